This is an optimization exercise on Yosys and OpenROAD, whose aim is a short achievable clock period and few clock cycles per item, not a production implementation.
Function was checked by simulation only, so behaviour that the tests miss may differ from the original.
The runs stand in the order in which they began. Some may have run side by side, so a run need not build on the results above it, and the first need not be the original design.
Not every run is shown, and edits may drop behaviour that the tests do not exercise.
In runs 3 to 7 the design's own scripts or RTL, not TritonCTS, make the clock network.
The clock input has no modelled driver; a real chip could not lean on it and would need a root buffer or a full tree.
Power is estimated from default activity; no workload was simulated.

**config.mk**
```make
export PLATFORM = sky130hd
export DESIGN_NAME = selective_repeat_receive_window
export DESIGN_NICKNAME = selective_repeat_receive_window
export VERILOG_FILES = /design/flow/design.v
export SDC_FILE = /design/flow/constraint.sdc
export NUM_CORES = 4
export LEC_CHECK = 0
export CAP_MARGIN = 20
export CORE_MARGIN = 2
export CORE_UTILIZATION = 40
export SLEW_MARGIN = 20
```
**constraint.sdc**
```tcl
create_clock -name core_clock -period 3.0 [get_ports {clock}]
set_input_delay 0.6000 -clock core_clock [delete_from_list [all_inputs] [get_ports {clock}]]
set_output_delay 0.6000 -clock core_clock [all_outputs]
set_load 0.01 [all_outputs]
```
**design.v**
```verilog
`timescale 1ns / 1ps
package srrw_pkg;
   localparam int SLOTS        = 31;
   localparam int WINDOW       = 5;
   localparam int PACKET_BYTES = 1024;
   localparam int SEQ_W    = 16;
   localparam int HANDLE_W = 32;
   localparam int LEN_W    = 10;
   localparam int HEAD_W   = 24;
   localparam int KIND_W   = 2;
   localparam int SLOT_W = $clog2(SLOTS);
   localparam int BLK_W  = SEQ_W - $clog2(PACKET_BYTES);
   localparam int CNT_W  = $clog2(WINDOW + 1);
   localparam int QDEPTH = 2;
   localparam int QPTR_W = $clog2(QDEPTH);
   localparam int QCNT_W = $clog2(QDEPTH + 1);
   localparam logic [HEAD_W-1:0] FIN_WORD = 24'h46494E;
   localparam logic [KIND_W-1:0] KIND_ACK = 2'd0;
   localparam logic [KIND_W-1:0] KIND_REL = 2'd1;
   localparam logic [KIND_W-1:0] KIND_FIN = 2'd2;
   localparam int D_SLOT   = 0;
   localparam int D_LEN    = D_SLOT + SLOT_W;
   localparam int D_HANDLE = D_LEN + LEN_W;
   localparam int D_SEQ    = D_HANDLE + HANDLE_W;
   localparam int D_FIN    = D_SEQ + SEQ_W;
   localparam int DESC_W   = D_FIN + 1;
   localparam int QS_EMPTY = 0;
   localparam int QS_FULL  = 1;
   function automatic logic [SLOT_W-1:0] slot_of(input logic [SEQ_W-1:0] seq);
      logic [BLK_W-1:0] r;
      r = seq[SEQ_W-1 -: BLK_W];
      for (int k = BLK_W - 1; k >= 0; k--) begin
         if (32'(r) >= (SLOTS << k)) begin
            r = r - BLK_W'(SLOTS << k);
         end
      end
      slot_of = SLOT_W'(r);
   endfunction
   function automatic logic [SLOT_W-1:0] next_slot(input logic [SLOT_W-1:0] s);
      next_slot = (s == SLOT_W'(SLOTS - 1)) ? '0 : s + SLOT_W'(1);
   endfunction
endpackage
`timescale 1ns / 1ps
module srrw_front (
   input  logic                clock,
   input  logic                reset,
   input  logic                req_valid,
   output logic                req_stall,
   input  logic [srrw_pkg::SEQ_W-1:0]    req_seq_value,
   input  logic [srrw_pkg::HANDLE_W-1:0] req_payload_handle,
   input  logic [srrw_pkg::LEN_W-1:0]    req_payload_len,
   input  logic [srrw_pkg::HEAD_W-1:0]   req_head_bytes,
   input  logic [1:0]      q_status,
   output logic                push,
   output logic [srrw_pkg::DESC_W-1:0]       push_data
);
   logic started_ff, started_in;
   logic finished_ff, finished_in;
   logic accept, is_fin;
   assign req_stall = q_status[srrw_pkg::QS_FULL];
   assign accept    = req_valid && !req_stall;
   assign is_fin    = started_ff && (req_head_bytes == srrw_pkg::FIN_WORD);
   assign push      = accept && !finished_ff;
   assign push_data[srrw_pkg::D_FIN] = is_fin;
   assign push_data[srrw_pkg::D_SEQ +: srrw_pkg::SEQ_W]    = req_seq_value;
   assign push_data[srrw_pkg::D_HANDLE +: srrw_pkg::HANDLE_W] = req_payload_handle;
   assign push_data[srrw_pkg::D_LEN +: srrw_pkg::LEN_W]    = req_payload_len;
   assign push_data[srrw_pkg::D_SLOT +: srrw_pkg::SLOT_W]   = srrw_pkg::slot_of(req_seq_value);
   always_comb begin
      started_in  = started_ff;
      finished_in = finished_ff;
      if (push) begin
         started_in = 1'b1;
         if (is_fin) begin
            finished_in = 1'b1;
         end
      end
   end
   always_ff @(posedge clock) begin
      if (reset) begin
         started_ff  <= 1'b0;
         finished_ff <= 1'b0;
      end else begin
         started_ff  <= started_in;
         finished_ff <= finished_in;
      end
   end
endmodule
`timescale 1ns / 1ps
module srrw_queue (
   input  logic           clock,
   input  logic           reset,
   input  logic           push,
   input  logic [srrw_pkg::DESC_W-1:0]  push_data,
   input  logic           pop,
   output logic [srrw_pkg::DESC_W-1:0]  pop_data,
   output logic [1:0] status
);
   logic [srrw_pkg::DESC_W-1:0]     entry_ff [srrw_pkg::QDEPTH];
   logic [srrw_pkg::QPTR_W-1:0] wr_ptr_ff, wr_ptr_in;
   logic [srrw_pkg::QPTR_W-1:0] rd_ptr_ff, rd_ptr_in;
   logic [srrw_pkg::QCNT_W-1:0] count_ff, count_in;
   logic              do_push, do_pop;
   assign status[srrw_pkg::QS_FULL]  = (count_ff == srrw_pkg::QCNT_W'(srrw_pkg::QDEPTH));
   assign status[srrw_pkg::QS_EMPTY] = (count_ff == '0);
   assign do_push  = push && !status[srrw_pkg::QS_FULL];
   assign do_pop   = pop && !status[srrw_pkg::QS_EMPTY];
   assign pop_data = entry_ff[rd_ptr_ff];
   always_comb begin
      wr_ptr_in = wr_ptr_ff;
      rd_ptr_in = rd_ptr_ff;
      count_in  = count_ff;
      if (do_push) begin
         wr_ptr_in = (wr_ptr_ff == srrw_pkg::QPTR_W'(srrw_pkg::QDEPTH - 1)) ? '0 : wr_ptr_ff + srrw_pkg::QPTR_W'(1);
      end
      if (do_pop) begin
         rd_ptr_in = (rd_ptr_ff == srrw_pkg::QPTR_W'(srrw_pkg::QDEPTH - 1)) ? '0 : rd_ptr_ff + srrw_pkg::QPTR_W'(1);
      end
      if (do_push && !do_pop) begin
         count_in = count_ff + srrw_pkg::QCNT_W'(1);
      end else if (do_pop && !do_push) begin
         count_in = count_ff - srrw_pkg::QCNT_W'(1);
      end
   end
   always_ff @(posedge clock) begin
      if (reset) begin
         wr_ptr_ff <= '0;
         rd_ptr_ff <= '0;
         count_ff  <= '0;
      end else begin
         wr_ptr_ff <= wr_ptr_in;
         rd_ptr_ff <= rd_ptr_in;
         count_ff  <= count_in;
      end
   end
   always_ff @(posedge clock) begin
      if (do_push) begin
         entry_ff[wr_ptr_ff] <= push_data;
      end
   end
endmodule
`timescale 1ns / 1ps
module srrw_back (
   input  logic                clock,
   input  logic                reset,
   input  logic [1:0]      q_status,
   input  logic [srrw_pkg::DESC_W-1:0]       q_data,
   output logic                pop,
   output logic                rsp_valid,
   input  logic                rsp_stall,
   output logic [srrw_pkg::KIND_W-1:0]   rsp_kind,
   output logic [srrw_pkg::SEQ_W-1:0]    rsp_ack_seq,
   output logic [srrw_pkg::HANDLE_W-1:0] rsp_out_handle,
   output logic [srrw_pkg::LEN_W-1:0]    rsp_out_len,
   output logic                rsp_last
);
   localparam logic ST_IDLE = 1'b0;
   localparam logic ST_REL  = 1'b1;
   logic                state_ff, state_in;
   logic [srrw_pkg::SLOT_W-1:0]   expected_ff, expected_in;
   logic [srrw_pkg::SLOT_W-1:0]   idx_ff, idx_in;
   logic [srrw_pkg::CNT_W-1:0]    cnt_ff, cnt_in;
   logic [srrw_pkg::SLOTS-1:0]    pending_ff;
   logic [srrw_pkg::HANDLE_W-1:0] store_handle [srrw_pkg::SLOTS];
   logic [srrw_pkg::LEN_W-1:0]    store_len [srrw_pkg::SLOTS];
   logic                valid_ff, valid_in;
   logic [srrw_pkg::KIND_W-1:0]   kind_ff, kind_in;
   logic [srrw_pkg::SEQ_W-1:0]    seq_ff, seq_in;
   logic [srrw_pkg::HANDLE_W-1:0] handle_ff, handle_in;
   logic [srrw_pkg::LEN_W-1:0]    len_ff, len_in;
   logic                last_ff, last_in;
   logic              out_free, wr_en, pend_set, pend_clr;
   logic [srrw_pkg::SLOT_W-1:0] nxt;
   logic [srrw_pkg::CNT_W-1:0]  cnt_nx;
   assign out_free = !valid_ff || !rsp_stall;
   assign nxt      = srrw_pkg::next_slot(idx_ff);
   assign cnt_nx   = cnt_ff + srrw_pkg::CNT_W'(1);
   always_comb begin
      state_in    = state_ff;
      expected_in = expected_ff;
      idx_in      = idx_ff;
      cnt_in      = cnt_ff;
      valid_in    = valid_ff && rsp_stall;
      kind_in     = kind_ff;
      seq_in      = seq_ff;
      handle_in   = handle_ff;
      len_in      = len_ff;
      last_in     = last_ff;
      pop         = 1'b0;
      wr_en       = 1'b0;
      pend_set    = 1'b0;
      pend_clr    = 1'b0;
      unique case (state_ff)
         ST_IDLE: begin
            if (!q_status[srrw_pkg::QS_EMPTY] && out_free) begin
               pop       = 1'b1;
               valid_in  = 1'b1;
               seq_in    = '0;
               handle_in = '0;
               len_in    = '0;
               if (q_data[srrw_pkg::D_FIN]) begin
                  kind_in = srrw_pkg::KIND_FIN;
                  last_in = 1'b1;
               end else begin
                  kind_in = srrw_pkg::KIND_ACK;
                  seq_in  = q_data[srrw_pkg::D_SEQ +: srrw_pkg::SEQ_W];
                  wr_en   = 1'b1;
                  if (q_data[srrw_pkg::D_SLOT +: srrw_pkg::SLOT_W] == expected_ff) begin
                     last_in  = 1'b0;
                     state_in = ST_REL;
                     idx_in   = q_data[srrw_pkg::D_SLOT +: srrw_pkg::SLOT_W];
                     cnt_in   = '0;
                  end else begin
                     last_in  = 1'b1;
                     pend_set = 1'b1;
                  end
               end
            end
         end
         ST_REL: begin
            if (out_free) begin
               valid_in  = 1'b1;
               kind_in   = srrw_pkg::KIND_REL;
               seq_in    = '0;
               handle_in = store_handle[idx_ff];
               len_in    = store_len[idx_ff];
               pend_clr  = 1'b1;
               cnt_in    = cnt_nx;
               idx_in    = nxt;
               if (cnt_nx == srrw_pkg::CNT_W'(srrw_pkg::WINDOW) || !pending_ff[nxt]) begin
                  last_in     = 1'b1;
                  expected_in = nxt;
                  state_in    = ST_IDLE;
               end else begin
                  last_in = 1'b0;
               end
            end
         end
         default: begin
            state_in = ST_IDLE;
         end
      endcase
   end
   always_ff @(posedge clock) begin
      if (reset) begin
         state_ff    <= ST_IDLE;
         expected_ff <= '0;
         idx_ff      <= '0;
         cnt_ff      <= '0;
         valid_ff    <= 1'b0;
         pending_ff  <= '0;
      end else begin
         state_ff    <= state_in;
         expected_ff <= expected_in;
         idx_ff      <= idx_in;
         cnt_ff      <= cnt_in;
         valid_ff    <= valid_in;
         if (pend_set) begin
            pending_ff[q_data[srrw_pkg::D_SLOT +: srrw_pkg::SLOT_W]] <= 1'b1;
         end
         if (pend_clr) begin
            pending_ff[idx_ff] <= 1'b0;
         end
      end
   end
   always_ff @(posedge clock) begin
      kind_ff   <= kind_in;
      seq_ff    <= seq_in;
      handle_ff <= handle_in;
      len_ff    <= len_in;
      last_ff   <= last_in;
      if (wr_en) begin
         store_handle[q_data[srrw_pkg::D_SLOT +: srrw_pkg::SLOT_W]] <= q_data[srrw_pkg::D_HANDLE +: srrw_pkg::HANDLE_W];
         store_len[q_data[srrw_pkg::D_SLOT +: srrw_pkg::SLOT_W]]    <= q_data[srrw_pkg::D_LEN +: srrw_pkg::LEN_W];
      end
   end
   assign rsp_valid      = valid_ff;
   assign rsp_kind       = kind_ff;
   assign rsp_ack_seq    = seq_ff;
   assign rsp_out_handle = handle_ff;
   assign rsp_out_len    = len_ff;
   assign rsp_last       = last_ff;
endmodule
`timescale 1ns / 1ps
module selective_repeat_receive_window (
   input  logic                clock,
   input  logic                reset,
   input  logic                req_valid,
   output logic                req_stall,
   input  logic [srrw_pkg::SEQ_W-1:0]    req_seq_value,
   input  logic [srrw_pkg::HANDLE_W-1:0] req_payload_handle,
   input  logic [srrw_pkg::LEN_W-1:0]    req_payload_len,
   input  logic [srrw_pkg::HEAD_W-1:0]   req_head_bytes,
   output logic                rsp_valid,
   input  logic                rsp_stall,
   output logic [srrw_pkg::KIND_W-1:0]   rsp_kind,
   output logic [srrw_pkg::SEQ_W-1:0]    rsp_ack_seq,
   output logic [srrw_pkg::HANDLE_W-1:0] rsp_out_handle,
   output logic [srrw_pkg::LEN_W-1:0]    rsp_out_len,
   output logic                rsp_last
);
   logic [1:0] q_status;
   logic [srrw_pkg::DESC_W-1:0]  push_data, pop_data;
   logic           push, pop;
   srrw_front u_front (
      .clock              (clock),
      .reset              (reset),
      .req_valid          (req_valid),
      .req_stall          (req_stall),
      .req_seq_value      (req_seq_value),
      .req_payload_handle (req_payload_handle),
      .req_payload_len    (req_payload_len),
      .req_head_bytes     (req_head_bytes),
      .q_status           (q_status),
      .push               (push),
      .push_data          (push_data)
   );
   srrw_queue u_queue (
      .clock     (clock),
      .reset     (reset),
      .push      (push),
      .push_data (push_data),
      .pop       (pop),
      .pop_data  (pop_data),
      .status    (q_status)
   );
   srrw_back u_back (
      .clock          (clock),
      .reset          (reset),
      .q_status       (q_status),
      .q_data         (pop_data),
      .pop            (pop),
      .rsp_valid      (rsp_valid),
      .rsp_stall      (rsp_stall),
      .rsp_kind       (rsp_kind),
      .rsp_ack_seq    (rsp_ack_seq),
      .rsp_out_handle (rsp_out_handle),
      .rsp_out_len    (rsp_out_len),
      .rsp_last       (rsp_last)
   );
endmodule
```
**run.sh**
```bash
#!/bin/bash
# synth_recipe.tcl (not shown) runs the flow's synth.tcl, then flattens the netlist and writes it again
# the make line also repeats each setting of config.mk as NAME=value (left out here)
make -C /OpenROAD-flow-scripts/flow DESIGN_CONFIG=/design/flow/config.mk WORK_HOME=/design/flow/orfs CLKGATE_MAP_FILE= SYNTH_SCRIPT=/design/flow/synth_recipe.tcl finish
```
==> results by group, run 1 <==
Run status
  • Run status: complete, no violations

Clock tree
  • CTS tree: built
  • Number of sinks handled by clock tree synthesis: approximately 1,500
  • Clock root buffer: sky130_fd_sc_hd__clkbuf_16
  • Maximum buffer depth of the clock tree: 3
  • Clk Latency, worst-skew pair: 0.77 ns
  • Number of H-tree branching levels: 4
  • Post-CTS setup buffers: 0
  • Total clock buffers created by CTS: 153
  • # hold bufs at CTS: 0
  • Post-CTS resize count: 0
  • Clock slew at the register clock pins of the worst setup and hold paths: 0.06 ns

Floorplanning
  • Core Footprint: 148,000 sq um
  • Die width: between 300 and 400 um
  • # IOs: 149
  • Initial core utilization: 40.40%
  • Total number of placement rows: 141
  • Area of the die: 152,600 sq um
  • DIE HEIGHT: 390.7 um

GRT
  • Largest net degree at the start of global routing: 46
  • Wire length of the first global-routing pass: 204.1 mm
  • Remaining global-route overflow: 0
  • Antenna violations before repair: 7
  • GRT Util Overall: 18.37%
  • Number of global-route vias before repair: 30,124

Synth
  • Avg Synthesized Cell Area: ~22 sq um
  • Primary flip-flop cell chosen by synthesis mapping: sky130_fd_sc_hd__edfxtp_1
  • Fraction of post-synthesis cell area in the top cell type by area: around three quarters
  • Nets in the synthesized netlist: between 2,000 and 3,000
  • Main combinational cell family by area after synthesis: multiplexers
  • Number of flops mapped to enable cells by yosys: 1,491
  • Share of the yosys chip area belonging to registers: 76.81%
  • Post-synthesis cell type with the largest combined area: sky130_fd_sc_hd__edfxtp_1
  • Simple-gate portion of the synthesized area: approximately 2.4%
  • Syn. warnings: 3
  • Netlist area before placement: 59,800 sq um
  • Xor-xnor portion of the synthesized cell area: 0.3180%
  • Area share of fa/ha/maj cells after synthesis: 0.3138%
  • Post-synthesis cell type count: 73
  • Top area cells in the synthesized netlist: sky130_fd_sc_hd__edfxtp_1, sky130_fd_sc_hd__mux4_2, sky130_fd_sc_hd__mux2i_1
  • Fraction of synthesis flops using an asynchronous set or reset pin: 0%
  • Multiplexer area fraction after synthesis: 17.24%
  • Synthesized-area fraction occupied by ao, oa, aoi and oai cells: 1.862%
  • Flop and latch count out of synthesis: 1,549
  • Post-synthesis cell count: 2,763

Drt
  • Post-detailed-route count of antenna-violating nets: 0
  • Number of detailed-route iterations in the first pass: 5
  • Vias: 28,928
  • Detailed-route wire length: ~140 mm
  • Mean routed wirelength per cell: 27.01 um
  • Initial DRC count: 3,230
  • DRC Markers: 0
  • Number of vias per cell after detailed routing: 5.587

Pwr
  • Total power per unit cell area: 755.1 nW/um^2
  • Maximum resistive drop on vdd: 628.6 uV
  • Leakage: 0.02149 uW

Layout
  • Footprint of the multi-input gates: ~13,000 sq um
  • Area overhead of the layout relative to synthesis: 18.38%
  • Nets@finish: 3,226
  • Fill count: 11,786
  • Fraction of final layout cells sized beyond drive strength 1: 28.43%
  • Sequential Area: 45,960 sq um

Setup path
  • Element type at the critical path end: flop
  • Register-to-register path setup slack: 0.14 ns
  • Buf+Inv Stages, Crit Path: 2
  • Crit-path max cell delay: about 0.59 ns
  • Cell type group with the largest total delay on the critical path: multiplexers
  • Critical Path, Cell by Cell: buf_12 > buf_12 > mux4_2 > mux4_2 > mux2i_1 > nor2_1
  • Largest fanout on the critical path: 25
  • Data arrival, critical path: between 3 and 4 ns
  • Startpoint type of the worst setup path: flop
  • Slowest CP cell: sky130_fd_sc_hd__mux4_2
  • Required time at the endpoint of the critical path: 3.48 ns
  • Type of the worst setup path: flop to flop

Flow run
  • Max Cap Viol: 0

Min path
  • Hold_sp: reset
  • Hold Path Class: input pin to flop

Place
  • Quantity of I/O buffers inserted on ports: 148
  • Final Wtd Congestion: 0.8109
  • Worst slack, placed: -0.1081 ns
  • HPWL reported at the end of detailed placement: a little under 90 mm

Timing
  • Post-layout min period: 2.855 ns
  • Setup ws final: 0.1448 ns
  • Hold_ws: 0.2526 ns
  • Slew at the pin with the worst max-slew slack: 0.8847 ns
  • Max-slew headroom at the worst pin: 40.48%
  • Unrepaired setup endpoints after global routing: no
  • Ratio of final minimum period to clock period: 95.17%
  • Final setup violating endpoints: 0
  • Count of endpoints failing hold in the final timing report: 0
  • Final-layout setup total negative slack: 0 ns
  • Maximum frequency from static timing analysis: 350.2 MHz
  • Final setup skew: 0.03040 ns
  • Pins Over Slew Limit: 0
per-stage QoR:
stage          instance area (sq um)  cells  utilization, %  total power (uW)
2_1_floorplan                  59890   2763               -             30860
3_3_place_gp                   65710   4900           44.40             34340
3_5_place_dp                   65710   4900           44.40             34610
4_1_cts                        70790   5177           47.83             53960
5_1_grt                        70790   5177           47.83             55260
6_report                       70790   5178           47.83             53460
cells in the final DEF, fill, tap and decap left out, types with 4 or more instances in the layout:
| cell | instances |
|---|---|
| sky130_fd_sc_hd__a211oi_1 | 32 |
| sky130_fd_sc_hd__a31oi_1 | 4 |
| sky130_fd_sc_hd__dfxtp_1 | 52 |
| sky130_fd_sc_hd__nand2_1 | 90 |
| sky130_fd_sc_hd__buf_12 | 69 |
| sky130_fd_sc_hd__buf_4 | 130 |
| sky130_fd_sc_hd__clkbuf_1 | 19 |
| sky130_fd_sc_hd__dfxtp_4 | 6 |
| sky130_fd_sc_hd__nor2_4 | 31 |
| sky130_fd_sc_hd__nand3b_1 | 4 |
| sky130_fd_sc_hd__o21ai_0 | 55 |
| sky130_fd_sc_hd__clkinv_2 | 28 |
| sky130_fd_sc_hd__bufinv_16 | 20 |
| sky130_fd_sc_hd__clkinvlp_4 | 9 |
| sky130_fd_sc_hd__nor4_1 | 9 |
| sky130_fd_sc_hd__xnor2_1 | 10 |
| sky130_fd_sc_hd__xor2_1 | 8 |
| sky130_fd_sc_hd__mux2i_1 | 119 |
| sky130_fd_sc_hd__a21oi_1 | 46 |
| sky130_fd_sc_hd__mux4_2 | 378 |
| sky130_fd_sc_hd__clkinv_1 | 34 |
| sky130_fd_sc_hd__inv_6 | 4 |
| sky130_fd_sc_hd__nor2_1 | 96 |
| sky130_fd_sc_hd__nor2_2 | 4 |
| sky130_fd_sc_hd__mux2_2 | 46 |
| sky130_fd_sc_hd__inv_1 | 10 |
| sky130_fd_sc_hd__clkbuf_16 | 158 |
| sky130_fd_sc_hd__ha_1 | 15 |
| sky130_fd_sc_hd__clkdlybuf4s50_1 | 147 |
| sky130_fd_sc_hd__nor3_1 | 12 |
| sky130_fd_sc_hd__a311oi_1 | 6 |
| sky130_fd_sc_hd__nand3_1 | 25 |
| sky130_fd_sc_hd__edfxtp_1 | 1491 |
final cells by class:
| type | instances | share of cell area, % |
|---|---|---|
| Antenna cell | 1 | 0.003535 |
| Clock buffer | 177 | 5.686 |
| Clock inverter | 100 | 1.488 |
| Inverter | 13 | 0.07246 |
| Multi-Input combinational cell | 1061 | 19.01 |
| Sequential cell | 1549 | 64.92 |
| Tap cell | 1930 | 3.411 |
| Timing Repair Buffer | 347 | 5.415 |
per-layer routing:
| metal | track usage [%] | routed length (um) | part of all wire [%] |
|---|---|---|---|
| met5 | 0 | 43 | 0.031 |
| met1 | 25.86 | 60330 | 43 |
| met3 | 4.553 | 10820 | 7.7 |
| met4 | 5.104 | 3003 | 2.1 |
| met2 | 28.57 | 65660 | 47 |
flip-flops by register name, summed over array words and instances (netlist names), 2 cells and up, named ones only:
name	count
u_back.store_handle	992
u_back.store_len	310
u_queue.entry_ff	128
u_back.handle_ff	32
u_back.pending_ff	31
u_back.seq_ff	16
u_back.len_ff	10
u_back.expected_ff	5
u_back.idx_ff	5
u_back.cnt_ff	3
u_back.kind_ff	2
u_queue.count_ff	2
kinds of logic after synthesis:
logic type	count (synthesis)
AO/OA/AOI/OAI	171
AND/OR/NAND/NOR	307
XOR/XNOR	20
buffers and inverters	153
multiplexers	548
flip-flops	1549
adder cells (fa/ha/maj)	15
worst register-to-register path, stage by stage (launching register included):
cell and delay [ns]:
sky130_fd_sc_hd__dfxtp_4 0.43, sky130_fd_sc_hd__buf_12 0.23, sky130_fd_sc_hd__buf_12 0.26, sky130_fd_sc_hd__mux4_2 0.63
sky130_fd_sc_hd__mux4_2 0.47, sky130_fd_sc_hd__mux2i_1 0.46, sky130_fd_sc_hd__nor2_1 0.11
cells in the mapped netlist, types with 3 or more instances:
| library cell | number |
|---|---|
| sky130_fd_sc_hd__nor2b_1 | 3 |
| sky130_fd_sc_hd__a31oi_1 | 4 |
| sky130_fd_sc_hd__nand3b_1 | 4 |
| sky130_fd_sc_hd__xor2_1 | 8 |
| sky130_fd_sc_hd__edfxtp_1 | 1491 |
| sky130_fd_sc_hd__nor4b_1 | 3 |
| sky130_fd_sc_hd__inv_1 | 11 |
| sky130_fd_sc_hd__mux2i_1 | 119 |
| sky130_fd_sc_hd__a311oi_1 | 6 |
| sky130_fd_sc_hd__nor2_1 | 127 |
| sky130_fd_sc_hd__nand3_1 | 25 |
| sky130_fd_sc_hd__and2_1 | 4 |
| sky130_fd_sc_hd__nor2_2 | 4 |
| sky130_fd_sc_hd__buf_2 | 44 |
| sky130_fd_sc_hd__nand4_1 | 3 |
| sky130_fd_sc_hd__nand2_1 | 90 |
| sky130_fd_sc_hd__clkbuf_1 | 72 |
| sky130_fd_sc_hd__ha_1 | 15 |
| sky130_fd_sc_hd__xnor2_1 | 10 |
| sky130_fd_sc_hd__mux2_2 | 46 |
| sky130_fd_sc_hd__nor4_1 | 9 |
| sky130_fd_sc_hd__nor3_1 | 13 |
| sky130_fd_sc_hd__o21ai_0 | 55 |
| sky130_fd_sc_hd__dfxtp_1 | 58 |
| sky130_fd_sc_hd__mux4_2 | 378 |
| sky130_fd_sc_hd__a211oi_1 | 32 |
| sky130_fd_sc_hd__buf_1 | 20 |
| sky130_fd_sc_hd__a21oi_1 | 46 |
report_power, final:
part / internal [uW] / switching, uW
sequential: 26700 / 418
clock: 11300 / 8030
combinational: 2270 / 4660
total: 40400 / 13100
final timing paths:
kind                                        endpoint  cells after the start
worst max-delay path            u_back.handle_ff[16]                      6
worst min-delay path               u_queue.rd_ptr_ff                      2
worst max register to register  u_back.handle_ff[16]                      6
worst min register to register    u_front.started_ff                      2
Testbench counts, summed over its fixed seeds: cycles 14,345, packets 8,000.
==> inputs of run 2 (changes only) <==
==> design.v (replaced) <==
`timescale 1ns / 1ps
package srrw_pkg;
   localparam int SLOTS        = 31;
   localparam int WINDOW       = 5;
   localparam int SEQ_W    = 16;
   localparam int HANDLE_W = 32;
   localparam int LEN_W    = 10;
   localparam int HEAD_W   = 24;
   localparam int KIND_W   = 2;
   localparam int BLK_W    = 6;
   localparam logic [HEAD_W-1:0] FIN_WORD = 24'h46494E;
   localparam logic [KIND_W-1:0] KIND_ACK = 2'd0;
   localparam logic [KIND_W-1:0] KIND_REL = 2'd1;
   localparam logic [KIND_W-1:0] KIND_FIN = 2'd2;
   localparam int PAIR_W   = HANDLE_W + LEN_W;
endpackage
`timescale 1ns / 1ps
module srrw_front (
   input  logic                                clock,
   input  logic                                reset,
   input  logic                                acc,
   input  logic [srrw_pkg::SEQ_W-1:0]          req_seq_value,
   input  logic [srrw_pkg::HEAD_W-1:0]         req_head_bytes,
   output logic                                take,
   output logic                                fin,
   output logic [srrw_pkg::SLOTS-1:0]          s_oh
);
   logic        opened_ff, finished_ff;
   logic [63:0] blk_dec;
   always_comb begin
      blk_dec = 64'd1 << req_seq_value[srrw_pkg::SEQ_W-1 -: srrw_pkg::BLK_W];
      for (int i = 0; i < srrw_pkg::SLOTS; i++) begin
         s_oh[i] = blk_dec[i] | blk_dec[i + 31] | ((i < 2) ? blk_dec[(i + 62) % 64] : 1'b0);
      end
   end
   assign fin  = opened_ff && (req_head_bytes == srrw_pkg::FIN_WORD);
   assign take = acc && !finished_ff;
   always_ff @(posedge clock) begin
      if (reset) begin
         opened_ff   <= 1'b0;
         finished_ff <= 1'b0;
      end else if (take) begin
         opened_ff <= 1'b1;
         if (fin) begin
            finished_ff <= 1'b1;
         end
      end
   end
endmodule
`timescale 1ns / 1ps
module srrw_queue (
   input  logic                         clock,
   input  logic                         reset,
   input  logic                         load,
   input  logic                         hold,
   input  logic                         fin,
   input  logic                         last,
   input  logic [srrw_pkg::SEQ_W-1:0]   seq,
   output logic                         v_ff,
   output logic                         fin_ff,
   output logic                         last_ff,
   output logic [srrw_pkg::SEQ_W-1:0]   seq_ff
);
   always_ff @(posedge clock) begin
      if (reset) begin
         v_ff <= 1'b0;
      end else begin
         v_ff <= v_ff ? hold : load;
      end
   end
   always_ff @(posedge clock) begin
      if (!v_ff) begin
         fin_ff  <= fin;
         last_ff <= last;
         seq_ff  <= seq;
      end
   end
endmodule
`timescale 1ns / 1ps
module srrw_back (
   input  logic                          clock,
   input  logic                          reset,
   input  logic                          take,
   input  logic                          fin,
   input  logic [srrw_pkg::SLOTS-1:0]    s_oh,
   input  logic [srrw_pkg::SEQ_W-1:0]    seq,
   input  logic [srrw_pkg::PAIR_W-1:0]   pair,
   input  logic                          rsp_stall,
   output logic                          stall_ff,
   output logic                          rsp_valid,
   output logic [srrw_pkg::KIND_W-1:0]   rsp_kind,
   output logic [srrw_pkg::SEQ_W-1:0]    rsp_ack_seq,
   output logic [srrw_pkg::HANDLE_W-1:0] rsp_out_handle,
   output logic [srrw_pkg::LEN_W-1:0]    rsp_out_len,
   output logic                          rsp_last
);
   localparam int S = srrw_pkg::SLOTS;
   localparam int P = srrw_pkg::PAIR_W;
   logic                        rel_ff, rel_in;
   logic [S-1:0]                ptr_ff;
   logic [S-1:0]                pend_ff;
   logic [srrw_pkg::WINDOW-2:0] cnt_ff;    
   logic                        pn_ff;
   logic                        out_v;
   logic [srrw_pkg::KIND_W-1:0] out_kind;
   logic [srrw_pkg::SEQ_W-1:0]  out_seq;
   logic [P-1:0]                out_pair;
   logic                        out_last;
   logic                        sk_v, sk_fin, sk_last;
   logic [srrw_pkg::SEQ_W-1:0]  sk_seq;
   logic                        hold, hit, dat, adv, last_rel, sk_in;
   logic [S-1:0]                ptr_r1, ptr_r2;
   logic [P-1:0]                rd;
   assign ptr_r1 = {ptr_ff[S-2:0], ptr_ff[S-1]};
   assign ptr_r2 = {ptr_ff[S-3:0], ptr_ff[S-1:S-2]};
   assign hold     = out_v && rsp_stall;
   assign hit      = |(s_oh & ptr_ff);
   assign dat      = take && !fin;
   assign adv      = rel_ff && !sk_v && !hold;
   assign last_rel = cnt_ff[srrw_pkg::WINDOW-2] || !pn_ff;
   assign rel_in   = rel_ff ? !(adv && last_rel) : (dat && hit);
   assign sk_in    = sk_v ? hold : (take && hold);
   logic [P-1:0] st [S];
   genvar g;
   generate
      for (g = 0; g < S; g++) begin : g_st
         logic [P-1:0] st_ff;
         always_ff @(posedge clock) begin
            if (dat && s_oh[g]) begin
               st_ff <= pair;
            end
         end
         assign st[g] = st_ff;
      end
   endgenerate
   always_comb begin
      rd = '0;
      for (int i = 0; i < S; i++) begin
         rd = rd | (st[i] & {P{ptr_ff[i]}});
      end
   end
   always_ff @(posedge clock) begin
      if (reset) begin
         rel_ff   <= 1'b0;
         stall_ff <= 1'b0;
         ptr_ff   <= {{(S-1){1'b0}}, 1'b1};
         pend_ff  <= '0;
         cnt_ff   <= '0;
         pn_ff    <= 1'b0;
      end else begin
         rel_ff   <= rel_in;
         stall_ff <= rel_in || sk_in;
         if (adv) begin
            pn_ff   <= |(ptr_r2 & pend_ff);
            cnt_ff  <= {cnt_ff[srrw_pkg::WINDOW-3:0], 1'b1};
            pend_ff <= pend_ff & ~ptr_ff;
            ptr_ff  <= ptr_r1;
         end else if (dat) begin
            pn_ff  <= |(ptr_r1 & pend_ff);
            cnt_ff <= '0;
            if (!hit) begin
               pend_ff <= pend_ff | s_oh;
            end
         end
      end
   end
   srrw_queue u_queue (
      .clock   (clock),
      .reset   (reset),
      .load    (take && hold),
      .hold    (hold),
      .fin     (fin),
      .last    (fin || !hit),
      .seq     (fin ? {srrw_pkg::SEQ_W{1'b0}} : seq),
      .v_ff    (sk_v),
      .fin_ff  (sk_fin),
      .last_ff (sk_last),
      .seq_ff  (sk_seq)
   );
   always_ff @(posedge clock) begin
      if (reset) begin
         out_v <= 1'b0;
      end else if (!hold) begin
         out_v <= sk_v || rel_ff || take;
      end
   end
   always_ff @(posedge clock) begin
      if (!hold) begin
         if (sk_v) begin
            out_kind <= sk_fin ? srrw_pkg::KIND_FIN : srrw_pkg::KIND_ACK;
            out_seq  <= sk_seq;
            out_pair <= '0;
            out_last <= sk_last;
         end else if (rel_ff) begin
            out_kind <= srrw_pkg::KIND_REL;
            out_seq  <= '0;
            out_pair <= rd;
            out_last <= last_rel;
         end else begin
            out_kind <= fin ? srrw_pkg::KIND_FIN : srrw_pkg::KIND_ACK;
            out_seq  <= fin ? {srrw_pkg::SEQ_W{1'b0}} : seq;
            out_pair <= '0;
            out_last <= fin || !hit;
         end
      end
   end
   assign rsp_valid      = out_v;
   assign rsp_kind       = out_kind;
   assign rsp_ack_seq    = out_seq;
   assign rsp_out_handle = out_pair[P-1 -: srrw_pkg::HANDLE_W];
   assign rsp_out_len    = out_pair[srrw_pkg::LEN_W-1:0];
   assign rsp_last       = out_last;
endmodule
`timescale 1ns / 1ps
module selective_repeat_receive_window (
   input  logic                clock,
   input  logic                reset,
   input  logic                req_valid,
   output logic                req_stall,
   input  logic [srrw_pkg::SEQ_W-1:0]    req_seq_value,
   input  logic [srrw_pkg::HANDLE_W-1:0] req_payload_handle,
   input  logic [srrw_pkg::LEN_W-1:0]    req_payload_len,
   input  logic [srrw_pkg::HEAD_W-1:0]   req_head_bytes,
   output logic                rsp_valid,
   input  logic                rsp_stall,
   output logic [srrw_pkg::KIND_W-1:0]   rsp_kind,
   output logic [srrw_pkg::SEQ_W-1:0]    rsp_ack_seq,
   output logic [srrw_pkg::HANDLE_W-1:0] rsp_out_handle,
   output logic [srrw_pkg::LEN_W-1:0]    rsp_out_len,
   output logic                rsp_last
);
   logic                        stall_ff, take, fin;
   logic [srrw_pkg::SLOTS-1:0]  s_oh;
   assign req_stall = stall_ff;
   srrw_front u_front (
      .clock          (clock),
      .reset          (reset),
      .acc            (req_valid && !stall_ff),
      .req_seq_value  (req_seq_value),
      .req_head_bytes (req_head_bytes),
      .take           (take),
      .fin            (fin),
      .s_oh           (s_oh)
   );
   srrw_back u_back (
      .clock          (clock),
      .reset          (reset),
      .take           (take),
      .fin            (fin),
      .s_oh           (s_oh),
      .seq            (req_seq_value),
      .pair           ({req_payload_handle, req_payload_len}),
      .rsp_stall      (rsp_stall),
      .stall_ff       (stall_ff),
      .rsp_valid      (rsp_valid),
      .rsp_kind       (rsp_kind),
      .rsp_ack_seq    (rsp_ack_seq),
      .rsp_out_handle (rsp_out_handle),
      .rsp_out_len    (rsp_out_len),
      .rsp_last       (rsp_last)
   );
endmodule
--- a/config.mk
+++ b/config.mk
@@ -6,6 +6,11 @@
 export NUM_CORES = 4
 export LEC_CHECK = 0
+export ABC_CLOCK_PERIOD_IN_PS = 1500
 export CAP_MARGIN = 20
 export CORE_MARGIN = 2
 export CORE_UTILIZATION = 40
+export CTS_CLUSTER_DIAMETER = 60
+export CTS_CLUSTER_SIZE = 30
+export SETUP_SLACK_MARGIN = 1.2
 export SLEW_MARGIN = 20
+export TNS_END_PERCENT = 10
==> results by group, run 2 <==
GRT
  • Largest net degree at the start of global routing: 41
  • Remaining global-route overflow: 0
  • Number of global-route vias before repair: roughly 33,000
  • GRT Util Overall: between 20 and 30%
  • Wire length of the first global-routing pass: around 270 mm
  • Antenna violations before repair: 10

Drt
  • Number of vias per cell after detailed routing: 6.633
  • WL met2: 93.97 mm
  • Top Layer Used: met5
  • Detailed-route wire length: ~210 mm
  • Post-detailed-route count of antenna-violating nets: 0
  • Vias: ~36,000
  • DRC Markers: 0
  • Number of detailed-route iterations in the first pass: 14
  • Met3 wire length: around 31 mm
  • Initial DRC count: 6,849
  • Met1 Wirelength: around 74 mm
  • Mean routed wirelength per cell: 39.52 um

Setup path
  • Largest fanout on the critical path: 1
  • Crit-path max cell delay: 0.54 ns
  • Critical Path, Cell by Cell: clkdlybuf4s50_1
  • Startpoint type of the worst setup path: flop
  • Buf+Inv Stages, Crit Path: 1
  • Type of the worst setup path: flop to primary output
  • Data arrival, critical path: 1.62 ns
  • Element type at the critical path end: primary output
  • Slowest CP cell: sky130_fd_sc_hd__clkdlybuf4s50_1
  • Required time at the endpoint of the critical path: around 2.4 ns
  • Cell type group with the largest total delay on the critical path: buffers and inverters

Pwr
  • Total power per unit cell area: 574.7 nW/um^2
  • Final total power: 39,390 uW
  • Maximum resistive drop on vdd: 505.7 uV
  • Leakage: approximately 0.023 uW

Layout
  • Highest-count cells in the layout ignoring fill and taps: sky130_fd_sc_hd__edfxtp_1, sky130_fd_sc_hd__buf_4, sky130_fd_sc_hd__a22o_1
  • Most common library cell in the layout ignoring fill and taps: sky130_fd_sc_hd__edfxtp_1
  • Sequential Area: 43,050 sq um
  • Fill count: between 10,000 and 15,000
  • Summed area of non-filler cells in the final layout: 68,540 sq um
  • Flip-flop count of the largest register after layout: between 1,000 and 1,500
  • Area overhead of the layout relative to synthesis: 30.39%
  • Footprint of the multi-input gates: around 10,000 sq um
  • Fraction of final layout cells sized beyond drive strength 1: 28.06%
  • Nets@finish: 3,646
  • Post-Layout Cell Count: 5,405

Synth
  • Post-synthesis cell type count: 63
  • Xor-xnor portion of the synthesized cell area: less than 1%
  • Area share of fa/ha/maj cells after synthesis: 0%
  • Avg Synthesized Cell Area: 18.10 sq um
  • Post-synthesis cell type with the largest combined area: sky130_fd_sc_hd__edfxtp_1
  • Netlist area before placement: 52,570 sq um
  • Simple-gate portion of the synthesized area: between 4 and 5%
  • Post-synthesis cell count: 2,905
  • Fraction of post-synthesis cell area in the top cell type by area: roughly four fifths
  • Share of the yosys chip area belonging to registers: 81.67%
  • Syn. warnings: 4
  • Multiplexer area fraction after synthesis: less than 1%
  • Most frequent cell after synthesis: sky130_fd_sc_hd__edfxtp_1
  • Primary flip-flop cell chosen by synthesis mapping: sky130_fd_sc_hd__edfxtp_1
  • Flop and latch count out of synthesis: 1,454
  • Main combinational cell family by area after synthesis: compound AO/OA/AOI/OAI gates
  • Nets in the synthesized netlist: 2,991
  • Top post-synthesis cells by count: sky130_fd_sc_hd__edfxtp_1, sky130_fd_sc_hd__a22o_1, sky130_fd_sc_hd__a221oi_1, sky130_fd_sc_hd__a22oi_1, sky130_fd_sc_hd__clkbuf_1
  • Fraction of synthesis flops using an asynchronous set or reset pin: 0%
  • Synthesized-area fraction occupied by ao, oa, aoi and oai cells: about an eighth
  • Number of flops mapped to enable cells by yosys: 1,381
  • Top area cells in the synthesized netlist: sky130_fd_sc_hd__edfxtp_1, sky130_fd_sc_hd__a22o_1, sky130_fd_sc_hd__a221oi_1

Timing
  • Maximum frequency from static timing analysis: 451.0 MHz
  • Setup ws final: slightly below 0.8 ns
  • Pins Over Slew Limit: 0
  • Count of endpoints failing hold in the final timing report: 0
  • Unrepaired setup endpoints after global routing: yes
  • Max-slew headroom at the worst pin: 43.84%
  • Final setup violating endpoints: 0
  • Ratio of final minimum period to clock period: 73.91%
  • Post-layout min period: 2.217 ns
  • Slew at the pin with the worst max-slew slack: 0.8394 ns
  • Final setup skew: 0.04832 ns

Flow run
  • Max Cap Viol: 0

Place
  • HPWL reported at the end of detailed placement: 100.6 mm
  • Final Wtd Congestion: 0.8776
  • Placed cell count: 4,900
  • Worst slack, placed: -0.2872 ns
  • Cell Area, Placed: 59,250 sq um
  • Quantity of I/O buffers inserted on ports: 148

Floorplanning
  • Area of the die: 134,300 sq um
  • Initial core utilization: 40.14%
  • Total number of placement rows: ~130
  • Core Footprint: 131,000 sq um
  • # IOs: 149
  • DIE HEIGHT: approximately 370 um
  • Die width: between 300 and 400 um

Clock tree
  • # hold bufs at CTS: 0
  • Clock slew at the register clock pins of the worst setup and hold paths: 0.08 ns
  • Total clock buffers created by CTS: 99
  • Clk Latency, worst-skew pair: 0.74 ns
  • Clock root buffer: sky130_fd_sc_hd__clkbuf_16
  • Maximum buffer depth of the clock tree: 3
  • CTS tree: built
  • Number of sinks handled by clock tree synthesis: 1,454
  • Number of H-tree branching levels: 3

Min path
  • Hold Path Class: input pin to flop

Run status
  • Run status: complete, no violations
run 2: final cells by class:
class	instances	share of cell area, %
Antenna cell	4	0.01460
Clock buffer	105	3.693
Clock inverter	82	1.727
Inverter	5	0.02738
Multi-Input combinational cell	1247	14.77
Sequential cell	1454	62.81
Tap cell	1755	3.204
Timing Repair Buffer	753	13.76
run 2: what timing repair did:
item	4_1_cts	5_1_grt
pin swaps	31	76
cloned	25	12
gates resized for setup	147	202
setup buffers	133	144
setup endpoints to repair	1478	1465
run 2: path summary, 6_finish.rpt:
kind	endpoint	startpoint	slack, ns	cells past startpoint
worst min-delay path	u_back.out_v	req_valid	0.36	3
worst max-delay path	rsp_last	u_back.out_last	0.78	1
worst max register to register	u_back.g_st[15].st_ff[10]	u_front.opened_ff	0.80	12
worst min register to register	u_back.cnt_ff[3]	u_back.cnt_ff[2]	0.47	2
run 2: power breakdown:
group          total [uW]  switching, uW  internal, uW
combinational        1520            945           578
clock               15400           8410          6980
sequential          22500           87.4         22400
run 2: cells by family after synthesis:
logic type	after synthesis
flops	1454
compound gates	776
simple gates	463
buf+inv	204
mux	6
xor+xnor	2
run 2: metal layers:
metal  vias up  track usage, %
li1      13635               -
met3       644           6.477
met5         -               0
met1     18116           39.56
met2      3452           45.12
met4         2           14.67
run 2: through the flow:
stage / hold slack (ns) / setup TNS, ns / utilization (%)
2_1_floorplan: 0.4321 / 0 / -
3_3_place_gp: 0.4370 / -118.69 / 45.22
3_5_place_dp: 0.4540 / -105.07 / 45.24
4_1_cts: 0.4186 / 0 / 50.31
5_1_grt: 0.3671 / 0 / 52.33
6_report: 0.3574 / 0 / 52.34
Testbench counts for the RTL of run 2, summed over its fixed seeds: cycles 14,337, packets 8,000.
==> inputs of run 3 (changes only) <==
--- a/design.v
+++ b/design.v
@@ -84,4 +84,5 @@
    input  logic                          fin,
    input  logic [srrw_pkg::SLOTS-1:0]    s_oh,
+   input  logic [srrw_pkg::BLK_W-1:0]    blk,
    input  logic [srrw_pkg::SEQ_W-1:0]    seq,
    input  logic [srrw_pkg::PAIR_W-1:0]   pair,
@@ -102,4 +103,7 @@
    logic [srrw_pkg::WINDOW-2:0] cnt_ff;    
    logic                        pn_ff;
+   logic [4:0]                  c0_ff;
+   logic [5:0]                  c1_ff;
+   logic [6:0]                  c2_ff;
    logic                        out_v;
    logic [srrw_pkg::KIND_W-1:0] out_kind;
@@ -111,9 +115,11 @@
    logic                        hold, hit, dat, adv, last_rel, sk_in;
    logic [S-1:0]                ptr_r1, ptr_r2;
-   logic [P-1:0]                rd;
+   logic [P-1:0]                rd0, rd1, rd0_ff, rd1_ff, wb_pair;
+   logic                        adv_ff;
+   logic [S-1:0]                wb_we;
    assign ptr_r1 = {ptr_ff[S-2:0], ptr_ff[S-1]};
    assign ptr_r2 = {ptr_ff[S-3:0], ptr_ff[S-1:S-2]};
    assign hold     = out_v && rsp_stall;
-   assign hit      = |(s_oh & ptr_ff);
+   assign hit      = (blk == {1'b0, c0_ff}) || (blk == c1_ff) || ({1'b0, blk} == c2_ff);
    assign dat      = take && !fin;
    assign adv      = rel_ff && !sk_v && !hold;
@@ -121,4 +127,16 @@
    assign rel_in   = rel_ff ? !(adv && last_rel) : (dat && hit);
    assign sk_in    = sk_v ? hold : (take && hold);
+   always_ff @(posedge clock) begin
+      if (reset) begin
+         wb_we <= '0;
+      end else if (!stall_ff) begin
+         wb_we <= dat ? s_oh : '0;
+      end
+   end
+   always_ff @(posedge clock) begin
+      if (!stall_ff) begin
+         wb_pair <= pair;
+      end
+   end
    logic [P-1:0] st [S];
    genvar g;
@@ -127,6 +145,6 @@
          logic [P-1:0] st_ff;
          always_ff @(posedge clock) begin
-            if (dat && s_oh[g]) begin
-               st_ff <= pair;
+            if (wb_we[g]) begin
+               st_ff <= wb_pair;
             end
          end
@@ -135,8 +153,15 @@
    endgenerate
    always_comb begin
-      rd = '0;
+      rd0 = '0;
+      rd1 = '0;
       for (int i = 0; i < S; i++) begin
-         rd = rd | (st[i] & {P{ptr_ff[i]}});
-      end
+         rd0 = rd0 | (st[i] & {P{ptr_ff[i]}});
+         rd1 = rd1 | (st[i] & {P{ptr_r1[i]}});
+      end
+   end
+   always_ff @(posedge clock) begin
+      rd0_ff <= rd0;
+      rd1_ff <= rd1;
+      adv_ff <= adv;
    end
    always_ff @(posedge clock) begin
@@ -145,4 +170,7 @@
          stall_ff <= 1'b0;
          ptr_ff   <= {{(S-1){1'b0}}, 1'b1};
+         c0_ff    <= 5'd0;
+         c1_ff    <= 6'd31;
+         c2_ff    <= 7'd62;
          pend_ff  <= '0;
          cnt_ff   <= '0;
@@ -156,4 +184,7 @@
             pend_ff <= pend_ff & ~ptr_ff;
             ptr_ff  <= ptr_r1;
+            c0_ff   <= (c0_ff == 5'd30) ? 5'd0 : c0_ff + 5'd1;
+            c1_ff   <= (c1_ff == 6'd61) ? 6'd31 : c1_ff + 6'd1;
+            c2_ff   <= (c2_ff == 7'd92) ? 7'd62 : c2_ff + 7'd1;
          end else if (dat) begin
             pn_ff  <= |(ptr_r1 & pend_ff);
@@ -195,5 +226,5 @@
             out_kind <= srrw_pkg::KIND_REL;
             out_seq  <= '0;
-            out_pair <= rd;
+            out_pair <= !cnt_ff[0] ? wb_pair : adv_ff ? rd1_ff : rd0_ff;
             out_last <= last_rel;
          end else begin
@@ -249,4 +280,5 @@
       .fin            (fin),
       .s_oh           (s_oh),
+      .blk            (req_seq_value[srrw_pkg::SEQ_W-1 -: srrw_pkg::BLK_W]),
       .seq            (req_seq_value),
       .pair           ({req_payload_handle, req_payload_len}),
==> flow/run.sh (new file) <==
#!/bin/bash
# Own layout flow: the standard ORFS flow (standard.sh) with two changes.
#  - Ports are buffered with buf_4 cells instead of the smallest buffer in the library.
#  - The clock tree comes from flow/mycts.tcl, sourced before CTS in place of TritonCTS: the
#    clock port drives four root buffers, each root drives the leaf buffers of a quadrant, each
#    leaf buffer drives a cluster of about 20 nearby flip-flops.
# Everything else (synthesis, floorplan, placement, timing repair, routing, finishing) is the
# standard flow. The make output goes to standard.log; each ORFS step keeps its own log under
# orfs/logs.
set -euo pipefail
W=$(pwd)
bash standard.sh finish \
   "PRE_CTS_TCL=$W/flow/mycts.tcl" \
   "BUFFER_PORTS_ARGS=-buffer_cell sky130_fd_sc_hd__buf_4" > "$W/standard.log" 2>&1
==> flow/mycts.tcl (new file) <==
# Two-level clock tree in place of TritonCTS: the clock port drives four root buffers, one per
# quadrant of the sinks; each root drives the leaf buffers of its quadrant; each leaf buffer
# drives a cluster of nearby flip-flops. Sourced as PRE_CTS_TCL, it replaces the
# clock_tree_synthesis command that cts.tcl then calls.
if { ![info exists ::env(MYCTS_LEAF)] } { set ::env(MYCTS_LEAF) 20 }
if { ![info exists ::env(MYCTS_LEAF_BUF)] } { set ::env(MYCTS_LEAF_BUF) sky130_fd_sc_hd__clkbuf_16 }
if { ![info exists ::env(MYCTS_ROOT_BUF)] } { set ::env(MYCTS_ROOT_BUF) sky130_fd_sc_hd__clkbuf_16 }

proc mycts_split { items {frac 0.5} } {
  # items: list of {x y iterm}; split along the longer side, the first part taking frac of them
  set xs [lmap i $items { lindex $i 0 }]
  set ys [lmap i $items { lindex $i 1 }]
  set w [expr { [tcl::mathfunc::max {*}$xs] - [tcl::mathfunc::min {*}$xs] }]
  set h [expr { [tcl::mathfunc::max {*}$ys] - [tcl::mathfunc::min {*}$ys] }]
  set k [expr { $w >= $h ? 0 : 1 }]
  set s [lsort -real -index $k $items]
  set n [expr { int(round([llength $s] * $frac)) }]
  return [list [lrange $s 0 [expr { $n - 1 }]] [lrange $s $n end]]
}

proc mycts_cluster { items maxn } {
  # clusters of at most maxn items, as few as that allows, of near equal size
  set n [llength $items]
  set k [expr { ($n + $maxn - 1) / $maxn }]
  if { $k <= 1 } { return [list $items] }
  set k1 [expr { $k / 2 }]
  set out {}
  foreach part [mycts_split $items [expr { double($k1) / $k }]] {
    lappend out {*}[mycts_cluster $part $maxn]
  }
  return $out
}

proc mycts_centroid { items } {
  set sx 0.0
  set sy 0.0
  foreach i $items {
    set sx [expr { $sx + [lindex $i 0] }]
    set sy [expr { $sy + [lindex $i 1] }]
  }
  set n [llength $items]
  return [list [expr { int($sx / $n) }] [expr { int($sy / $n) }]]
}

proc mycts_buffer { block master name x y innet outnet } {
  set inst [odb::dbInst_create $block $master $name]
  set w [[$inst getMaster] getWidth]
  set h [[$inst getMaster] getHeight]
  $inst setLocation [expr { $x - $w / 2 }] [expr { $y - $h / 2 }]
  $inst setPlacementStatus PLACED
  [$inst findITerm A] connect $innet
  [$inst findITerm X] connect $outnet
  return $inst
}

rename clock_tree_synthesis tritoncts_clock_tree_synthesis
proc clock_tree_synthesis { args } {
  set db [ord::get_db]
  set block [ord::get_db_block]
  set clk [$block findNet clock]
  set leafm [$db findMaster $::env(MYCTS_LEAF_BUF)]
  set rootm [$db findMaster $::env(MYCTS_ROOT_BUF)]
  set sinks {}
  foreach it [$clk getITerms] {
    set inst [$it getInst]
    set loc [$inst getLocation]
    set m [$inst getMaster]
    set x [expr { [lindex $loc 0] + [$m getWidth] / 2 }]
    set y [expr { [lindex $loc 1] + [$m getHeight] / 2 }]
    lappend sinks [list $x $y $it]
  }
  puts "mycts: [llength $sinks] sinks"
  # quadrants of equal sink count, then leaf clusters inside each
  set quads {}
  foreach half [mycts_split $sinks] {
    lappend quads {*}[mycts_split $half]
  }
  set nleaf 0
  set q 0
  foreach quad $quads {
    set rootnet [odb::dbNet_create $block "clknet_root_$q"]
    $rootnet setSigType CLOCK
    set leaves {}
    foreach cl [mycts_cluster $quad $::env(MYCTS_LEAF)] {
      set c [mycts_centroid $cl]
      set net [odb::dbNet_create $block "clknet_leaf_$nleaf"]
      $net setSigType CLOCK
      foreach s $cl {
        set it [lindex $s 2]
        $it disconnect
        $it connect $net
      }
      mycts_buffer $block $leafm "clkbuf_leaf_$nleaf" [lindex $c 0] [lindex $c 1] $rootnet $net
      lappend leaves $c
      incr nleaf
    }
    set rc [mycts_centroid $leaves]
    mycts_buffer $block $rootm "clkbuf_root_$q" [lindex $rc 0] [lindex $rc 1] $clk $rootnet
    incr q
  }
  puts "mycts: 4 roots, $nleaf leaves"
  global_connect
  set_propagated_clock [all_clocks]
}
==> standard.sh (new file) <==
#!/bin/bash
# synth_recipe.tcl (not shown) runs the flow's synth.tcl, then flattens the netlist and writes it again
# the make line also repeats each setting of config.mk as NAME=value (left out here)
make -C /OpenROAD-flow-scripts/flow DESIGN_CONFIG=/design/flow/config.mk WORK_HOME=/design/flow/orfs CLKGATE_MAP_FILE= SYNTH_SCRIPT=/design/flow/synth_recipe.tcl "${@:-finish}"
--- a/config.mk
+++ b/config.mk
@@ -6,11 +6,9 @@
 export NUM_CORES = 4
 export LEC_CHECK = 0
-export ABC_CLOCK_PERIOD_IN_PS = 1500
+export ABC_CLOCK_PERIOD_IN_PS = 1200
 export CAP_MARGIN = 20
 export CORE_MARGIN = 2
 export CORE_UTILIZATION = 40
-export CTS_CLUSTER_DIAMETER = 60
-export CTS_CLUSTER_SIZE = 30
-export SETUP_SLACK_MARGIN = 1.2
+export SETUP_SLACK_MARGIN = 1.4
 export SLEW_MARGIN = 20
 export TNS_END_PERCENT = 10
removed: run.sh
==> results by group, run 3 <==
Run status
  • Run status: complete, no violations

Setup path
  • Critical Path, Cell by Cell: buf_12 > buf_6 > buf_4 > a222oi_1 > nand3_1 > or4_1
  • Crit-path max cell delay: around 0.45 ns
  • Required time at the endpoint of the critical path: roughly 3.5 ns
  • Data arrival, critical path: 2.49 ns
  • Buf+Inv Stages, Crit Path: 3
  • Startpoint type of the worst setup path: flop
  • Element type at the critical path end: flop
  • Type of the worst setup path: flop to flop
  • Largest fanout on the critical path: 6
  • Cell type group with the largest total delay on the critical path: simple AND/OR/NAND/NOR gates
  • Slowest CP cell: sky130_fd_sc_hd__dfxtp_4

Layout
  • Fraction of final layout cells sized beyond drive strength 1: 22.18%
  • Summed area of non-filler cells in the final layout: 78,250 sq um
  • Sequential Area: between 40,000 and 50,000 sq um
  • Most common library cell in the layout ignoring fill and taps: sky130_fd_sc_hd__edfxtp_1
  • Fill count: 13,814
  • Flip-flop count of the largest register after layout: 1,302
  • Core occupancy in the finished layout: between 40% and 50%
  • Area overhead of the layout relative to synthesis: 19.54%
  • Nets@finish: 4,791
  • Post-Layout Cell Count: 6,877
  • Highest-count cells in the layout ignoring fill and taps: sky130_fd_sc_hd__edfxtp_1, sky130_fd_sc_hd__a22oi_1, sky130_fd_sc_hd__buf_4
  • Footprint of the multi-input gates: ~18,000 sq um

Synth
  • Flop and latch count out of synthesis: 1,630
  • Number of flops mapped to enable cells by yosys: 1,423
  • Primary flip-flop cell chosen by synthesis mapping: sky130_fd_sc_hd__edfxtp_1
  • Nets in the synthesized netlist: 4,409
  • Fraction of synthesis flops using an asynchronous set or reset pin: 0%
  • Avg Synthesized Cell Area: 15.16 sq um
  • Post-synthesis cell type count: between 50 and 60
  • Netlist area before placement: 65,460 sq um
  • Top post-synthesis cells by count: sky130_fd_sc_hd__edfxtp_1, sky130_fd_sc_hd__a22oi_1, sky130_fd_sc_hd__nand3_1, sky130_fd_sc_hd__dfxtp_1, sky130_fd_sc_hd__a22o_1
  • Top area cells in the synthesized netlist: sky130_fd_sc_hd__edfxtp_1, sky130_fd_sc_hd__a22oi_1, sky130_fd_sc_hd__dfxtp_1
  • Post-synthesis cell type with the largest combined area: sky130_fd_sc_hd__edfxtp_1
  • Share of the yosys chip area belonging to registers: between 70 and 80%
  • Fraction of post-synthesis cell area in the top cell type by area: about two thirds
  • Syn. warnings: 4
  • Post-synthesis cell count: 4,317
  • Most frequent cell after synthesis: sky130_fd_sc_hd__edfxtp_1

Floorplanning
  • Die width: 408.5 um
  • DIE HEIGHT: 408.5 um
  • Core Footprint: 162,600 sq um
  • Initial core utilization: 40.26%
  • # IOs: 149
  • Area of the die: between 150,000 and 200,000 sq um
  • Total number of placement rows: 148

GRT
  • GRT Util Overall: 33.40%
  • Wire length of the first global-routing pass: 392.7 mm
  • Number of global-route vias before repair: ~48,000
  • Remaining global-route overflow: 0
  • Largest net degree at the start of global routing: 63
  • Antenna violations before repair: 10

Flow run
  • Max Cap Viol: 0

Timing
  • Maximum frequency from static timing analysis: approximately 490 MHz
  • Hold_ws: roughly 0.18 ns
  • Count of endpoints failing hold in the final timing report: 0
  • Final-layout setup total negative slack: 0 ns
  • Pins Over Slew Limit: 0
  • Final setup violating endpoints: 0
  • Post-layout min period: 2.038 ns
  • Unrepaired setup endpoints after global routing: yes
  • Ratio of final minimum period to clock period: approximately 68%
  • Max-slew headroom at the worst pin: 27.86%
  • Final setup skew: 0.03161 ns
  • Slew at the pin with the worst max-slew slack: around 1.1 ns

Pwr
  • Total power per unit cell area: 491.3 nW/um^2
  • Leakage: 0.02535 uW
  • Maximum resistive drop on vdd: about 610 uV

Drt
  • DRC Markers: 0
  • Initial DRC count: around 12,000
  • Detailed-route wire length: 298.2 mm
  • Mean routed wirelength per cell: between 40 and 50 um
  • Post-detailed-route count of antenna-violating nets: 0
  • Number of vias per cell after detailed routing: 7.454
  • Number of detailed-route iterations in the first pass: 14
  • Vias: 51,262

Clock tree
  • Clk Latency, worst-skew pair: around 0.59 ns
  • # hold bufs at CTS: 0
  • Clock slew at the register clock pins of the worst setup and hold paths: 0.09 ns

Place
  • Quantity of I/O buffers inserted on ports: 148
  • Placed cell count: 6,455
  • Final Wtd Congestion: 0.9119
  • HPWL reported at the end of detailed placement: 135.4 mm
  • Cell Area, Placed: roughly 70,000 sq um

Min path
  • Hold Path Class: input pin to flop
[run 3: changes by cell type after synthesis, moves of 51 or more]
cell	delta
sky130_fd_sc_hd__buf_2	+106
sky130_fd_sc_hd__a221oi_2	+51
sky130_fd_sc_hd__a22oi_1	+642
sky130_fd_sc_hd__dfxtp_1	+134
sky130_fd_sc_hd__or4_1	+84
sky130_fd_sc_hd__nor3_1	-54
sky130_fd_sc_hd__nand3_1	+159
sky130_fd_sc_hd__a221oi_1	-78
[run 3: report_power, final]
group          leakage, uW  internal, uW  switching [uW]  total [uW]
clock              0.00108          5130            6970       12100
combinational      0.00949           377             703        1080
sequential          0.0148         24900             353       25300
[run 3: repair_timing]
item / in CTS / in global routing
cloned: 35 / 14
resized for setup: 223 / 123
pin swaps: 66 / 77
setup buffers: 210 / 70
endpoints found under the setup margin: 446 / 407
[run 3: kinds of logic (layout without fill, tap and decap cells)]
| family | count (synthesis) | in the layout | synth area share [%] |
|---|---|---|---|
| AO/OA/AOI/OAI | 1473 | 1473 | 18.06 |
| XOR/XNOR | 32 | 32 | 0.4281 |
| adder cells (fa/ha/maj) | 6 | 6 | 0.1147 |
| buffers and inverters | 388 | 767 | 2.978 |
| flip-flops | 1630 | 1630 | 71.61 |
| multiplexers | 42 | 42 | 0.6422 |
| other | 0 | 5 | 0 |
| AND/OR/NAND/NOR | 746 | 747 | 6.170 |
[run 3: path summary, 6_finish.rpt]
path                           from            endpoint  slack, ns  cells past startpoint
max                u_back.ptr_ff[7]   u_back.rd1_ff[38]       0.96                      6
min          req_payload_handle[24]  u_back.wb_pair[34]       0.18                      1
max reg2reg        u_back.ptr_ff[7]   u_back.rd1_ff[38]       0.96                      6
min reg2reg        u_back.cnt_ff[2]    u_back.cnt_ff[3]       0.47                      2
[run 3: final cells by class]
cell class	instances	share of cell area [%]
buffer	88	2.814
tap	2175	3.478
sequential	1630	60.23
multi-input combinational	2300	22.36
inverter	10	0.1135
antenna	5	0.01599
timing repair inverter	3	0.03198
timing repair buffer	666	10.95
[run 3: metrics by stage]
step / total power (uW) / setup slack, ns
floorplan: 26140 / 0.9804
global placement: 26720 / 0.5477
detailed placement: 26730 / 0.5182
CTS: 38330 / 1.076
global route: 39230 / 0.9668
finish: 38450 / 0.9622
[run 3: per-layer routing]
layer | up-vias | wire length, um | GRT usage, %
met1 | 25086 | 99400 | 43.78
li1 | 18943 | - | -
met4 | 10 | 26060 | 21.29
met3 | 1490 | 52720 | 11.18
met2 | 5733 | 119800 | 47.42
met5 | - | 174 | 0
Testbench counts for the RTL of run 3, summed over its fixed seeds: cycles 14,337, packets 8,000.
==> inputs of run 4 (changes only) <==
--- a/design.v
+++ b/design.v
@@ -89,4 +89,5 @@
    input  logic                          rsp_stall,
    output logic                          stall_ff,
+   output logic                          ready_ff,
    output logic                          rsp_valid,
    output logic [srrw_pkg::KIND_W-1:0]   rsp_kind,
@@ -98,13 +99,13 @@
    localparam int S = srrw_pkg::SLOTS;
    localparam int P = srrw_pkg::PAIR_W;
+   localparam int G = 4;                   
    logic                        rel_ff, rel_in;
    logic [S-1:0]                ptr_ff;
    logic [S-1:0]                pend_ff;
    logic [srrw_pkg::WINDOW-2:0] cnt_ff;    
-   logic                        pn_ff;
    logic [4:0]                  c0_ff;
    logic [5:0]                  c1_ff;
    logic [6:0]                  c2_ff;
-   logic                        out_v;
+   logic                        out_v, out_nv;
    logic [srrw_pkg::KIND_W-1:0] out_kind;
    logic [srrw_pkg::SEQ_W-1:0]  out_seq;
@@ -113,27 +114,50 @@
    logic                        sk_v, sk_fin, sk_last;
    logic [srrw_pkg::SEQ_W-1:0]  sk_seq;
-   logic                        hold, hit, dat, adv, last_rel, sk_in;
+   logic                        hold, hit, dat, adv, last_rel, sk_in, run_end;
    logic [S-1:0]                ptr_r1, ptr_r2;
-   logic [P-1:0]                rd0, rd1, rd0_ff, rd1_ff, wb_pair;
-   logic                        adv_ff;
+   logic [P-1:0]                wb_pair;
    logic [S-1:0]                wb_we;
+   logic [S-1:0]                rp_ff;     
+   logic [3:0]                  idx_ff;    
+   logic [P-1:0]                a_part [G];
+   logic [P-1:0]                a_part_ff [G];
+   logic [3:0]                  a_idx_ff;
+   logic                        a_byp_ff;
+   logic [P-1:0]                a_bpair_ff;
+   logic [P-1:0]                b_data;
+   logic [P-1:0]                pre_ff [4];
+   logic [3:0]                  pp_ff;     
+   logic [3:0]                  pp_in;
+   logic [P-1:0]                pre_sel;
+   logic                        pp_sel;
    assign ptr_r1 = {ptr_ff[S-2:0], ptr_ff[S-1]};
    assign ptr_r2 = {ptr_ff[S-3:0], ptr_ff[S-1:S-2]};
-   assign hold     = out_v && rsp_stall;
+   assign hold     = !out_nv && rsp_stall;
    assign hit      = (blk == {1'b0, c0_ff}) || (blk == c1_ff) || ({1'b0, blk} == c2_ff);
    assign dat      = take && !fin;
    assign adv      = rel_ff && !sk_v && !hold;
-   assign last_rel = cnt_ff[srrw_pkg::WINDOW-2] || !pn_ff;
-   assign rel_in   = rel_ff ? !(adv && last_rel) : (dat && hit);
+   always_comb begin
+      pre_sel = '0;
+      pp_sel  = pp_ff[0];
+      for (int k = 1; k <= 4; k++) begin
+         if (cnt_ff[k-1] && (k == 4 || !cnt_ff[k % 4])) begin
+            pre_sel = pre_ff[k-1];
+            pp_sel  = (k == 4) ? 1'b0 : pp_ff[k % 4];
+         end
+      end
+   end
+   assign last_rel = !pp_sel;
+   assign run_end  = adv && last_rel;
+   assign rel_in   = rel_ff ? !run_end : (dat && hit);
    assign sk_in    = sk_v ? hold : (take && hold);
    always_ff @(posedge clock) begin
       if (reset) begin
          wb_we <= '0;
-      end else if (!stall_ff) begin
-         wb_we <= dat ? s_oh : '0;
+      end else begin
+         wb_we <= (ready_ff && dat) ? s_oh : '0;
       end
    end
    always_ff @(posedge clock) begin
-      if (!stall_ff) begin
+      if (ready_ff) begin
          wb_pair <= pair;
       end
@@ -153,15 +177,47 @@
    endgenerate
    always_comb begin
-      rd0 = '0;
-      rd1 = '0;
-      for (int i = 0; i < S; i++) begin
-         rd0 = rd0 | (st[i] & {P{ptr_ff[i]}});
-         rd1 = rd1 | (st[i] & {P{ptr_r1[i]}});
+      for (int j = 0; j < G; j++) begin
+         a_part[j] = '0;
+         for (int i = 8 * j; i < 8 * j + 8 && i < S; i++) begin
+            a_part[j] = a_part[j] | (st[i] & {P{rp_ff[i]}});
+         end
       end
    end
    always_ff @(posedge clock) begin
-      rd0_ff <= rd0;
-      rd1_ff <= rd1;
-      adv_ff <= adv;
+      for (int j = 0; j < G; j++) begin
+         a_part_ff[j] <= a_part[j];
+      end
+      a_idx_ff   <= idx_ff;
+      a_byp_ff   <= |(wb_we & rp_ff);
+      a_bpair_ff <= wb_pair;
+   end
+   always_comb begin
+      b_data = '0;
+      for (int j = 0; j < G; j++) begin
+         b_data = b_data | a_part_ff[j];
+      end
+      if (a_byp_ff) begin
+         b_data = a_bpair_ff;
+      end
+   end
+   always_ff @(posedge clock) begin
+      for (int k = 0; k < 4; k++) begin
+         if (a_idx_ff[k]) begin
+            pre_ff[k] <= b_data;
+         end
+      end
+   end
+   always_comb begin
+      for (int k = 0; k < 4; k++) begin
+         pp_in[k] = 1'b0;
+         for (int i = 0; i < S; i++) begin
+            pp_in[k] = pp_in[k] | ((pend_ff[i] | wb_we[i]) & ptr_ff[(i + S - 1 - k) % S]);
+         end
+      end
+   end
+   always_ff @(posedge clock) begin
+      if (!rel_ff) begin
+         pp_ff <= pp_in;
+      end
    end
    always_ff @(posedge clock) begin
@@ -169,5 +225,8 @@
          rel_ff   <= 1'b0;
          stall_ff <= 1'b0;
+         ready_ff <= 1'b1;
          ptr_ff   <= {{(S-1){1'b0}}, 1'b1};
+         rp_ff    <= {{(S-2){1'b0}}, 2'b10};
+         idx_ff   <= 4'b0001;
          c0_ff    <= 5'd0;
          c1_ff    <= 6'd31;
@@ -175,10 +234,21 @@
          pend_ff  <= '0;
          cnt_ff   <= '0;
-         pn_ff    <= 1'b0;
       end else begin
          rel_ff   <= rel_in;
          stall_ff <= rel_in || sk_in;
+         ready_ff <= !(rel_in || sk_in);
+         if (rel_ff) begin
+            if (run_end) begin
+               rp_ff  <= ptr_r2;
+               idx_ff <= 4'b0001;
+            end else begin
+               rp_ff  <= {rp_ff[S-2:0], rp_ff[S-1]};
+               idx_ff <= {idx_ff[2:0], 1'b0};
+            end
+         end else if (dat && hit) begin
+            rp_ff  <= {rp_ff[S-2:0], rp_ff[S-1]};
+            idx_ff <= 4'b0010;
+         end
          if (adv) begin
-            pn_ff   <= |(ptr_r2 & pend_ff);
             cnt_ff  <= {cnt_ff[srrw_pkg::WINDOW-3:0], 1'b1};
             pend_ff <= pend_ff & ~ptr_ff;
@@ -187,9 +257,8 @@
             c1_ff   <= (c1_ff == 6'd61) ? 6'd31 : c1_ff + 6'd1;
             c2_ff   <= (c2_ff == 7'd92) ? 7'd62 : c2_ff + 7'd1;
-         end else if (dat) begin
-            pn_ff  <= |(ptr_r1 & pend_ff);
-            cnt_ff <= '0;
-            if (!hit) begin
-               pend_ff <= pend_ff | s_oh;
+         end else begin
+            pend_ff <= pend_ff | (wb_we & ~ptr_ff);
+            if (dat) begin
+               cnt_ff <= '0;
             end
          end
@@ -211,7 +280,9 @@
    always_ff @(posedge clock) begin
       if (reset) begin
-         out_v <= 1'b0;
+         out_v  <= 1'b0;
+         out_nv <= 1'b1;
       end else if (!hold) begin
-         out_v <= sk_v || rel_ff || take;
+         out_v  <= sk_v || rel_ff || take;
+         out_nv <= !(sk_v || rel_ff || take);
       end
    end
@@ -226,5 +297,5 @@
             out_kind <= srrw_pkg::KIND_REL;
             out_seq  <= '0;
-            out_pair <= !cnt_ff[0] ? wb_pair : adv_ff ? rd1_ff : rd0_ff;
+            out_pair <= cnt_ff[0] ? pre_sel : wb_pair;
             out_last <= last_rel;
          end else begin
@@ -261,5 +332,5 @@
    output logic                rsp_last
 );
-   logic                        stall_ff, take, fin;
+   logic                        stall_ff, ready_ff, take, fin;
    logic [srrw_pkg::SLOTS-1:0]  s_oh;
    assign req_stall = stall_ff;
@@ -267,5 +338,5 @@
       .clock          (clock),
       .reset          (reset),
-      .acc            (req_valid && !stall_ff),
+      .acc            (req_valid && ready_ff),
       .req_seq_value  (req_seq_value),
       .req_head_bytes (req_head_bytes),
@@ -285,4 +356,5 @@
       .rsp_stall      (rsp_stall),
       .stall_ff       (stall_ff),
+      .ready_ff       (ready_ff),
       .rsp_valid      (rsp_valid),
       .rsp_kind       (rsp_kind),
--- a/config.mk
+++ b/config.mk
@@ -10,5 +10,5 @@
 export CORE_MARGIN = 2
 export CORE_UTILIZATION = 40
-export SETUP_SLACK_MARGIN = 1.4
+export SETUP_SLACK_MARGIN = 1.25
 export SLEW_MARGIN = 20
-export TNS_END_PERCENT = 10
+export TNS_END_PERCENT = 100
==> results by group, run 4 <==
Min path
  • Hold worst-path end: u_back.wb_pair[5]
  • Worst hold path stage count: 1
  • Hold Path Class: input pin to flop
  • Hold_sp: req_payload_len[5]

GRT
  • GRT Util Overall: 23.43%
  • Antenna violations before repair: 13
  • Remaining global-route overflow: 0
  • Largest net degree at the start of global routing: between 80 and 90
  • Wire length of the first global-routing pass: 296.2 mm
  • Number of global-route vias before repair: 38,853

Timing
  • Pins Over Slew Limit: 0
  • Ratio of final minimum period to clock period: between 60% and 70%
  • Slew at the pin with the worst max-slew slack: approximately 1.1 ns
  • Maximum frequency from static timing analysis: 510.2 MHz
  • Max-slew headroom at the worst pin: 23.19%
  • Final-layout setup total negative slack: 0 ns
  • Post-layout min period: 1.960 ns
  • Unrepaired setup endpoints after global routing: yes
  • Final setup violating endpoints: 0
  • Count of endpoints failing hold in the final timing report: 0
  • Final setup skew: 0.03465 ns

Layout
  • Flip-flop count of the largest register after layout: 1,302
  • Most common library cell in the layout ignoring fill and taps: sky130_fd_sc_hd__edfxtp_1
  • Nets@finish: between 4,000 and 5,000
  • Highest-count cells in the layout ignoring fill and taps: sky130_fd_sc_hd__edfxtp_1, sky130_fd_sc_hd__a22oi_1, sky130_fd_sc_hd__buf_4
  • Post-Layout Cell Count: 6,803
  • Area overhead of the layout relative to synthesis: 14.09%
  • Fraction of final layout cells sized beyond drive strength 1: roughly 18%
  • Core occupancy in the finished layout: 45.96%
  • Footprint of the multi-input gates: 13,480 sq um
  • Fill count: 14,681
  • Sequential Area: 55,620 sq um

Run status
  • Run status: complete, no violations

Drt
  • Detailed-route wire length: 216.7 mm
  • Mean routed wirelength per cell: 31.85 um
  • Post-detailed-route count of antenna-violating nets: 0
  • Number of vias per cell after detailed routing: between 6 and 7
  • DRC Markers: 0
  • Initial DRC count: 6,012
  • Vias: 41,274
  • Number of detailed-route iterations in the first pass: 8

Setup path
  • Required time at the endpoint of the critical path: 3.49 ns
  • Worst flop-to-flop path startpoint: u_back.cnt_ff[0]
  • Data arrival, critical path: 2.45 ns
  • Critical register-to-register path endpoint: u_back.rp_ff[16]
  • Type of the worst setup path: flop to flop
  • Startpoint type of the worst setup path: flop
  • Register-to-register path setup slack: 1.04 ns
  • Largest fanout on the critical path: 30
  • Element type at the critical path end: flop
  • R2R cell count: 6

Flow run
  • Max Cap Viol: 0

Floorplanning
  • Core Footprint: 171,700 sq um
  • Initial core utilization: 40.29%
  • Total number of placement rows: 152
  • Die width: 419.9 um
  • DIE HEIGHT: 419.9 um
  • Area of the die: 176,300 sq um
  • # IOs: 149

Place
  • HPWL reported at the end of detailed placement: ~130 mm
  • Quantity of I/O buffers inserted on ports: 148
  • Final Wtd Congestion: 0.9288
  • Placed cell count: ~6,600

Pwr
  • Total power per unit cell area: about 580 nW/um^2
  • Maximum resistive drop on vdd: 662.5 uV
  • Leakage: 0.02518 uW

Synth
  • Post-synthesis cell type with the largest combined area: sky130_fd_sc_hd__edfxtp_1
  • Nets in the synthesized netlist: 4,300
  • Flop and latch count out of synthesis: between 1,500 and 2,000
  • Syn. warnings: 7
  • Most frequent cell after synthesis: sky130_fd_sc_hd__edfxtp_1
  • Netlist area before placement: 69,190 sq um
  • Number of flops mapped to enable cells by yosys: 1,595
  • Post-synthesis cell type count: 59
  • Top area cells in the synthesized netlist: sky130_fd_sc_hd__edfxtp_1, sky130_fd_sc_hd__dfxtp_1, sky130_fd_sc_hd__a22oi_1
  • Primary flip-flop cell chosen by synthesis mapping: sky130_fd_sc_hd__edfxtp_1
  • Post-synthesis cell count: approximately 4,200
  • Share of the yosys chip area belonging to registers: 80.02%
  • Avg Synthesized Cell Area: about 16 sq um
  • Fraction of post-synthesis cell area in the top cell type by area: 69.22%
  • Top post-synthesis cells by count: sky130_fd_sc_hd__edfxtp_1, sky130_fd_sc_hd__a22oi_1, sky130_fd_sc_hd__dfxtp_1, sky130_fd_sc_hd__clkbuf_1, sky130_fd_sc_hd__o21ai_0
  • Fraction of synthesis flops using an asynchronous set or reset pin: 0%

Clock tree
  • Clock slew at the register clock pins of the worst setup and hold paths: 0.09 ns
  • # hold bufs at CTS: 0
  • Clk Latency, worst-skew pair: 0.62 ns
-- run 4: cell count changes after synthesis, moves of 53 or more --
cell and delta:
sky130_fd_sc_hd__nand3_1 -188, sky130_fd_sc_hd__edfxtp_1 +172, sky130_fd_sc_hd__a221oi_1 -102, sky130_fd_sc_hd__a22o_1 -179, sky130_fd_sc_hd__o21ai_0 +173, sky130_fd_sc_hd__nor2b_1 +53
sky130_fd_sc_hd__a22oi_1 -244, sky130_fd_sc_hd__nor4_1 +60, sky130_fd_sc_hd__buf_2 -84, sky130_fd_sc_hd__dfxtp_1 +166, sky130_fd_sc_hd__a21oi_1 +58, sky130_fd_sc_hd__or4_1 -83
-- run 4: metal layers --
metal | GRT usage, % | up-vias | routed length (um)
li1 | - | 17354 | -
met4 | 5.475 | 4 | 6930
met3 | 4.773 | 334 | 25230
met5 | 0 | - | 23
met1 | 34.01 | 21264 | 87240
met2 | 36.25 | 2318 | 97260
-- run 4: power by group --
group	switching, uW	leakage, uW	internal [uW]	total [uW]
Combinational	897	0.00615	509	1410
Sequential	473	0.0177	29800	30300
Clock	7910	0.00128	6050	14000
-- run 4: cell families (layout without fill, tap and decap cells) --
kind of cell	Yosys count	in the layout	synth area share (%)
compound gates	1136	1136	11.44
xor+xnor	30	30	0.3798
fa+ha+maj	6	6	0.1085
buf+inv	284	566	1.678
flops	1968	1968	80.02
mux	64	64	0.9874
other cells	0	1	0
simple gates	720	722	5.391
-- run 4: what timing repair did --
action,CTS,global route
gates cloned,8,3
pin swaps,10,60
gates resized for setup,166,131
setup endpoints to repair,784,246
setup buffers,34,43
-- run 4: through the flow --
step | setup slack (ns) | cell area (sq um) | hold slack (ns) | total power (uW)
3_5_place_dp | 0.4323 | 74130 | 0.3422 | 32230
4_1_cts | 1.026 | 77820 | 0.1497 | 45790
2_1_floorplan | 0.9395 | 69460 | 0.3318 | 31350
5_1_grt | 0.9847 | 78930 | 0.1488 | 46980
3_3_place_gp | 0.5129 | 74120 | 0.3393 | 32190
6_report | 1.040 | 78940 | 0.1744 | 45690
-- run 4: final cells by class --
type | instances | share of cell area (%)
Antenna cell | 1 | 0.003170
Buffer | 104 | 3.297
Inverter | 13 | 0.08242
Multi-Input combinational cell | 1958 | 17.07
Sequential cell | 1968 | 70.46
Tap cell | 2310 | 3.662
Timing Repair Buffer | 448 | 5.419
Timing Repair inverter | 1 | 0.007925
-- run 4: worst max path at each step --
stage / start / endpoint / slack, ns
after global placement: req_head_bytes[9] / u_back.out_seq[12] / 0.51
after floorplan: req_seq_value[10] / u_back.idx_ff[0] / 0.94
after global routing: u_back.cnt_ff[0] / u_back.out_pair[11] / 0.98
final: u_back.cnt_ff[0] / u_back.rp_ff[16] / 1.04
after CTS: u_back.cnt_ff[0] / u_back.rp_ff[16] / 1.03
after detailed placement: req_head_bytes[19] / u_back.out_seq[11] / 0.43
-- run 4: worst max-delay path: stages, from the launching register on --
cell and delay, ns:
sky130_fd_sc_hd__dfxtp_4 0.37, sky130_fd_sc_hd__mux2_4 0.32, sky130_fd_sc_hd__a221o_1 0.41, sky130_fd_sc_hd__buf_12 0.19
sky130_fd_sc_hd__o21ai_1 0.15, sky130_fd_sc_hd__a21oi_1 0.09, sky130_fd_sc_hd__mux2_2 0.29
Testbench counts for the RTL of run 4, summed over its fixed seeds: cycles 14,337, packets 8,000.
==> inputs of run 5 (changes only) <==
--- a/design.v
+++ b/design.v
@@ -103,5 +103,7 @@
    logic [S-1:0]                ptr_ff;
    logic [S-1:0]                pend_ff;
-   logic [srrw_pkg::WINDOW-2:0] cnt_ff;    
+   logic [srrw_pkg::WINDOW-1:0] rk_ff;     
+   logic                        lr_ff;     
+   logic                        lr_next;
    logic [4:0]                  c0_ff;
    logic [5:0]                  c1_ff;
@@ -112,4 +114,10 @@
    logic [P-1:0]                out_pair;
    logic                        out_last;
+   localparam int W = srrw_pkg::KIND_W + srrw_pkg::SEQ_W + P + 1;
+   logic [W-1:0]                nw, ow, out_w, out_sh;
+   logic [srrw_pkg::KIND_W-1:0] nw_kind;
+   logic [srrw_pkg::SEQ_W-1:0]  nw_seq;
+   logic [P-1:0]                nw_pair;
+   logic                        nw_last;
    logic                        sk_v, sk_fin, sk_last;
    logic [srrw_pkg::SEQ_W-1:0]  sk_seq;
@@ -130,5 +138,4 @@
    logic [3:0]                  pp_in;
    logic [P-1:0]                pre_sel;
-   logic                        pp_sel;
    assign ptr_r1 = {ptr_ff[S-2:0], ptr_ff[S-1]};
    assign ptr_r2 = {ptr_ff[S-3:0], ptr_ff[S-1:S-2]};
@@ -139,13 +146,13 @@
    always_comb begin
       pre_sel = '0;
-      pp_sel  = pp_ff[0];
       for (int k = 1; k <= 4; k++) begin
-         if (cnt_ff[k-1] && (k == 4 || !cnt_ff[k % 4])) begin
-            pre_sel = pre_ff[k-1];
-            pp_sel  = (k == 4) ? 1'b0 : pp_ff[k % 4];
-         end
+         pre_sel = pre_sel | (pre_ff[k-1] & {P{rk_ff[k]}});
+      end
+      lr_next = rk_ff[3];
+      for (int k = 0; k < 3; k++) begin
+         lr_next = lr_next | (rk_ff[k] & !pp_ff[k+1]);
       end
    end
-   assign last_rel = !pp_sel;
+   assign last_rel = lr_ff;
    assign run_end  = adv && last_rel;
    assign rel_in   = rel_ff ? !run_end : (dat && hit);
@@ -233,5 +240,6 @@
          c2_ff    <= 7'd62;
          pend_ff  <= '0;
-         cnt_ff   <= '0;
+         rk_ff    <= 5'b00001;
+         lr_ff    <= 1'b1;
       end else begin
          rel_ff   <= rel_in;
@@ -251,5 +259,6 @@
          end
          if (adv) begin
-            cnt_ff  <= {cnt_ff[srrw_pkg::WINDOW-3:0], 1'b1};
+            rk_ff   <= {rk_ff[srrw_pkg::WINDOW-2:0], 1'b0};
+            lr_ff   <= lr_next;
             pend_ff <= pend_ff & ~ptr_ff;
             ptr_ff  <= ptr_r1;
@@ -259,6 +268,7 @@
          end else begin
             pend_ff <= pend_ff | (wb_we & ~ptr_ff);
-            if (dat) begin
-               cnt_ff <= '0;
+            if (!rel_ff) begin
+               rk_ff <= 5'b00001;
+               lr_ff <= !pp_in[0];
             end
          end
@@ -287,24 +297,29 @@
       end
    end
-   always_ff @(posedge clock) begin
-      if (!hold) begin
-         if (sk_v) begin
-            out_kind <= sk_fin ? srrw_pkg::KIND_FIN : srrw_pkg::KIND_ACK;
-            out_seq  <= sk_seq;
-            out_pair <= '0;
-            out_last <= sk_last;
-         end else if (rel_ff) begin
-            out_kind <= srrw_pkg::KIND_REL;
-            out_seq  <= '0;
-            out_pair <= cnt_ff[0] ? pre_sel : wb_pair;
-            out_last <= last_rel;
-         end else begin
-            out_kind <= fin ? srrw_pkg::KIND_FIN : srrw_pkg::KIND_ACK;
-            out_seq  <= fin ? {srrw_pkg::SEQ_W{1'b0}} : seq;
-            out_pair <= '0;
-            out_last <= fin || !hit;
-         end
+   always_comb begin
+      if (sk_v) begin
+         nw_kind = sk_fin ? srrw_pkg::KIND_FIN : srrw_pkg::KIND_ACK;
+         nw_seq  = sk_seq;
+         nw_pair = '0;
+         nw_last = sk_last;
+      end else if (rel_ff) begin
+         nw_kind = srrw_pkg::KIND_REL;
+         nw_seq  = '0;
+         nw_pair = rk_ff[0] ? wb_pair : pre_sel;
+         nw_last = last_rel;
+      end else begin
+         nw_kind = fin ? srrw_pkg::KIND_FIN : srrw_pkg::KIND_ACK;
+         nw_seq  = fin ? {srrw_pkg::SEQ_W{1'b0}} : seq;
+         nw_pair = '0;
+         nw_last = fin || !hit;
       end
    end
+   assign nw = {nw_kind, nw_seq, nw_pair, nw_last};
+   assign ow = hold ? ~out_sh : nw;
+   always_ff @(posedge clock) begin
+      out_w  <= ow;
+      out_sh <= ~ow;
+   end
+   assign {out_kind, out_seq, out_pair, out_last} = out_w;
    assign rsp_valid      = out_v;
    assign rsp_kind       = out_kind;
==> results by group, run 5 <==
Pwr
  • Final total power: 46,880 uW
  • Leakage: 0.02596 uW
  • Maximum resistive drop on vdd: 750.7 uV
  • Total power per unit cell area: 589.2 nW/um^2

Setup path
  • CP Depth: 6
  • Worst flop-to-flop path startpoint: u_back.c2_ff[3]
  • R2R cell count: 6
  • CP Launch Point: u_back.c2_ff[3]
  • Critical Path, Cell by Cell: xor2_1 > or4_4 > o21a_4 > a22o_4 > buf_12 > mux2_4
  • Startpoint type of the worst setup path: flop
  • Crit-path max cell delay: about 0.53 ns
  • Type of the worst setup path: flop to flop
  • Element type at the critical path end: flop
  • Register-to-register path setup slack: 0.87 ns
  • Largest fanout on the critical path: 7
  • Critical register-to-register path endpoint: u_back.rp_ff[17]
  • Cell type group with the largest total delay on the critical path: compound AO/OA/AOI/OAI gates
  • Worst setup path endpoint: u_back.rp_ff[17]
  • Buf+Inv Stages, Crit Path: 1
  • Data arrival, critical path: 2.64 ns
  • Required time at the endpoint of the critical path: 3.51 ns
  • Slowest CP cell: sky130_fd_sc_hd__or4_4

Floorplanning
  • DIE HEIGHT: 422.7 um
  • Area of the die: 178,600 sq um
  • # IOs: 149
  • Core Footprint: around 170,000 sq um
  • Initial core utilization: 40.29%
  • Die width: 422.7 um
  • Total number of placement rows: between 150 and 200

Synth
  • Avg Synthesized Cell Area: 16.39 sq um
  • Primary flip-flop cell chosen by synthesis mapping: sky130_fd_sc_hd__edfxtp_1
  • Share of the yosys chip area belonging to registers: roughly four fifths
  • Post-synthesis cell count: 4,277
  • Top area cells in the synthesized netlist: sky130_fd_sc_hd__edfxtp_1, sky130_fd_sc_hd__dfxtp_1, sky130_fd_sc_hd__a22oi_1
  • Fraction of post-synthesis cell area in the top cell type by area: around two thirds
  • Post-synthesis cell type with the largest combined area: sky130_fd_sc_hd__edfxtp_1
  • Flop and latch count out of synthesis: ~2,000
  • Most frequent cell after synthesis: sky130_fd_sc_hd__edfxtp_1
  • Top post-synthesis cells by count: sky130_fd_sc_hd__edfxtp_1, sky130_fd_sc_hd__a22oi_1, sky130_fd_sc_hd__dfxtp_1, sky130_fd_sc_hd__clkbuf_1, sky130_fd_sc_hd__o21ai_0
  • Fraction of synthesis flops using an asynchronous set or reset pin: 0%
  • Number of flops mapped to enable cells by yosys: 1,533
  • Post-synthesis cell type count: 56
  • Syn. warnings: 7
  • Nets in the synthesized netlist: 4,369
  • Netlist area before placement: 70,110 sq um

Clock tree
  • Clock slew at the register clock pins of the worst setup and hold paths: 0.09 ns
  • Clk Latency, worst-skew pair: 0.63 ns

Timing
  • Post-layout min period: 2.133 ns
  • Final-layout setup total negative slack: 0 ns
  • Final setup violating endpoints: 0
  • Slew at the pin with the worst max-slew slack: 1.003 ns
  • Maximum frequency from static timing analysis: between 400 and 500 MHz
  • Count of endpoints failing hold in the final timing report: 0
  • Max-slew headroom at the worst pin: 33.17%
  • Unrepaired setup endpoints after global routing: yes
  • Pins Over Slew Limit: 0
  • Final setup skew: 0.04119 ns
  • Ratio of final minimum period to clock period: 71.11%

GRT
  • Antenna violations before repair: 18
  • GRT Util Overall: 22.95%
  • Remaining global-route overflow: 0
  • Wire length of the first global-routing pass: 297.6 mm
  • Number of global-route vias before repair: between 30,000 and 40,000
  • Largest net degree at the start of global routing: just over 80

Layout
  • Fraction of final layout cells sized beyond drive strength 1: 16.44%
  • Flip-flop count of the largest register after layout: 1,302
  • Nets@finish: 4,632
  • Area overhead of the layout relative to synthesis: 13.50%
  • Most common library cell in the layout ignoring fill and taps: sky130_fd_sc_hd__edfxtp_1
  • Highest-count cells in the layout ignoring fill and taps: sky130_fd_sc_hd__edfxtp_1, sky130_fd_sc_hd__a22oi_1, sky130_fd_sc_hd__dfxtp_1

Drt
  • Detailed-route wire length: 217.0 mm
  • Vias: 41,545
  • Initial DRC count: 6,490
  • Number of detailed-route iterations in the first pass: 14
  • Mean routed wirelength per cell: roughly 32 um
  • Number of vias per cell after detailed routing: 6.051
  • DRC Markers: 0
  • Post-detailed-route count of antenna-violating nets: 0

Flow run
  • Max Cap Viol: 0

Run status
  • Run status: complete, no violations

Place
  • HPWL reported at the end of detailed placement: 125.1 mm
  • Quantity of I/O buffers inserted on ports: 148
  • Final Wtd Congestion: 0.9395

Min path
  • Hold Path Class: input pin to flop
## run 5: worst min path at each step
stage | from | end | slack, ns | cells after the start
floorplan | u_back.idx_ff[3] | u_back.a_idx_ff[3] | 0.33 | 0
global placement | u_back.idx_ff[2] | u_back.a_idx_ff[2] | 0.34 | 0
detailed placement | u_back.idx_ff[2] | u_back.a_idx_ff[2] | 0.34 | 0
CTS | req_payload_handle[3] | u_back.wb_pair[13] | 0.11 | 1
global route | req_payload_handle[18] | u_back.wb_pair[28] | 0.13 | 1
finish | req_payload_len[3] | u_back.wb_pair[3] | 0.15 | 1
## run 5: worst reg2reg max path, cell delays in order (launching register included)
cell                      delay [ns]
sky130_fd_sc_hd__dfxtp_2        0.35
sky130_fd_sc_hd__xor2_1         0.16
sky130_fd_sc_hd__or4_4          0.53
sky130_fd_sc_hd__o21a_4         0.27
sky130_fd_sc_hd__a22o_4         0.27
sky130_fd_sc_hd__buf_12         0.15
sky130_fd_sc_hd__mux2_4         0.29
## run 5: kinds of logic after synthesis
logic type | synth area share [%]
xor+xnor | 0.3873
simple gates | 5.124
buf+inv | 1.763
fa+ha+maj | 0.1071
mux | 1.469
flops | 79.85
compound gates | 11.30
## run 5: stage by stage
step                cell area [sq um]  worst slack [ns]  std cells  hold WS [ns]  util (%)
detailed placement              75040            0.3101       6674        0.3378     43.13
finish                          79570            0.8668       6866        0.1544     45.73
global route                    79570            0.8391       6863        0.1268     45.72
global placement                75030            0.3343       6673        0.3377     43.12
floorplan                       70320            0.6478       4277        0.3308         -
CTS                             78580            0.8764       6816        0.1125     45.16
## run 5: per-layer routing
layer	up-vias	global-route usage, %	routed length [um]
li1	17466	-	-
met1	21380	33.02	88380
met2	2312	35.79	98520
met3	383	4.579	23210
met4	4	5.560	6885
met5	-	0	32
## run 5: timing repair
| action | in CTS | in global routing |
|---|---|---|
| resized for setup | 79 | 83 |
| hold buffers | 0 | 0 |
| endpoints found under the setup margin | 534 | 281 |
| setup buffers | 29 | 40 |
| endpoints found under the hold margin | 0 | 0 |
| cloned | 5 | 7 |
| pin swaps | 8 | 10 |
## run 5: report_power, final
part	internal, uW	switching, uW
logic	487	923
clock network	6280	8210
registers	30600	410
total	37300	9540
## run 5: area by class of cell
type	count	area, sq um
flip-flops and latches	2030	56170
inverters	58	234.0
multi-input cells	1930	13600
fillers	14873	94440
repair inverters	1	7.507
plain buffers	108	2703
diodes	3	7.507
repair buffers	411	3934
well taps	2325	2909
Testbench counts for the RTL of run 5, summed over its fixed seeds: cycles 14,337, packets 8,000.
==> inputs of run 6 (changes only) <==
--- a/design.v
+++ b/design.v
@@ -101,4 +101,6 @@
    localparam int G = 4;                   
    logic                        rel_ff, rel_in;
+   logic                        nrel_ff, w_nsk_ff, w_rel_ff;
+   logic                        advn_ff;   
    logic [S-1:0]                ptr_ff;
    logic [S-1:0]                pend_ff;
@@ -126,12 +128,17 @@
    logic [P-1:0]                wb_pair;
    logic [S-1:0]                wb_we;
-   logic [S-1:0]                rp_ff;     
-   logic [3:0]                  idx_ff;    
-   logic [P-1:0]                a_part [G];
-   logic [P-1:0]                a_part_ff [G];
-   logic [3:0]                  a_idx_ff;
-   logic                        a_byp_ff;
+   logic [S-1:0]                ptr_r3;
+   logic [S-1:0]                rp2_ff;    
+   logic [3:0]                  idx2_ff;   
+   logic [S-1:0]                sel [3];
+   logic [P-1:0]                a_rd [3][G];
+   logic                        a_wr [3];
+   logic [3:0]                  tgt [2];
+   logic [P-1:0]                a_part [2][G];
+   logic [P-1:0]                a_part_ff [2][G];
+   logic [3:0]                  a_idx_ff [2];
+   logic                        a_byp_ff [2];
    logic [P-1:0]                a_bpair_ff;
-   logic [P-1:0]                b_data;
+   logic [P-1:0]                b_data [2];
    logic [P-1:0]                pre_ff [4];
    logic [3:0]                  pp_ff;     
@@ -140,8 +147,9 @@
    assign ptr_r1 = {ptr_ff[S-2:0], ptr_ff[S-1]};
    assign ptr_r2 = {ptr_ff[S-3:0], ptr_ff[S-1:S-2]};
+   assign ptr_r3 = {ptr_ff[S-4:0], ptr_ff[S-1:S-3]};
    assign hold     = !out_nv && rsp_stall;
    assign hit      = (blk == {1'b0, c0_ff}) || (blk == c1_ff) || ({1'b0, blk} == c2_ff);
    assign dat      = take && !fin;
-   assign adv      = rel_ff && !sk_v && !hold;
+   assign adv      = !advn_ff && !hold;
    always_comb begin
       pre_sel = '0;
@@ -183,33 +191,52 @@
       end
    endgenerate
+   assign sel[0] = ptr_r1;
+   assign sel[1] = ptr_r2;
+   assign sel[2] = rp2_ff;
+   assign tgt[0] = nrel_ff ? 4'b0001 : 4'b0000;
+   assign tgt[1] = nrel_ff ? 4'b0010 : idx2_ff;
    always_comb begin
-      for (int j = 0; j < G; j++) begin
-         a_part[j] = '0;
-         for (int i = 8 * j; i < 8 * j + 8 && i < S; i++) begin
-            a_part[j] = a_part[j] | (st[i] & {P{rp_ff[i]}});
+      for (int r = 0; r < 3; r++) begin
+         for (int j = 0; j < G; j++) begin
+            a_rd[r][j] = '0;
+            for (int i = 8 * j; i < 8 * j + 8 && i < S; i++) begin
+               a_rd[r][j] = a_rd[r][j] | (st[i] & {P{sel[r][i]}});
+            end
          end
+         a_wr[r] = |(wb_we & sel[r]);
+      end
+      for (int j = 0; j < G; j++) begin
+         a_part[0][j] = a_rd[0][j];
+         a_part[1][j] = nrel_ff ? a_rd[1][j] : a_rd[2][j];
       end
    end
    always_ff @(posedge clock) begin
-      for (int j = 0; j < G; j++) begin
-         a_part_ff[j] <= a_part[j];
+      for (int r = 0; r < 2; r++) begin
+         for (int j = 0; j < G; j++) begin
+            a_part_ff[r][j] <= a_part[r][j];
+         end
+         a_idx_ff[r] <= tgt[r];
       end
-      a_idx_ff   <= idx_ff;
-      a_byp_ff   <= |(wb_we & rp_ff);
+      a_byp_ff[0] <= a_wr[0];
+      a_byp_ff[1] <= nrel_ff ? a_wr[1] : a_wr[2];
       a_bpair_ff <= wb_pair;
    end
    always_comb begin
-      b_data = '0;
-      for (int j = 0; j < G; j++) begin
-         b_data = b_data | a_part_ff[j];
-      end
-      if (a_byp_ff) begin
-         b_data = a_bpair_ff;
+      for (int r = 0; r < 2; r++) begin
+         b_data[r] = '0;
+         for (int j = 0; j < G; j++) begin
+            b_data[r] = b_data[r] | a_part_ff[r][j];
+         end
+         if (a_byp_ff[r]) begin
+            b_data[r] = a_bpair_ff;
+         end
       end
    end
    always_ff @(posedge clock) begin
       for (int k = 0; k < 4; k++) begin
-         if (a_idx_ff[k]) begin
-            pre_ff[k] <= b_data;
+         if (a_idx_ff[0][k]) begin
+            pre_ff[k] <= b_data[0];
+         end else if (a_idx_ff[1][k]) begin
+            pre_ff[k] <= b_data[1];
          end
       end
@@ -224,5 +251,5 @@
    end
    always_ff @(posedge clock) begin
-      if (!rel_ff) begin
+      if (nrel_ff) begin
          pp_ff <= pp_in;
       end
@@ -231,9 +258,13 @@
       if (reset) begin
          rel_ff   <= 1'b0;
+         nrel_ff  <= 1'b1;
+         w_nsk_ff <= 1'b1;
+         w_rel_ff <= 1'b0;
+         advn_ff  <= 1'b1;
          stall_ff <= 1'b0;
          ready_ff <= 1'b1;
          ptr_ff   <= {{(S-1){1'b0}}, 1'b1};
-         rp_ff    <= {{(S-2){1'b0}}, 2'b10};
-         idx_ff   <= 4'b0001;
+         rp2_ff   <= {{(S-4){1'b0}}, 4'b1000};
+         idx2_ff  <= 4'b0100;
          c0_ff    <= 5'd0;
          c1_ff    <= 6'd31;
@@ -244,17 +275,16 @@
       end else begin
          rel_ff   <= rel_in;
+         nrel_ff  <= !rel_in;
+         w_nsk_ff <= !sk_in;
+         w_rel_ff <= rel_in && !sk_in;
+         advn_ff  <= !(rel_in && !sk_in);
          stall_ff <= rel_in || sk_in;
          ready_ff <= !(rel_in || sk_in);
          if (rel_ff) begin
-            if (run_end) begin
-               rp_ff  <= ptr_r2;
-               idx_ff <= 4'b0001;
-            end else begin
-               rp_ff  <= {rp_ff[S-2:0], rp_ff[S-1]};
-               idx_ff <= {idx_ff[2:0], 1'b0};
-            end
-         end else if (dat && hit) begin
-            rp_ff  <= {rp_ff[S-2:0], rp_ff[S-1]};
-            idx_ff <= 4'b0010;
+            rp2_ff  <= {rp2_ff[S-2:0], rp2_ff[S-1]};
+            idx2_ff <= {idx2_ff[2:0], 1'b0};
+         end else begin
+            rp2_ff  <= ptr_r3;
+            idx2_ff <= 4'b0100;
          end
          if (adv) begin
@@ -298,10 +328,10 @@
    end
    always_comb begin
-      if (sk_v) begin
+      if (!w_nsk_ff) begin
          nw_kind = sk_fin ? srrw_pkg::KIND_FIN : srrw_pkg::KIND_ACK;
          nw_seq  = sk_seq;
          nw_pair = '0;
          nw_last = sk_last;
-      end else if (rel_ff) begin
+      end else if (w_rel_ff) begin
          nw_kind = srrw_pkg::KIND_REL;
          nw_seq  = '0;
==> flow/run.sh (replaced) <==
#!/bin/bash
# Own layout flow: the standard ORFS flow (standard.sh) with three changes.
#  - Ports are buffered with buf_4 cells instead of the smallest buffer in the library.
#  - The clock tree comes from flow/mycts.tcl, sourced before CTS in place of TritonCTS: the
#    clock port drives four root buffers, each root drives the leaf buffers of a quadrant, each
#    leaf buffer drives a cluster of about 20 nearby flip-flops.
#  - Besides the platform's don't-use cells, the slow 4-input OR/NOR cells and the
#    a2111/o2111 cells are not used, so that synthesis maps wide ORs to faster trees.
# Everything else (synthesis, floorplan, placement, timing repair, routing, finishing) is the
# standard flow. The make output goes to standard.log; each ORFS step keeps its own log under
# orfs/logs.
set -euo pipefail
W=$(pwd)
DU=" sky130_fd_sc_hd__probe_p_8 sky130_fd_sc_hd__probec_p_8 sky130_fd_sc_hd__lpflow_bleeder_1 sky130_fd_sc_hd__lpflow_clkbufkapwr_1 sky130_fd_sc_hd__lpflow_clkbufkapwr_16 sky130_fd_sc_hd__lpflow_clkbufkapwr_2 sky130_fd_sc_hd__lpflow_clkbufkapwr_4 sky130_fd_sc_hd__lpflow_clkbufkapwr_8 sky130_fd_sc_hd__lpflow_clkinvkapwr_1 sky130_fd_sc_hd__lpflow_clkinvkapwr_16 sky130_fd_sc_hd__lpflow_clkinvkapwr_2 sky130_fd_sc_hd__lpflow_clkinvkapwr_4 sky130_fd_sc_hd__lpflow_clkinvkapwr_8 sky130_fd_sc_hd__lpflow_decapkapwr_12 sky130_fd_sc_hd__lpflow_decapkapwr_3 sky130_fd_sc_hd__lpflow_decapkapwr_4 sky130_fd_sc_hd__lpflow_decapkapwr_6 sky130_fd_sc_hd__lpflow_decapkapwr_8 sky130_fd_sc_hd__lpflow_inputiso0n_1 sky130_fd_sc_hd__lpflow_inputiso0p_1 sky130_fd_sc_hd__lpflow_inputiso1n_1 sky130_fd_sc_hd__lpflow_inputiso1p_1 sky130_fd_sc_hd__lpflow_inputisolatch_1 sky130_fd_sc_hd__lpflow_isobufsrc_1 sky130_fd_sc_hd__lpflow_isobufsrc_16 sky130_fd_sc_hd__lpflow_isobufsrc_2 sky130_fd_sc_hd__lpflow_isobufsrc_4 sky130_fd_sc_hd__lpflow_isobufsrc_8 sky130_fd_sc_hd__lpflow_isobufsrckapwr_16 sky130_fd_sc_hd__lpflow_lsbuf_lh_hl_isowell_tap_1 sky130_fd_sc_hd__lpflow_lsbuf_lh_hl_isowell_tap_2 sky130_fd_sc_hd__lpflow_lsbuf_lh_hl_isowell_tap_4 sky130_fd_sc_hd__lpflow_lsbuf_lh_isowell_4 sky130_fd_sc_hd__lpflow_lsbuf_lh_isowell_tap_1 sky130_fd_sc_hd__lpflow_lsbuf_lh_isowell_tap_2 sky130_fd_sc_hd__lpflow_lsbuf_lh_isowell_tap_4 #  sky130_fd_sc_hd__a2111o_1 sky130_fd_sc_hd__a2111o_2 sky130_fd_sc_hd__a2111o_4 sky130_fd_sc_hd__a2111oi_0 sky130_fd_sc_hd__a2111oi_1 sky130_fd_sc_hd__a2111oi_2 sky130_fd_sc_hd__a2111oi_4 sky130_fd_sc_hd__nor4_1 sky130_fd_sc_hd__nor4_2 sky130_fd_sc_hd__nor4_4 sky130_fd_sc_hd__nor4b_1 sky130_fd_sc_hd__nor4b_2 sky130_fd_sc_hd__nor4b_4 sky130_fd_sc_hd__nor4bb_1 sky130_fd_sc_hd__nor4bb_2 sky130_fd_sc_hd__nor4bb_4 sky130_fd_sc_hd__o2111a_1 sky130_fd_sc_hd__o2111a_2 sky130_fd_sc_hd__o2111a_4 sky130_fd_sc_hd__o2111ai_1 sky130_fd_sc_hd__o2111ai_2 sky130_fd_sc_hd__o2111ai_4 sky130_fd_sc_hd__or4_1 sky130_fd_sc_hd__or4_2 sky130_fd_sc_hd__or4_4 sky130_fd_sc_hd__or4b_1 sky130_fd_sc_hd__or4b_2 sky130_fd_sc_hd__or4b_4 sky130_fd_sc_hd__or4bb_1 sky130_fd_sc_hd__or4bb_2 sky130_fd_sc_hd__or4bb_4 "
bash standard.sh finish \
   "PRE_CTS_TCL=$W/flow/mycts.tcl" \
   "BUFFER_PORTS_ARGS=-buffer_cell sky130_fd_sc_hd__buf_4" \
   "DONT_USE_CELLS=$DU" > "$W/standard.log" 2>&1
--- a/config.mk
+++ b/config.mk
@@ -10,5 +10,5 @@
 export CORE_MARGIN = 2
 export CORE_UTILIZATION = 40
-export SETUP_SLACK_MARGIN = 1.25
+export SETUP_SLACK_MARGIN = 1.35
 export SLEW_MARGIN = 20
 export TNS_END_PERCENT = 100
==> results by group, run 6 <==
Synth
  • Nets in the synthesized netlist: ~6,800
  • Primary flip-flop cell chosen by synthesis mapping: sky130_fd_sc_hd__edfxtp_1
  • Netlist area before placement: between 80,000 and 90,000 sq um
  • Simple-gate portion of the synthesized area: about 7%
  • Number of flops mapped to enable cells by yosys: 1,533
  • Xor-xnor portion of the synthesized cell area: less than 1%
  • Post-synthesis cell count: 6,748
  • Avg Synthesized Cell Area: 13.09 sq um
  • Area share of fa/ha/maj cells after synthesis: 0.08501%
  • Most frequent cell after synthesis: sky130_fd_sc_hd__edfxtp_1
  • Synthesized-area fraction occupied by ao, oa, aoi and oai cells: a little over a fifth
  • Post-synthesis cell type count: 64
  • Main combinational cell family by area after synthesis: compound AO/OA/AOI/OAI gates
  • Fraction of synthesis flops using an asynchronous set or reset pin: 0%
  • Top area cells in the synthesized netlist: sky130_fd_sc_hd__edfxtp_1, sky130_fd_sc_hd__dfxtp_1, sky130_fd_sc_hd__a22oi_1
  • Flop and latch count out of synthesis: 2,201
  • Multiplexer area fraction after synthesis: less than 1%
  • Post-synthesis cell type with the largest combined area: sky130_fd_sc_hd__edfxtp_1
  • Top post-synthesis cells by count: sky130_fd_sc_hd__edfxtp_1, sky130_fd_sc_hd__a22oi_1, sky130_fd_sc_hd__dfxtp_1, sky130_fd_sc_hd__clkbuf_1, sky130_fd_sc_hd__nand2_1
  • Share of the yosys chip area belonging to registers: 67.27%
  • Fraction of post-synthesis cell area in the top cell type by area: 52.13%
  • Syn. warnings: 14

Pwr
  • Leakage: 0.03419 uW
  • Maximum resistive drop on vdd: roughly 560 uV
  • Reg power frac: about two thirds
  • Cell internal power dissipation: 40,500 uW
  • Switching share of total power: 21.72%
  • Part of the total power dissipated in the clock network: 30.9%
  • Total power per unit cell area: 496.6 nW/um^2
  • Switching Power: about 11,000 uW
  • Share of total power in combinational logic: about 4.2%

Setup path
  • Largest fanout on the critical path: 12
  • Critical Path, Cell by Cell: buf_6 > a22oi_2 > nand4_1
  • R2R cell count: 3
  • Register-to-register path setup slack: 1.15 ns
  • Required time at the endpoint of the critical path: 3.26 ns
  • Element type at the critical path end: flop
  • Cell type group with the largest total delay on the critical path: simple AND/OR/NAND/NOR gates
  • Slowest CP cell: sky130_fd_sc_hd__nand4_1
  • CP Depth: 3
  • Critical register-to-register path endpoint: u_back.a_part_ff[2][0]
  • Buf+Inv Stages, Crit Path: 1
  • CP Launch Point: u_back.ptr_ff[17]
  • Type of the worst setup path: flop to flop
  • Crit-path max cell delay: 0.69 ns
  • Worst flop-to-flop path startpoint: u_back.ptr_ff[17]
  • Worst setup path endpoint: u_back.a_part_ff[2][0]
  • Data arrival, critical path: 2.11 ns
  • Startpoint type of the worst setup path: flop

Timing
  • Pins Over Slew Limit: 0
  • Unrepaired setup endpoints after global routing: yes
  • Final setup violating endpoints: 0
  • Slew at the pin with the worst max-slew slack: 1.085 ns
  • Post-layout min period: between 1.5 and 2 ns
  • Final setup skew: about 0.044 ns
  • Setup ws final: about 1.1 ns
  • Max-slew headroom at the worst pin: 26.69%
  • Count of endpoints failing hold in the final timing report: 0
  • Maximum frequency from static timing analysis: 540.2 MHz
  • Final-layout setup total negative slack: 0 ns
  • Ratio of final minimum period to clock period: 61.71%

Layout
  • Highest-count cells in the layout ignoring fill and taps: sky130_fd_sc_hd__edfxtp_1, sky130_fd_sc_hd__a22oi_1, sky130_fd_sc_hd__dfxtp_1
  • Nets@finish: 7,180
  • Summed area of non-filler cells in the final layout: 104,200 sq um
  • Most common library cell in the layout ignoring fill and taps: sky130_fd_sc_hd__edfxtp_1
  • Fraction of final layout cells sized beyond drive strength 1: 18.97%
  • Fill count: 18,695
  • Area overhead of the layout relative to synthesis: 17.98%
  • Flip-flop count of the largest register after layout: 1,302

Clock tree
  • Clk Latency, worst-skew pair: 0.70 ns
  • Clock slew at the register clock pins of the worst setup and hold paths: 0.10 ns

Floorplanning
  • Core Footprint: between 200,000 and 250,000 sq um
  • DIE HEIGHT: 473.9 um
  • Initial core utilization: 40.23%
  • Die width: approximately 470 um
  • Total number of placement rows: 172
  • Area of the die: roughly 220,000 sq um
  • # IOs: about 150

GRT
  • Remaining global-route overflow: 0
  • Wire length of the first global-routing pass: roughly 550 mm
  • Antenna violations before repair: 40
  • GRT Util Overall: 34.59%
  • Largest net degree at the start of global routing: 102
  • Number of global-route vias before repair: 68,792

Drt
  • Number of detailed-route iterations in the first pass: 17
  • Vias: approximately 76,000
  • Mean routed wirelength per cell: 41.86 um
  • Number of vias per cell after detailed routing: 7.583
  • Initial DRC count: 19,064
  • DRC Markers: 0
  • Detailed-route wire length: 418.2 mm
  • Post-detailed-route count of antenna-violating nets: 0

Place
  • Worst slack, placed: 0.3277 ns
  • Cell Area, Placed: 94,550 sq um
  • Quantity of I/O buffers inserted on ports: between 100 and 150
  • HPWL reported at the end of detailed placement: around 220 mm
  • Final Wtd Congestion: 0.9627

Flow run
  • Max Cap Viol: 0

Min path
  • Hold Path Class: input pin to flop

Run status
  • Run status: complete, no violations
run 6: cell count changes in the layout (fill, tap and decap cells not counted), moves of 131 or more:
cell / previous run / this run
sky130_fd_sc_hd__nand2_1: 132 / 439
sky130_fd_sc_hd__a21oi_1: 78 / 245
sky130_fd_sc_hd__buf_4: 339 / 486
sky130_fd_sc_hd__nand3_1: 56 / 305
sky130_fd_sc_hd__a222oi_1: 43 / 295
sky130_fd_sc_hd__buf_12: 40 / 191
sky130_fd_sc_hd__a22oi_1: 682 / 1260
sky130_fd_sc_hd__a221oi_1: 1 / 132
run 6: worst min path at each step:
| stage | from | endpoint | cells after the start | slack [ns] |
|---|---|---|---|---|
| 6_report | req_payload_handle[12] | u_back.wb_pair[22] | 1 | 0.08 |
| 5_1_grt | req_payload_handle[12] | u_back.wb_pair[22] | 1 | 0.07 |
| 4_1_cts | req_payload_handle[12] | u_back.wb_pair[22] | 1 | 0.05 |
| 3_5_place_dp | u_back.out_sh[20] | u_back.out_w[20] | 1 | 0.42 |
| 3_3_place_gp | u_back.out_sh[41] | u_back.out_w[41] | 1 | 0.42 |
| 2_1_floorplan | u_back.nrel_ff | u_back.a_idx_ff[0][0] | 0 | 0.40 |
run 6: cell type report:
type | count | area, sq um | share of cell area [%]
sequential | 2201 | 59910 | 57.50
tap | 2871 | 3592 | 3.448
timing repair buffer | 834 | 9990 | 9.589
antenna | 34 | 85.08 | 0.08167
multi-input combinational | 3875 | 27450 | 26.35
buffer | 116 | 2903 | 2.786
inverter | 60 | 251.5 | 0.2414
run 6: metal layers:
layer | wire length, um | global-route usage [%] | share of wire [%] | up-vias
met4 | 35880 | 21.22 | 8.6 | 28
met5 | 399 | 0 | 0.095 | -
met3 | 76780 | 16.06 | 18 | 2189
met2 | 169100 | 49.28 | 40 | 8431
li1 | - | - | - | 28537
met1 | 136100 | 42.41 | 33 | 36579
run 6: logic make-up (layout without fill, tap and decap cells):
| family | after synthesis | after routing |
|---|---|---|
| AOI/OAI and AO/OA | 2537 | 2538 |
| DFF | 2201 | 2201 |
| and+or+nand+nor | 1268 | 1268 |
| buffers and inverters | 673 | 1010 |
| muxes | 33 | 33 |
| xor gates and xnor gates | 30 | 30 |
| adders and majority gates | 6 | 6 |
| other | 0 | 34 |
run 6: per-stage QoR:
step	utilization (%)	hold WS [ns]	total power, uW	instances
after CTS	46.16	0.04736	51430	9818
after global placement	43.07	0.4187	35970	9501
after detailed placement	43.07	0.4240	36010	9501
after floorplan	-	0.3965	34900	6748
final	47.46	0.07671	51730	9991
after global routing	47.42	0.07174	52820	9957
run 6: power groups by stage:
stage               Combinational, uW  Sequential (uW)  Clock (uW)
floorplan                         702            34200           0
global placement                 1600            34400           0
detailed placement               1640            34400           0
CTS                              1850            33600       16000
global route                     2260            33600       17000
finish                           2180            33600       16000
run 6: worst reg2reg max path: cells and delay by family (launching register included):
| family | cells | cell delay (ns) |
|---|---|---|
| buffers and inverters | 1 | 0.18 |
| AOI/OAI and AO/OA | 1 | 0.16 |
| and+or+nand+nor | 1 | 0.69 |
| DFF | 1 | 0.40 |
run 6: repair_timing:
| item | 4_1_cts | 5_1_grt |
|---|---|---|
| gates cloned | 9 | 13 |
| resized for setup | 260 | 191 |
| hold buffers | 0 | 0 |
| setup buffers | 192 | 126 |
| pin swaps | 18 | 100 |
| setup endpoints to repair | 852 | 333 |
Testbench counts for the RTL of run 6, summed over its fixed seeds: cycles 14,337, packets 8,000.
==> inputs of run 7 (changes only) <==
--- a/design.v
+++ b/design.v
@@ -129,9 +129,8 @@
    logic [S-1:0]                wb_we;
    logic [S-1:0]                ptr_r3;
-   logic [S-1:0]                rp2_ff;    
-   logic [3:0]                  idx2_ff;   
-   logic [S-1:0]                sel [3];
-   logic [P-1:0]                a_rd [3][G];
-   logic                        a_wr [3];
+   logic [S-1:0]                sel1_ff;   
+   logic [3:0]                  tgt0_ff;   
+   logic [3:0]                  tgt1_ff;   
+   logic [S-1:0]                sel [2];
    logic [3:0]                  tgt [2];
    logic [P-1:0]                a_part [2][G];
@@ -192,21 +191,15 @@
    endgenerate
    assign sel[0] = ptr_r1;
-   assign sel[1] = ptr_r2;
-   assign sel[2] = rp2_ff;
-   assign tgt[0] = nrel_ff ? 4'b0001 : 4'b0000;
-   assign tgt[1] = nrel_ff ? 4'b0010 : idx2_ff;
+   assign tgt[0] = tgt0_ff;
+   assign sel[1] = sel1_ff;
+   assign tgt[1] = tgt1_ff;
    always_comb begin
-      for (int r = 0; r < 3; r++) begin
+      for (int r = 0; r < 2; r++) begin
          for (int j = 0; j < G; j++) begin
-            a_rd[r][j] = '0;
+            a_part[r][j] = '0;
             for (int i = 8 * j; i < 8 * j + 8 && i < S; i++) begin
-               a_rd[r][j] = a_rd[r][j] | (st[i] & {P{sel[r][i]}});
+               a_part[r][j] = a_part[r][j] | (st[i] & {P{sel[r][i]}});
             end
          end
-         a_wr[r] = |(wb_we & sel[r]);
-      end
-      for (int j = 0; j < G; j++) begin
-         a_part[0][j] = a_rd[0][j];
-         a_part[1][j] = nrel_ff ? a_rd[1][j] : a_rd[2][j];
       end
    end
@@ -217,7 +210,6 @@
          end
          a_idx_ff[r] <= tgt[r];
+         a_byp_ff[r] <= |(wb_we & sel[r]);
       end
-      a_byp_ff[0] <= a_wr[0];
-      a_byp_ff[1] <= nrel_ff ? a_wr[1] : a_wr[2];
       a_bpair_ff <= wb_pair;
    end
@@ -265,6 +257,7 @@
          ready_ff <= 1'b1;
          ptr_ff   <= {{(S-1){1'b0}}, 1'b1};
-         rp2_ff   <= {{(S-4){1'b0}}, 4'b1000};
-         idx2_ff  <= 4'b0100;
+         sel1_ff  <= {{(S-3){1'b0}}, 3'b100};
+         tgt0_ff  <= 4'b0001;
+         tgt1_ff  <= 4'b0010;
          c0_ff    <= 5'd0;
          c1_ff    <= 6'd31;
@@ -281,10 +274,17 @@
          stall_ff <= rel_in || sk_in;
          ready_ff <= !(rel_in || sk_in);
-         if (rel_ff) begin
-            rp2_ff  <= {rp2_ff[S-2:0], rp2_ff[S-1]};
-            idx2_ff <= {idx2_ff[2:0], 1'b0};
+         if (rel_in != rel_ff) begin
+            sel1_ff <= ptr_r3;
+         end else if (rel_ff) begin
+            sel1_ff <= {sel1_ff[S-2:0], sel1_ff[S-1]};
+         end else begin
+            sel1_ff <= ptr_r2;
+         end
+         if (rel_in) begin
+            tgt0_ff <= 4'b0000;
+            tgt1_ff <= rel_ff ? {tgt1_ff[2:0], 1'b0} : 4'b0100;
          end else begin
-            rp2_ff  <= ptr_r3;
-            idx2_ff <= 4'b0100;
+            tgt0_ff <= 4'b0001;
+            tgt1_ff <= 4'b0010;
          end
          if (adv) begin
--- a/config.mk
+++ b/config.mk
@@ -10,4 +10,5 @@
 export CORE_MARGIN = 2
 export CORE_UTILIZATION = 40
+export PLACE_DENSITY = 0.5
 export SETUP_SLACK_MARGIN = 1.35
 export SLEW_MARGIN = 20
==> results by group, run 7 <==
Layout
  • Core occupancy in the finished layout: 47.25%
  • Highest-count cells in the layout ignoring fill and taps: sky130_fd_sc_hd__edfxtp_1, sky130_fd_sc_hd__a22oi_1, sky130_fd_sc_hd__dfxtp_1
  • Fill count: approximately 17,000
  • Area overhead of the layout relative to synthesis: 17.57%
  • Nets@finish: 6,061
  • Fraction of final layout cells sized beyond drive strength 1: around a fifth
  • Flip-flop count of the largest register after layout: 1,302
  • Most common library cell in the layout ignoring fill and taps: sky130_fd_sc_hd__edfxtp_1

Setup path
  • Critical Path, Cell by Cell: xnor2_2 > nand4_1 > nor3_4 > buf_12 > o211ai_4 > buf_6 > buf_8 > a21oi_1 > a311oi_2
  • Element type at the critical path end: flop
  • Slowest CP cell: sky130_fd_sc_hd__o211ai_4
  • Largest fanout on the critical path: 6
  • Buf+Inv Stages, Crit Path: 3
  • Data arrival, critical path: 2.58 ns
  • Type of the worst setup path: flop to flop
  • Cell type group with the largest total delay on the critical path: compound AO/OA/AOI/OAI gates
  • Crit-path max cell delay: 0.43 ns
  • Startpoint type of the worst setup path: flop
  • Required time at the endpoint of the critical path: between 3 and 4 ns

Pwr
  • Reg power frac: 64.7%
  • Cell internal power dissipation: 40,580 uW
  • Switching Power: 11,340 uW
  • Total power per unit cell area: 544.2 nW/um^2
  • Part of the total power dissipated in the clock network: 31.0%
  • Share of total power in combinational logic: between 4 and 5%
  • Switching share of total power: 21.84%
  • Final total power: 51,920 uW
  • Leakage: just over 0.03 uW
  • Maximum resistive drop on vdd: 808.4 uV

GRT
  • Number of global-route vias before repair: 56,070
  • Layer carrying the most global-route usage: met2
  • GRT Util Overall: 34.16%
  • Met2 GRT Util: between 40% and 50%
  • Antenna violations before repair: 27
  • Global Route met1 Usage: 44.65%
  • Remaining global-route overflow: 0
  • Largest net degree at the start of global routing: 65
  • Wire length of the first global-routing pass: 482.5 mm
  • Met3 Use GR: roughly an eighth

Floorplanning
  • Die width: 454.4 um
  • Area of the die: 206,500 sq um
  • # IOs: approximately 150
  • DIE HEIGHT: 454.4 um
  • Total number of placement rows: 165
  • Initial core utilization: between 40% and 50%
  • Core Footprint: ~200,000 sq um

Timing
  • Post-layout min period: a little under 2 ns
  • Final setup violating endpoints: 0
  • Slew at the pin with the worst max-slew slack: between 0.9 and 1 ns
  • Max-slew headroom at the worst pin: 34.39%
  • Final setup skew: slightly above 0.08 ns
  • Final-layout setup total negative slack: 0 ns
  • Ratio of final minimum period to clock period: approximately 65%
  • Unrepaired setup endpoints after global routing: yes
  • Pins Over Slew Limit: 0
  • Count of endpoints failing hold in the final timing report: 0
  • Maximum frequency from static timing analysis: 513.7 MHz

Synth
  • Top area cells in the synthesized netlist: sky130_fd_sc_hd__edfxtp_1, sky130_fd_sc_hd__dfxtp_1, sky130_fd_sc_hd__a22oi_1
  • Post-synthesis cell type count: 62
  • Syn. warnings: 12
  • Nets in the synthesized netlist: 5,744
  • Fraction of synthesis flops using an asynchronous set or reset pin: 0%
  • Primary flip-flop cell chosen by synthesis mapping: sky130_fd_sc_hd__edfxtp_1
  • Share of the yosys chip area belonging to registers: 73.23%
  • Netlist area before placement: 81,150 sq um
  • Flop and latch count out of synthesis: approximately 2,200
  • Number of flops mapped to enable cells by yosys: 1,533
  • Avg Synthesized Cell Area: between 10 and 15 sq um
  • Post-synthesis cell count: 5,652
  • Post-synthesis cell type with the largest combined area: sky130_fd_sc_hd__edfxtp_1
  • Most frequent cell after synthesis: sky130_fd_sc_hd__edfxtp_1
  • Top post-synthesis cells by count: sky130_fd_sc_hd__edfxtp_1, sky130_fd_sc_hd__a22oi_1, sky130_fd_sc_hd__dfxtp_1, sky130_fd_sc_hd__clkbuf_1, sky130_fd_sc_hd__nand4_1
  • Fraction of post-synthesis cell area in the top cell type by area: 56.73%

Drt
  • Post-detailed-route count of antenna-violating nets: 0
  • Number of vias per cell after detailed routing: 6.977
  • Number of detailed-route iterations in the first pass: 10
  • DRC Markers: 0
  • Detailed-route wire length: 372.3 mm
  • Vias: between 60,000 and 70,000
  • Mean routed wirelength per cell: 43.01 um
  • Initial DRC count: 11,348

Place
  • HPWL reported at the end of detailed placement: about 200 mm
  • Final Wtd Congestion: 0.8990
  • Quantity of I/O buffers inserted on ports: between 100 and 150

Run status
  • Run status: complete, no violations

Clock tree
  • Clock slew at the register clock pins of the worst setup and hold paths: 0.09 ns
  • Clk Latency, worst-skew pair: 0.74 ns
  • # hold bufs at CTS: 0

Min path
  • Hold Path Class: input pin to flop

Flow run
  • Max Cap Viol: 0
run 7: cell families (layout without fill, tap and decap cells):
group	count (synthesis)	count (layout)	synth area share [%]
AOI/OAI and AO/OA	1868	1869	17.04
xor gates and xnor gates	31	31	0.3346
adders and majority gates	6	6	0.09251
buffers and inverters	530	842	2.519
DFF	2202	2202	73.23
muxes	73	73	0.9652
other	0	16	0
and+or+nand+nor	942	944	5.819
run 7: repair_timing:
item / CTS / global route
setup buffers: 149 / 89
endpoints found under the setup margin: 1164 / 284
resized for setup: 394 / 178
hold endpoints to repair: 0 / 0
pin swaps: 120 / 95
cloned: 18 / 7
run 7: area by class of cell:
type / instances / area (sq um) / share of cell area [%]
multi-input cells: 2923 / 21380 / 22.41
plain buffers: 116 / 2903 / 3.043
flip-flops and latches: 2202 / 59940 / 62.83
repair buffers: 663 / 7543 / 7.907
diodes: 16 / 40.04 / 0.04197
well taps: 2672 / 3343 / 3.504
inverters: 63 / 259.0 / 0.2715
run 7: per-layer routing:
metal  routed length [um]  part of all wire, %
met3                53380                   14
met4                26190                  7.0
met2               155100                   42
met1               137400                   37
met5                  184                0.049
run 7: metrics by stage:
step	hold WS, ns	setup WS, ns	cell area, sq um	std cells
after floorplan	0.3096	1.021	81360	5652
after global placement	0.3148	0.4905	86720	8259
after detailed placement	0.3138	0.4501	86720	8259
after CTS	0.08714	1.071	93350	8542
after global routing	0.08353	1.010	95370	8641
final	0.06870	1.053	95410	8655
run 7: path summary, 6_finish.rpt:
path | from | to | slack [ns] | depth (start not counted)
min reg2reg | u_back.tgt1_ff[3] | u_back.a_idx_ff[1][3] | 0.33 | 0
min | req_payload_len[1] | u_back.wb_pair[1] | 0.07 | 1
max reg2reg | u_back.c0_ff[0] | u_back.sel1_ff[10] | 1.05 | 9
max | u_back.c0_ff[0] | u_back.sel1_ff[10] | 1.05 | 9
run 7: power groups by stage:
stage | clock [uW] | combinational (uW) | sequential [uW]
after global routing | 17100 | 2370 | 33600
after floorplan | 0 | 757 | 34300
after detailed placement | 0 | 1840 | 34300
final | 16100 | 2260 | 33600
after CTS | 16100 | 2070 | 33600
after global placement | 0 | 1810 | 34300
run 7: worst reg2reg max path, delay by kind of cell, from the launching register on:
family	cells	cell delay, ns
AOI/OAI and AO/OA	3	0.73
xor gates and xnor gates	1	0.12
buffers and inverters	3	0.43
DFF	1	0.36
and+or+nand+nor	2	0.22
Testbench counts for the RTL of run 7, summed over its fixed seeds: cycles 14,337, packets 8,000.

==> separate check: timing with driven ports <==
In the flow no input, the clock included, has a driving cell. The finished layouts below were timed again as built, in two steps.
Step 1, drivers: a clkbuf_16 drives clock and a buf_2 each remaining input, both assumed.
Step 2 adds t to the input delays and takes it off the output delays; t is the mean of the earliest and latest rising clock arrival at the registers after step 1. Input paths then give back, and output paths get back, about the clock's delay inside the block.
Slacks: ideal ports / drivers / drivers and shift; pairs: ideal ports / drivers.
run	t (ns)	setup WS [ns]	worst hold slack (ns)	worst setup path at the end	worst register clock-pin slew, ns
run 1	0.833	0.145 / 0.145 / -0.112	0.253 / 0.208 / 0.496	input to register	0.07 / 0.07
run 2	0.789	0.783 / 0.712 / 0.056	0.357 / 0.312 / 0.468	input to register	0.11 / 0.11
run 3	0.774	0.962 / 0.925 / 0.772	0.181 / 0.012 / 0.468	input to register	0.09 / 0.09
run 4	0.774	1.040 / 0.963 / 0.503	0.174 / 0.025 / 0.361	input to register	0.09 / 0.09
run 5	0.789	0.867 / 0.867 / 0.416	0.154 / 0.008 / 0.352	input to register	0.10 / 0.10
run 6	0.903	1.149 / 0.966 / 0.716	0.077 / -0.118 / 0.437	input to register	0.10 / 0.10
run 7	0.873	1.053 / 0.889 / 0.528	0.069 / -0.079 / 0.334	input to register	0.11 / 0.11
With both steps, setup timing fails in run 1, where it was met with ideal ports. For run 2, which loses most, drivers alone change the setup slack by -0.071 ns; drivers and shift together by -0.727 ns.
